This design comes from an exercise in tuning for small area and few clock cycles on the open sky130 flow, not from production work. At most, simulation tests tie the RTL to the original design; equivalence was not proved. Order is by start time. A run may have started before the one above it ended, and the first run may already hold edits. The series may have gaps, and a smaller design here may also do less where the tests do not look. The RTL of runs 4, 5 and 8 was laid out without a check of its function. Power is estimated from default activity; no workload was simulated.

File: design/flow/design.v
`timescale 1ns / 1ps
package tde_pkg;
  localparam int NUM_TRACKERS = 5;
  localparam int COORD_W      = 32;
  localparam int TRK_W        = 3;
  localparam int CNT_W        = 8;
  localparam int FILL_W       = 2;
  localparam int DIFF_W       = COORD_W + 1;
  localparam int SUM_W        = DIFF_W + CNT_W + 1;
  typedef logic signed [COORD_W-1:0] coord_t;
  localparam coord_t COORD_MAX = {1'b0, {(COORD_W-1){1'b1}}};
  localparam coord_t COORD_MIN = {1'b1, {(COORD_W-1){1'b0}}};
endpackage
`timescale 1ns / 1ps
module tde_ram #(
  parameter int WIDTH = 32
) (
  input  logic             clk,
  input  logic             we,
  input  logic [WIDTH-1:0] wdata,
  output logic [WIDTH-1:0] newest,
  output logic [WIDTH-1:0] older
);
  logic [WIDTH-1:0] new_r;
  logic [WIDTH-1:0] old_r;
  always_ff @(posedge clk) begin
    if (we) begin
      new_r <= wdata;
      old_r <= new_r;
    end
  end
  assign newest = new_r;
  assign older  = old_r;
endmodule
`timescale 1ns / 1ps
module tde_update (
  input  logic                      clk,
  input  logic                      rst_n,
  input  logic                      accept,
  input  logic [tde_pkg::TRK_W-1:0] tracker,
  input  logic                      measured_ok,
  input  logic [tde_pkg::CNT_W-1:0] max_dropout,
  output logic                      in_range,
  output logic                      extrap,
  output logic                      empty,
  output logic [tde_pkg::NUM_TRACKERS-1:0] meas_we,
  input  logic [tde_pkg::TRK_W-1:0] rd_tracker,
  output logic [tde_pkg::CNT_W-1:0] rd_lost
);
  localparam int NT = tde_pkg::NUM_TRACKERS;
  logic [tde_pkg::FILL_W-1:0] fill_r [NT];
  logic [tde_pkg::CNT_W-1:0]  lost_r [NT];
  logic [tde_pkg::FILL_W-1:0] fill_sel;
  logic [tde_pkg::CNT_W-1:0]  lost_sel;
  logic [tde_pkg::CNT_W-1:0]  lost_inc;
  always_comb begin
    fill_sel = '0;
    lost_sel = '0;
    rd_lost  = '0;
    for (int t = 0; t < NT; t++) begin
      if (tracker == tde_pkg::TRK_W'(t)) begin
        fill_sel = fill_r[t];
        lost_sel = lost_r[t];
      end
      if (rd_tracker == tde_pkg::TRK_W'(t)) begin
        rd_lost = lost_r[t];
      end
    end
  end
  assign in_range = tracker < tde_pkg::TRK_W'(NT);
  assign extrap   = in_range && !measured_ok && (max_dropout != '0) &&
                    fill_sel[1] && (lost_sel < max_dropout);
  assign empty    = !in_range || (!measured_ok && (fill_sel == '0));
  assign lost_inc = lost_sel + tde_pkg::CNT_W'(1);
  always_comb begin
    for (int t = 0; t < NT; t++) begin
      meas_we[t] = accept && measured_ok && (tracker == tde_pkg::TRK_W'(t));
    end
  end
  always_ff @(posedge clk) begin
    for (int t = 0; t < NT; t++) begin
      if (!rst_n) begin
        fill_r[t] <= '0;
      end else if (meas_we[t]) begin
        fill_r[t] <= {fill_r[t][1] | fill_r[t][0], ~(fill_r[t][1] | fill_r[t][0])};
      end
    end
  end
  always_ff @(posedge clk) begin
    for (int t = 0; t < NT; t++) begin
      if (meas_we[t]) begin
        lost_r[t] <= '0;
      end else if (accept && extrap && (tracker == tde_pkg::TRK_W'(t))) begin
        lost_r[t] <= lost_inc;
      end
    end
  end
endmodule
`timescale 1ns / 1ps
module tde_extrap (
  input  logic [tde_pkg::COORD_W-1:0] newest,
  input  logic [tde_pkg::COORD_W-1:0] older,
  input  logic [tde_pkg::CNT_W-1:0]   steps,
  input  logic                        zero,
  output logic [tde_pkg::COORD_W-1:0] pos
);
  logic signed [tde_pkg::DIFF_W-1:0] diff;
  logic signed [tde_pkg::DIFF_W-1:0] diff_g;
  logic signed [tde_pkg::SUM_W-1:0]  sum;
  logic                              ovf;
  assign diff = $signed({newest[tde_pkg::COORD_W-1], newest}) -
                $signed({older[tde_pkg::COORD_W-1], older});
  assign diff_g = (|steps) ? diff : '0;
  assign sum    = $signed(newest) + diff_g * $signed({1'b0, steps});
  assign ovf  = !((&sum[tde_pkg::SUM_W-1:tde_pkg::COORD_W-1]) ||
                  (~|sum[tde_pkg::SUM_W-1:tde_pkg::COORD_W-1]));
  always_comb begin
    if (zero) begin
      pos = '0;
    end else if (!ovf) begin
      pos = sum[tde_pkg::COORD_W-1:0];
    end else if (sum[tde_pkg::SUM_W-1]) begin
      pos = tde_pkg::COORD_MIN;
    end else begin
      pos = tde_pkg::COORD_MAX;
    end
  end
endmodule
`timescale 1ns / 1ps
module tracker_dropout_extrapolator (
  input  logic        clk,
  input  logic        rst_n,
  input  logic        in_valid,
  output logic        in_ready,
  input  logic [2:0]  in_tracker_id,
  input  logic        in_measured_ok,
  input  logic [31:0] in_meas_x,
  input  logic [31:0] in_meas_y,
  input  logic [31:0] in_meas_z,
  output logic        out_valid,
  input  logic        out_ready,
  output logic [2:0]  out_tracker,
  output logic        out_valid_pose,
  output logic        out_extrapolated,
  output logic [31:0] out_rep_x,
  output logic [31:0] out_rep_y,
  output logic [31:0] out_rep_z,
  input  logic        cfg_valid,
  output logic        cfg_ready,
  input  logic [7:0]  cfg_max_dropout_frames
);
  localparam int NT = tde_pkg::NUM_TRACKERS;
  localparam int CW = tde_pkg::COORD_W;
  logic [tde_pkg::CNT_W-1:0] max_drop_r;
  logic                      accept;
  logic                      in_range;
  logic                      extrap;
  logic                      empty;
  logic [NT-1:0]             meas_we;
  logic                      out_v_r;
  logic [tde_pkg::TRK_W-1:0] out_trk_r;
  logic                      out_vp_r;
  logic                      out_ex_r;
  logic                      out_zero_r;
  logic [CW-1:0] new_x [NT];
  logic [CW-1:0] new_y [NT];
  logic [CW-1:0] new_z [NT];
  logic [CW-1:0] old_x [NT];
  logic [CW-1:0] old_y [NT];
  logic [CW-1:0] old_z [NT];
  logic [CW-1:0] sel_new_x, sel_new_y, sel_new_z;
  logic [CW-1:0] sel_old_x, sel_old_y, sel_old_z;
  logic [tde_pkg::CNT_W-1:0] sel_lost;
  assign cfg_ready = 1'b1;
  assign in_ready  = !out_v_r || out_ready;
  assign accept    = in_valid && in_ready;
  always_ff @(posedge clk) begin
    if (!rst_n) begin
      max_drop_r <= '0;
    end else if (cfg_valid) begin
      max_drop_r <= cfg_max_dropout_frames;
    end
  end
  tde_update u_update (
    .clk         (clk),
    .rst_n       (rst_n),
    .accept      (accept),
    .tracker     (in_tracker_id),
    .measured_ok (in_measured_ok),
    .max_dropout (max_drop_r),
    .in_range    (in_range),
    .extrap      (extrap),
    .empty       (empty),
    .meas_we     (meas_we),
    .rd_tracker  (out_trk_r),
    .rd_lost     (sel_lost)
  );
  for (genvar t = 0; t < NT; t++) begin : g_trk
    tde_ram #(.WIDTH(CW)) u_hx (.clk(clk), .we(meas_we[t]), .wdata(in_meas_x),
                                .newest(new_x[t]), .older(old_x[t]));
    tde_ram #(.WIDTH(CW)) u_hy (.clk(clk), .we(meas_we[t]), .wdata(in_meas_y),
                                .newest(new_y[t]), .older(old_y[t]));
    tde_ram #(.WIDTH(CW)) u_hz (.clk(clk), .we(meas_we[t]), .wdata(in_meas_z),
                                .newest(new_z[t]), .older(old_z[t]));
  end
  always_ff @(posedge clk) begin
    if (!rst_n) begin
      out_v_r <= 1'b0;
    end else begin
      out_v_r <= accept || (out_v_r && !out_ready);
    end
  end
  always_ff @(posedge clk) begin
    if (accept) begin
      out_trk_r  <= in_tracker_id;
      out_vp_r   <= in_range && (in_measured_ok || extrap);
      out_ex_r   <= extrap;
      out_zero_r <= empty;
    end
  end
  always_comb begin
    sel_new_x = '0; sel_new_y = '0; sel_new_z = '0;
    sel_old_x = '0; sel_old_y = '0; sel_old_z = '0;
    for (int t = 0; t < NT; t++) begin
      if (out_trk_r == tde_pkg::TRK_W'(t)) begin
        sel_new_x = new_x[t]; sel_new_y = new_y[t]; sel_new_z = new_z[t];
        sel_old_x = old_x[t]; sel_old_y = old_y[t]; sel_old_z = old_z[t];
      end
    end
  end
  tde_extrap u_ex (.newest(sel_new_x), .older(sel_old_x), .steps(sel_lost),
                   .zero(out_zero_r), .pos(out_rep_x));
  tde_extrap u_ey (.newest(sel_new_y), .older(sel_old_y), .steps(sel_lost),
                   .zero(out_zero_r), .pos(out_rep_y));
  tde_extrap u_ez (.newest(sel_new_z), .older(sel_old_z), .steps(sel_lost),
                   .zero(out_zero_r), .pos(out_rep_z));
  assign out_valid        = out_v_r;
  assign out_tracker      = out_trk_r;
  assign out_valid_pose   = out_vp_r;
  assign out_extrapolated = out_ex_r;
endmodule
File: design/flow/config.mk
export PLATFORM = sky130hd
export DESIGN_NAME = tracker_dropout_extrapolator
export DESIGN_NICKNAME = tracker_dropout_extrapolator
export VERILOG_FILES = /design/flow/design.v
export SDC_FILE = /design/flow/constraint.sdc
export NUM_CORES = 4
export LEC_CHECK = 0
export CAP_MARGIN = 20
export CORE_MARGIN = 2
export CORE_UTILIZATION = 40
export SLEW_MARGIN = 20
File: design/flow/constraint.sdc
create_clock -name core_clock -period 12.0 [get_ports {clk}]
set_input_delay 2.4000 -clock core_clock [delete_from_list [all_inputs] [get_ports {clk}]]
set_output_delay 2.4000 -clock core_clock [all_outputs]
set_load 0.01 [all_outputs]
File: design/flow/run.sh
#!/bin/bash
# synth_recipe.tcl (not shown) runs the flow's synth.tcl, then flattens the netlist and writes it again
# the make line also repeats each setting of config.mk as NAME=value (left out here)
make -C /OpenROAD-flow-scripts/flow DESIGN_CONFIG=/design/flow/config.mk WORK_HOME=/design/flow/orfs CLKGATE_MAP_FILE= SYNTH_SCRIPT=/design/flow/synth_recipe.tcl finish
==> impl_metrics.yaml, run 1 <==
outcome:
  status: "complete, but fails checks"
  failed_checks: "negative setup slack"
routing:
  routedLengthMet1_um: 91790
  drtIter0Drc: 3697
  wirelength_um: 218400
  vias: 55790
  met3WireLength_um: 9536
  wire_per_inst_um: 20.31
  dr.max_layer_used: "met4"
  dr.pass1.iters: 7
  ant_nets: 0
  route.detailed.drc: 0
  wl_met2_um: 110100
  vias_per_cell: 5.191
yosys:
  synth_area_leaders: "edfxtp_1, fa_1, ha_1, inv_1, mux4_2"
  synth_top_cells_by_count: "inv_1, edfxtp_1, fa_1"
  yosysWarnings: 12
  synthCells: 6740
  synth_edf_count: 966
  avgSynthCellArea_um2: 11.36
  synth_ff_type: "edfxtp_1"
  synth-seq-cells: 1025
  synth_seq_area_share_pct: 39.44
  yosys.area.top_type_share_pct: 37.90
  ys_async_sr_fraction_pct: 0
  syn-cell-area_um2: 76530
  synth_fp_nets: 7956
  yosysTopAreaCell: "edfxtp_1"
  yosys.cell_types.count: 93
  yosysMostFrequentCell: "inv_1"
sta:
  holdWs_ps: 368.9
  rsz0062_at_grt: "yes"
  tightestPinTransition_ps: 977.8
  maxSlewHeadroom_pct: 34.81
  finalCritPeriodShare_pct: 112.2
  maxSlewViolCount: 0
  fin_crit_ps: 13460
  hold_violations: 0
  fin_worst_skew_ps: 81.63
  setup_viol: 96
  layout_setup_ws_ps: -1460
  timing.fmax_mhz: 74.29
clock_tree:
  clkTransAtPathRegs_ps: 60
  cts_buffer_depth: 3
  cts.sink_count: 1025
  numCtsBuffers: 102
  cts_root_buf: "clkbuf_16"
  htree_levels: 3
  cts_tree: "built"
  worstSkewPairLatency_ps: 770
setup_path:
  crit_family: "compound AO/OA/AOI/OAI gates"
  crit_top_cell: "buf_6"
  r2r_cells: 6
  cpMaxStageDelayCell: "fa_1"
  timing.rr.end: "g_trk[2].u_hy.old_r[13]"
  critPathKind: "flop to output port"
  worstPathMaxFanout: 8
  cp.arrival_ps: 11060
  end_kind: "output port"
  path_buf_inv: 17
  ff2ff_setup_slack_ps: 8280
  rr_startpoint: "out_v_r"
  max_stage_delay_ps: 510
  critPathLaunchType: "flop"
  required_ps: 9600
pwr:
  power_density_nw_per_um2: 96.65
  cellLeakagePower_uw: 0.04323
  vdd_ir_drop_max_mv: 0.1394
  p_total_uw: 9499
flow_run:
  maxCapViolations: 0
floorplanning:
  core_um2: 190200
  initial_utilization_pct: 40.24
  dieArea_um2: 194900
  core.rowCount: 160
  die_width_um: 441.4
  ios: 217
  die_h_um: 441.4
hold_path:
  min_to: "g_trk[1].u_hx.old_r[28]"
  hp-start: "g_trk[1].u_hx.new_r[28]"
  hold_depth: 0
  min_path_type: "flop to flop"
placement:
  numPlacedInstances: 10400
  dp_hpwl_um: 164300
  place.gp.congestion: 0.9412
  numPortBuffers: 215
global_route:
  grt_pass1_vias: 59490
  grt_overflow: 0
  grt_antenna_before_repair: 24
  grt_use_total_pct: 22.39
  grt_max_degree: 99
  grt_first_pass_wirelength_um: 338300
finish:
  nets: 9360
  final_util_pct: 51.68
  layout-drive-gt1-share_pct: 27.48
  instances_no_fill: 10750
  area_delta_synth_final_pct: 28.41
==> cell usage in the layout (no fill, tap or decap), drive strengths merged, types with 14 or more instances in the layout <==
cell,synthesis,layout
inv,967,975
dfxtp,59,59
ha,377,377
a21o,120,120
mux4,115,115
o21a,95,95
a21oi,322,322
xnor2,153,153
a311oi,43,43
mux2,74,74
nor4,15,15
nand3,45,45
o21bai,35,35
a31oi,38,38
edfxtp,966,966
nand2,622,622
a22o,31,31
nor2,494,494
o211ai,24,24
and3,32,32
a22oi,132,132
nor2b,47,47
and2,109,109
or3,18,18
nor3b,14,14
clkdlybuf4s50,0,119
buf,60,1469
nand4,38,38
a211oi,22,22
nand2b,54,54
nor4b,31,31
xor2,89,89
fa,726,726
clkbuf,241,136
o21ai,175,175
o22a,17,17
clkinv,0,44
mux2i,149,149
nor3,42,42
==> sequential cells by signal, summed over array words and instances (netlist names), 10 cells and up <==
signal and count:
g_trk.u_hz.old_r 160, u_update.fill_r 10, u_update.lost_r 40, g_trk.u_hy.old_r 160, g_trk.u_hx.new_r 160, g_trk.u_hz.new_r 160, g_trk.u_hx.old_r 160, g_trk.u_hy.new_r 160
==> cell type report <==
type                    instances  area, um2
repair buffers               1600      13430
fillers                     16660      91900
flip-flops and latches       1025      30190
clock inverters                63      669.4
clock buffers                 127       2656
diodes                          8      20.02
inverters                     967       3635
multi-input cells            4448      44540
well taps                    2511       3142
==> repair_timing <==
item,in CTS,in global routing
pin swaps,115,157
cloned,10,8
hold buffers,0,0
setup endpoints to repair,96,96
resized for setup,605,299
setup buffers,61,82
==> how the worst max path moves through the flow <==
| stage | startpoint | end | slack, ps | depth (start not counted) |
|---|---|---|---|---|
| 2_1_floorplan | out_trk_r[0] | out_rep_z[10] | -390 | 45 |
| 3_3_place_gp | out_trk_r[0] | out_rep_x[12] | -1440 | 43 |
| 3_5_place_dp | out_trk_r[0] | out_rep_x[12] | -1590 | 43 |
| 4_1_cts | out_trk_r[0] | out_rep_z[21] | -1590 | 44 |
| 5_1_grt | out_trk_r[0] | out_rep_y[26] | -1910 | 49 |
| 6_report | out_trk_r[0] | out_rep_y[1] | -1460 | 47 |
==> layer usage <==
layer	GRT usage, %	vias up
met5	0	-
met4	7.181	0
met3	2.391	301
met2	39.65	1386
met1	28.67	28120
li1	-	25990
==> per-stage QoR <==
| step | cell area (um2) | TNS [ps] | setup slack (ps) |
|---|---|---|---|
| floorplan | 77640 | -28790 | -389.3 |
| global placement | 91350 | -121830 | -1442 |
| detailed placement | 91350 | -136150 | -1595 |
| CTS | 96310 | -138830 | -1586 |
| global route | 98280 | -167400 | -1914 |
| finish | 98280 | -125400 | -1460 |
==> kinds of logic (layout without fill, tap and decap cells) <==
logic type,count (synthesis),after routing,share of synthesized area (%)
AND/OR/NAND/NOR,1598,1598,9.521
buffers and inverters,1268,2757,6.301
AO/OA/AOI/OAI,1165,1166,10.38
adder cells (fa/ha/maj),1103,1103,25.15
flip-flops,1025,1025,39.44
multiplexers,338,338,6.422
XOR/XNOR,242,242,2.769
other,1,9,0.004900
==> worst register-to-register path, cell delays in order (launching register included) <==
cell,delay (ps)
dfxtp_1,320
nand2b_1,90
and2_0,690
nand3_1,290
nor3_2,260
buf_4,710
buf_4,860
==> power by group <==
| group | internal (uW) | switching, uW |
|---|---|---|
| Clock | 1730 | 1450 |
| Combinational | 1150 | 1220 |
| Sequential | 3930 | 13.0 |
| Total | 6810 | 2690 |
Testbench counts, summed over its fixed seeds: cycles 12,016.
==> run 2, diff against run 1 <==
==> design/flow/design.v (replaced) <==
`timescale 1ns / 1ps
package tde_pkg;
  localparam int NUM_TRACKERS = 5;
  localparam int COORD_W      = 32;
  localparam int TRK_W        = 3;
  localparam int CNT_W        = 8;
  localparam int FILL_W       = 2;
  localparam int DIFF_W       = COORD_W + 1;
  localparam int SUM_W        = DIFF_W + CNT_W + 1;
  typedef logic signed [COORD_W-1:0] coord_t;
  localparam coord_t COORD_MAX = {1'b0, {(COORD_W-1){1'b1}}};
  localparam coord_t COORD_MIN = {1'b1, {(COORD_W-1){1'b0}}};
endpackage
`timescale 1ns / 1ps
module tde_ram #(
  parameter int WIDTH = 32
) (
  input  logic             clk,
  input  logic             meas_we,
  input  logic [WIDTH-1:0] meas,
  input  logic             rep_we,
  input  logic [WIDTH-1:0] rep,
  output logic [WIDTH-1:0] newest,
  output logic [WIDTH-1:0] older,
  output logic [WIDTH-1:0] shown
);
  logic [WIDTH-1:0] new_r;
  logic [WIDTH-1:0] old_r;
  logic [WIDTH-1:0] shown_r;
  always_ff @(posedge clk) begin
    if (meas_we) begin
      new_r <= meas;
      old_r <= new_r;
    end
    if (rep_we) begin
      shown_r <= rep;
    end
  end
  assign newest = new_r;
  assign older  = old_r;
  assign shown  = shown_r;
endmodule
`timescale 1ns / 1ps
module tde_update (
  input  logic                      clk,
  input  logic                      rst_n,
  input  logic                      accept,
  input  logic [tde_pkg::TRK_W-1:0] tracker,
  input  logic                      measured_ok,
  input  logic [tde_pkg::CNT_W-1:0] max_dropout,
  output logic [tde_pkg::NUM_TRACKERS-1:0] hit,
  output logic                      extrap,
  output logic [2:0]                mode
);
  localparam int NT = tde_pkg::NUM_TRACKERS;
  logic [tde_pkg::FILL_W-1:0] fill_r [NT];
  logic [tde_pkg::CNT_W-1:0]  lost_r [NT];
  logic [tde_pkg::FILL_W-1:0] fill_sel;
  logic [tde_pkg::CNT_W-1:0]  lost_sel;
  logic [tde_pkg::CNT_W-1:0]  lost_inc;
  logic                       in_range;
  always_comb begin
    fill_sel = '0;
    lost_sel = '0;
    for (int t = 0; t < NT; t++) begin
      hit[t] = tracker == tde_pkg::TRK_W'(t);
      if (hit[t]) begin
        fill_sel = fill_r[t];
        lost_sel = lost_r[t];
      end
    end
  end
  assign in_range = |hit;
  assign extrap   = in_range && !measured_ok && (max_dropout != '0) &&
                    fill_sel[1] && (lost_sel < max_dropout);
  assign lost_inc = lost_sel + tde_pkg::CNT_W'(1);
  assign mode[0]  = in_range && measured_ok;
  assign mode[1]  = extrap;
  assign mode[2]  = in_range && !measured_ok && !extrap && (fill_sel != '0);
  always_ff @(posedge clk) begin
    for (int t = 0; t < NT; t++) begin
      if (!rst_n) begin
        fill_r[t] <= '0;
      end else if (accept && hit[t] && measured_ok) begin
        fill_r[t] <= {fill_r[t][1] | fill_r[t][0], ~(fill_r[t][1] | fill_r[t][0])};
      end
    end
  end
  always_ff @(posedge clk) begin
    for (int t = 0; t < NT; t++) begin
      if (accept && hit[t] && (measured_ok || extrap)) begin
        lost_r[t] <= measured_ok ? '0 : lost_inc;
      end
    end
  end
endmodule
`timescale 1ns / 1ps
module tde_extrap (
  input  logic [tde_pkg::COORD_W-1:0] newest,
  input  logic [tde_pkg::COORD_W-1:0] older,
  input  logic [tde_pkg::COORD_W-1:0] shown,
  input  logic [2:0]                  mode,
  output logic [tde_pkg::COORD_W-1:0] pos
);
  localparam int CW = tde_pkg::COORD_W;
  localparam int SW = CW + 2;
  logic [SW-1:0] sum;
  logic [CW-1:0] ext;
  assign sum = {{2{shown[CW-1]}}, shown} + {{2{newest[CW-1]}}, newest} -
               {{2{older[CW-1]}}, older};
  always_comb begin
    if (sum[SW-1:CW-1] == '0 || sum[SW-1:CW-1] == '1) begin
      ext = sum[CW-1:0];
    end else if (sum[SW-1]) begin
      ext = tde_pkg::COORD_MIN;
    end else begin
      ext = tde_pkg::COORD_MAX;
    end
  end
  assign pos = ({CW{mode[0]}} & newest) | ({CW{mode[1]}} & ext) | ({CW{mode[2]}} & shown);
endmodule
`timescale 1ns / 1ps
module tracker_dropout_extrapolator (
  input  logic        clk,
  input  logic        rst_n,
  input  logic        in_valid,
  output logic        in_ready,
  input  logic [2:0]  in_tracker_id,
  input  logic        in_measured_ok,
  input  logic [31:0] in_meas_x,
  input  logic [31:0] in_meas_y,
  input  logic [31:0] in_meas_z,
  output logic        out_valid,
  input  logic        out_ready,
  output logic [2:0]  out_tracker,
  output logic        out_valid_pose,
  output logic        out_extrapolated,
  output logic [31:0] out_rep_x,
  output logic [31:0] out_rep_y,
  output logic [31:0] out_rep_z,
  input  logic        cfg_valid,
  output logic        cfg_ready,
  input  logic [7:0]  cfg_max_dropout_frames
);
  localparam int NT = tde_pkg::NUM_TRACKERS;
  localparam int CW = tde_pkg::COORD_W;
  logic [tde_pkg::CNT_W-1:0] max_drop_r;
  logic                      accept;
  logic                      take;
  logic [NT-1:0]             hit;
  logic                      extrap;
  logic [2:0]                mode;
  logic                      out_v_r;
  logic [tde_pkg::TRK_W-1:0] out_trk_r;
  logic [NT-1:0]             out_sel_r;
  logic [2:0]                out_mode_r;
  logic [CW-1:0] new_x [NT];
  logic [CW-1:0] new_y [NT];
  logic [CW-1:0] new_z [NT];
  logic [CW-1:0] old_x [NT];
  logic [CW-1:0] old_y [NT];
  logic [CW-1:0] old_z [NT];
  logic [CW-1:0] shw_x [NT];
  logic [CW-1:0] shw_y [NT];
  logic [CW-1:0] shw_z [NT];
  logic [CW-1:0] sel_new_x, sel_new_y, sel_new_z;
  logic [CW-1:0] sel_old_x, sel_old_y, sel_old_z;
  logic [CW-1:0] sel_shw_x, sel_shw_y, sel_shw_z;
  logic [CW-1:0] pos_x, pos_y, pos_z;
  assign cfg_ready = 1'b1;
  assign in_ready  = !out_v_r || out_ready;
  assign accept    = in_valid && in_ready;
  assign take      = out_v_r && out_ready;
  always_ff @(posedge clk) begin
    if (!rst_n) begin
      max_drop_r <= '0;
    end else if (cfg_valid) begin
      max_drop_r <= cfg_max_dropout_frames;
    end
  end
  tde_update u_update (
    .clk         (clk),
    .rst_n       (rst_n),
    .accept      (accept),
    .tracker     (in_tracker_id),
    .measured_ok (in_measured_ok),
    .max_dropout (max_drop_r),
    .hit         (hit),
    .extrap      (extrap),
    .mode        (mode)
  );
  for (genvar t = 0; t < NT; t++) begin : g_trk
    logic meas_we;
    logic rep_we;
    assign meas_we = accept && hit[t] && in_measured_ok;
    assign rep_we  = take && out_sel_r[t];
    tde_ram #(.WIDTH(CW)) u_hx (.clk(clk), .meas_we(meas_we), .meas(in_meas_x),
                                .rep_we(rep_we), .rep(pos_x),
                                .newest(new_x[t]), .older(old_x[t]), .shown(shw_x[t]));
    tde_ram #(.WIDTH(CW)) u_hy (.clk(clk), .meas_we(meas_we), .meas(in_meas_y),
                                .rep_we(rep_we), .rep(pos_y),
                                .newest(new_y[t]), .older(old_y[t]), .shown(shw_y[t]));
    tde_ram #(.WIDTH(CW)) u_hz (.clk(clk), .meas_we(meas_we), .meas(in_meas_z),
                                .rep_we(rep_we), .rep(pos_z),
                                .newest(new_z[t]), .older(old_z[t]), .shown(shw_z[t]));
  end
  always_ff @(posedge clk) begin
    if (!rst_n) begin
      out_v_r <= 1'b0;
    end else begin
      out_v_r <= accept || (out_v_r && !out_ready);
    end
  end
  always_ff @(posedge clk) begin
    if (accept) begin
      out_trk_r  <= in_tracker_id;
      out_sel_r  <= hit;
      out_mode_r <= mode;
    end
  end
  always_comb begin
    sel_new_x = '0; sel_new_y = '0; sel_new_z = '0;
    sel_old_x = '0; sel_old_y = '0; sel_old_z = '0;
    sel_shw_x = '0; sel_shw_y = '0; sel_shw_z = '0;
    for (int t = 0; t < NT; t++) begin
      sel_new_x = sel_new_x | ({CW{out_sel_r[t]}} & new_x[t]);
      sel_new_y = sel_new_y | ({CW{out_sel_r[t]}} & new_y[t]);
      sel_new_z = sel_new_z | ({CW{out_sel_r[t]}} & new_z[t]);
      sel_old_x = sel_old_x | ({CW{out_sel_r[t]}} & old_x[t]);
      sel_old_y = sel_old_y | ({CW{out_sel_r[t]}} & old_y[t]);
      sel_old_z = sel_old_z | ({CW{out_sel_r[t]}} & old_z[t]);
      sel_shw_x = sel_shw_x | ({CW{out_sel_r[t]}} & shw_x[t]);
      sel_shw_y = sel_shw_y | ({CW{out_sel_r[t]}} & shw_y[t]);
      sel_shw_z = sel_shw_z | ({CW{out_sel_r[t]}} & shw_z[t]);
    end
  end
  tde_extrap u_ex (.newest(sel_new_x), .older(sel_old_x), .shown(sel_shw_x),
                   .mode(out_mode_r), .pos(pos_x));
  tde_extrap u_ey (.newest(sel_new_y), .older(sel_old_y), .shown(sel_shw_y),
                   .mode(out_mode_r), .pos(pos_y));
  tde_extrap u_ez (.newest(sel_new_z), .older(sel_old_z), .shown(sel_shw_z),
                   .mode(out_mode_r), .pos(pos_z));
  assign out_valid        = out_v_r;
  assign out_tracker      = out_trk_r;
  assign out_valid_pose   = out_mode_r[0] | out_mode_r[1];
  assign out_extrapolated = out_mode_r[1];
  assign out_rep_x        = pos_x;
  assign out_rep_y        = pos_y;
  assign out_rep_z        = pos_z;
endmodule
==> run 2 against run 1 <==
Against the previous run: the run now finishes clean; global-route usage decreased by 2.5 points; design area decreased by 23%; die area decreased by 15%; non-clock buffer count decreased by 1287; maximum frequency increased by 17%; setup slack improved by 2000 ps; synthesized cell count decreased by 34%; register-to-register slack got worse by 4100 ps; critical path type unchanged; highest routed layer is now met5.
==> impl_metrics.yaml, run 2 <==
yosys:
  synth-seq-cells: 1510
  ys_async_sr_fraction_pct: 0
  synthCells: 4450
  yosys.area.top_type_share_pct: 68.81
  synth_area_leaders: "edfxtp_1, a222oi_1, ha_1, a22oi_1, nand2_1"
  yosysMostFrequentCell: "edfxtp_1"
  yosysWarnings: 15
  synth_seq_area_share_pct: 69.39
  synth_edf_count: 1491
  avgSynthCellArea_um2: 14.62
  syn-cell-area_um2: 65070
  yosysTopAreaCell: "edfxtp_1"
  synth_top_cells_by_count: "edfxtp_1, nand2_1, a22oi_1"
  yosys.cell_types.count: 92
  synth_fp_nets: 4772
  synth_ff_type: "edfxtp_1"
floorplanning:
  dieArea_um2: 165900
  core.rowCount: 148
  ios: 217
  initial_utilization_pct: 40.11
  die_width_um: 407.3
  core_um2: 162200
  die_h_um: 407.3
clock_tree:
  numCtsBuffers: 160
  hold_buffers: 0
  cts_root_buf: "clkbuf_16"
  cts_tree: "built"
  htree_levels: 4
  cts_buffer_depth: 3
  cts.sink_count: 1510
  worstSkewPairLatency_ps: 800
  clkTransAtPathRegs_ps: 60
setup_path:
  required_ps: 9600
  end_kind: "output port"
  critPathKind: "flop to output port"
  rr_startpoint: "out_sel_r[1]"
  timing.rr.end: "g_trk[0].u_hx.shown_r[29]"
  critPathLaunchType: "flop"
  max_stage_delay_ps: 700
  crit_start: "out_sel_r[3]"
  worstPathMaxFanout: 53
  ff2ff_setup_slack_ps: 4130
  cpMaxStageDelayCell: "clkdlybuf4s50_1"
  cp.arrival_ps: 9060
  r2r_cells: 25
hold_path:
  hold_depth: 0
  hp-start: "g_trk[0].u_hx.new_r[19]"
  min_to: "g_trk[0].u_hx.old_r[19]"
  min_path_type: "flop to flop"
flow_run:
  maxCapViolations: 0
sta:
  fin_crit_ps: 11460
  rsz0062_at_grt: "yes"
  finalCritPeriodShare_pct: 95.50
  maxSlewHeadroom_pct: 27.16
  maxSlewViolCount: 0
  setup_viol: 0
  tightestPinTransition_ps: 1093
  timing.fmax_mhz: 87.26
  setup_tns_ps: 0
  layout_setup_ws_ps: 539.9
  hold_violations: 0
  fin_worst_skew_ps: 34.72
global_route:
  grt_use_total_pct: 19.84
  grt_overflow: 0
  grt_antenna_before_repair: 29
  grt_pass1_vias: 40540
  grt_first_pass_wirelength_um: 253100
  grt_max_degree: 148
finish:
  instances_no_fill: 7005
  layout-drive-gt1-share_pct: 8.105
  nets: 5017
  area_delta_synth_final_pct: 15.62
  final_area_um2: 75240
  layout_commonest_cell: "edfxtp_1"
  layout_common_cells: "edfxtp_1, nand2_1, a22oi_1"
routing:
  wirelength_um: 168300
  dr.pass1.iters: 9
  route.detailed.drc: 0
  wire_per_inst_um: 24.02
  ant_nets: 0
  drtIter0Drc: 4735
  vias: 40760
  vias_per_cell: 5.819
placement:
  numPlacedInstances: 6705
  numPortBuffers: 215
  place.gp.congestion: 0.8437
  dpl_cell_area_um2: 70030
  dp_hpwl_um: 105600
  pre_cts_slack_ps: 1055
pwr:
  cellLeakagePower_uw: 0.02552
  p_total_uw: 13550
  vdd_ir_drop_max_mv: 0.1497
  power_density_nw_per_um2: 180.1
outcome:
  status: "timing/DRC/antenna clean"
run 2: changes by cell type in the layout (fill, tap and decap cells not counted), moves of 279 or more:
cell and change:
fa_1 -707, buf_4 -1193, edfxtp_1 +525, a222oi_1 +288, nand2_1 -279, nor2_1 -305
inv_1 -768
run 2: per-layer routing:
layer | routed length (um) | part of all wire [%] | vias to the layer above | global-route usage [%]
met1 | 73250 | 44 | 20550 | 26.97
met2 | 79150 | 47 | 1299 | 31.74
met4 | 3952 | 2.3 | 22 | 6.028
met5 | 138 | 0.082 | - | 0
li1 | - | - | 18620 | -
met3 | 11770 | 7.0 | 275 | 4.501
run 2: worst max-delay path, delay by kind of cell, from the launching register on:
kind	cells	cell delay, ps
compound gates	12	3090
xor+xnor	1	140
fa+ha+maj	2	640
buf+inv	5	2050
flops	1	370
mux	1	170
simple gates	7	1710
run 2: final cells by class:
type,instances,area (um2)
clock inverter,92,882.1
antenna,6,15.01
inverter,182,683.2
multi-input combinational,2528,18450
tap,2175,2721
sequential,1510,45150
timing repair buffer,313,3092
fill,14240,86980
clock buffer,199,4245
run 2: worst max-delay path by stage:
| stage | end | cells past startpoint |
|---|---|---|
| finish | out_rep_z[2] | 28 |
| global route | out_rep_x[27] | 24 |
| CTS | out_rep_z[2] | 28 |
| detailed placement | out_rep_z[2] | 28 |
| global placement | out_rep_z[2] | 27 |
| floorplan | u_update.fill_r[2][0] | 7 |
run 2: cell families after synthesis:
logic type	synth area share, %
XOR/XNOR	2.127
flip-flops	69.39
AND/OR/NAND/NOR	5.269
buffers and inverters	2.448
other	0.005763
AO/OA/AOI/OAI	16.09
adder cells (fa/ha/maj)	4.088
multiplexers	0.5807
run 2: through the flow:
stage	hold slack (ps)	utilization [%]
2_1_floorplan	425.2	-
3_3_place_gp	427.3	43.16
3_5_place_dp	432.8	43.17
4_1_cts	436.1	46.33
5_1_grt	447.2	46.38
6_report	430.3	46.38
run 2: report_power, final:
| part | switching [uW] | internal [uW] | total [uW] |
|---|---|---|---|
| combinational | 1680 | 1050 | 2730 |
| clock | 2020 | 2780 | 4800 |
| sequential | 27.4 | 5990 | 6020 |
| total | 3730 | 9820 | 13600 |
run 2: repair_timing:
action / CTS / global route
resized for setup: 0 / 22
endpoints found under the setup margin: 0 / 50
setup buffers: 0 / 3
Testbench counts for the RTL of run 2, summed over its fixed seeds: cycles 12,016.
==> run 3, diff against run 2 <==
--- a/design/flow/config.mk
+++ b/design/flow/config.mk
@@ -7,5 +7,6 @@
 export LEC_CHECK = 0
 export CAP_MARGIN = 20
 export CORE_MARGIN = 2
-export CORE_UTILIZATION = 40
+export CORE_UTILIZATION = 65
+export CTS_BUF_LIST = sky130_fd_sc_hd__clkbuf_4 sky130_fd_sc_hd__clkbuf_8
 export SLEW_MARGIN = 20
==> run 3 against run 2 <==
Against the previous run: final cell count shrank 11%; power shrank 5.3%; critical endpoint is now out_rep_z[13]; via count grew 1.7%; sequential power is essentially flat; sequential share of layout area grew 1.5 points; synthesized cell count is the same; setup slack lost 63 ps; clock skew grew 1.3 ps; count of clock-buffer cells in the layout grew 116; utilization grew 27 points; hold slack gained 8.2 ps.
==> impl_metrics.yaml, run 3 <==
outcome:
  status: "timing/DRC/antenna clean"
placement:
  place.gp.congestion: 0.8952
  pre_cts_slack_ps: 1389
  dp_hpwl_um: 95150
  numPortBuffers: 215
floorplanning:
  core.rowCount: 116
  ios: 217
  core_um2: 99710
  dieArea_um2: 102700
  die_h_um: 320.4
  initial_utilization_pct: 65.26
  die_width_um: 320.4
sta:
  timing.fmax_mhz: 86.78
  maxSlewViolCount: 0
  fin_worst_skew_ps: 35.97
  setup_tns_ps: 0
  setup_viol: 0
  tightestPinTransition_ps: 1149
  hold_violations: 0
  layout_setup_ws_ps: 476.7
  fin_crit_ps: 11520
  finalCritPeriodShare_pct: 96.03
  maxSlewHeadroom_pct: 23.38
  holdWs_ps: 438.5
  rsz0062_at_grt: "no"
setup_path:
  max_stage_delay_ps: 670
  ff2ff_setup_slack_ps: 4130
  timing.rr.end: "g_trk[4].u_hz.shown_r[13]"
  path_buf_inv: 3
  crit_family: "compound AO/OA/AOI/OAI gates"
  worstPathMaxFanout: 89
  cp.arrival_ps: 9120
  r2r_cells: 25
  rr_startpoint: "out_sel_r[1]"
  critPathKind: "flop to output port"
  end_kind: "output port"
  required_ps: 9600
  cpMaxStageDelayCell: "clkdlybuf4s50_1"
  critPathLaunchType: "flop"
clock_tree:
  htree_levels: 4
  cts.sink_count: 1510
  numCtsBuffers: 226
  hold_buffers: 0
  cts_buffer_depth: 3
  cts_root_buf: "clkbuf_8"
  cts_resized: 0
  clkTransAtPathRegs_ps: 60
  post_cts_buffers: 0
  worstSkewPairLatency_ps: 910
  cts_tree: "built"
global_route:
  grt_overflow: 0
  grt_antenna_before_repair: 13
  grt_first_pass_wirelength_um: 239200
  grt_max_degree: 149
  grt_pass1_vias: 41340
  grt_use_total_pct: 30.42
finish:
  regArea_um2: 45150
  nets: 5058
  area_delta_synth_final_pct: 12.86
  n_fill_cell: 6348
  layout_common_cells: "edfxtp_1, nand2_1, a22oi_1"
  layout-drive-gt1-share_pct: 10.20
  layout_commonest_cell: "edfxtp_1"
  final_util_pct: 73.65
  multi_input_area_um2: 18470
yosys:
  yosysWarnings: 15
  synthCells: 4450
  yosysTopAreaCell: "edfxtp_1"
  synth_seq_area_share_pct: 69.39
  synth_top_cells_by_count: "edfxtp_1, nand2_1, a22oi_1"
  yosys.area.top_type_share_pct: 68.81
  yosysMostFrequentCell: "edfxtp_1"
  synth_edf_count: 1491
  synth-seq-cells: 1510
  ys_async_sr_fraction_pct: 0
  synth_fp_nets: 4772
  synth_area_leaders: "edfxtp_1, a222oi_1, ha_1, a22oi_1, nand2_1"
  avgSynthCellArea_um2: 14.62
  syn-cell-area_um2: 65070
  yosys.cell_types.count: 92
  synth_ff_type: "edfxtp_1"
hold_path:
  min_to: "g_trk[0].u_hz.old_r[27]"
  hold_depth: 0
  min_path_type: "flop to flop"
  hp-start: "g_trk[0].u_hz.new_r[27]"
routing:
  ant_nets: 0
  wirelength_um: 157300
  route.detailed.drc: 0
  vias: 41470
  vias_per_cell: 6.652
  wire_per_inst_um: 25.24
  drtIter0Drc: 5030
  dr.pass1.iters: 8
flow_run:
  maxCapViolations: 0
pwr:
  power_density_nw_per_um2: 174.8
  p_total_uw: 12840
  cellLeakagePower_uw: 0.02532
  vdd_ir_drop_max_mv: 0.1466
## run 3: cell counts after synthesis
No cell type changed its count.
## run 3: where the power goes
part / leakage (uW) / total, uW / internal [uW] / switching (uW)
registers: 0.0136 / 6020 / 5990 / 30.2
clock network: 0.00240 / 4160 / 2240 / 1910
logic: 0.00930 / 2660 / 1020 / 1640
## run 3: area by class of cell
class                      instances  share of cell area [%]
inverter                         182                  0.9302
timing repair buffer             288                   4.000
sequential                      1510                   61.48
clock buffer                     315                   5.171
clock inverter                   106                   1.036
multi-input combinational       2528                   25.15
tap                             1298                   2.211
antenna                            7                 0.02385
## run 3: worst max path at each step
| stage | from | endpoint | slack [ps] | cells past startpoint |
|---|---|---|---|---|
| 2_1_floorplan | out_ready | u_update.fill_r[2][0] | -130 | 7 |
| 3_3_place_gp | out_sel_r[1] | out_rep_z[4] | 1590 | 26 |
| 3_5_place_dp | out_sel_r[1] | out_rep_x[27] | 1390 | 25 |
| 4_1_cts | out_sel_r[1] | out_rep_x[27] | 390 | 25 |
| 5_1_grt | out_sel_r[1] | out_rep_z[7] | 9 | 26 |
| 6_report | out_sel_r[1] | out_rep_z[13] | 480 | 26 |
## run 3: metrics by stage
step | cell area (um2) | std cells
after CTS | 73370 | 6227
after floorplan | 65070 | 4450
after global routing | 73430 | 6229
final | 73440 | 6234
after detailed placement | 68820 | 5806
after global placement | 68810 | 5806
## run 3: kinds of logic (layout without fill, tap and decap cells)
family	count (synthesis)	count (layout)	synth area share [%]
flops	1510	1510	69.39
other cells	1	8	0.005763
xor+xnor	158	158	2.127
mux	28	28	0.5807
fa+ha+maj	209	209	4.088
compound gates	1375	1375	16.09
buf+inv	412	891	2.448
simple gates	757	757	5.269
## run 3: routing by layer
layer | GRT usage (%) | vias up | part of all wire, %
li1 | - | 18740 | -
met1 | 43.13 | 20620 | 42
met2 | 48.96 | 1864 | 47
met3 | 5.664 | 227 | 8.6
met4 | 8.409 | 16 | 2.1
met5 | 0 | - | 0.066
==> run 4, diff against run 3 <==
--- a/design/flow/design.v
+++ b/design/flow/design.v
@@ -104,10 +104,34 @@
 );
   localparam int CW = tde_pkg::COORD_W;
   localparam int SW = CW + 2;
+  function automatic logic [SW-1:0] bk_add(input logic [SW-1:0] a, input logic [SW-1:0] b);
+    logic [SW-1:0] g, p, h;
+    g = a & b;
+    p = a ^ b;
+    h = p;
+    for (int l = 0; (1 << l) < SW; l++) begin
+      for (int i = (2 << l) - 1; i < SW; i += (2 << l)) begin
+        g[i] = g[i] | (p[i] & g[i - (1 << l)]);
+        p[i] = p[i] & p[i - (1 << l)];
+      end
+    end
+    for (int l = $clog2(SW) - 2; l >= 0; l--) begin
+      for (int i = 3 * (1 << l) - 1; i < SW; i += (2 << l)) begin
+        g[i] = g[i] | (p[i] & g[i - (1 << l)]);
+        p[i] = p[i] & p[i - (1 << l)];
+      end
+    end
+    bk_add = h ^ {g[SW-2:0], 1'b0};
+  endfunction
   logic [SW-1:0] sum;
   logic [CW-1:0] ext;
-  assign sum = {{2{shown[CW-1]}}, shown} + {{2{newest[CW-1]}}, newest} -
-               {{2{older[CW-1]}}, older};
+  logic [SW-1:0] csa_a, csa_b, csa_c, csa_s, csa_k;
+  assign csa_a = {{2{shown[CW-1]}}, shown};
+  assign csa_b = {{2{newest[CW-1]}}, newest};
+  assign csa_c = ~{{2{older[CW-1]}}, older};
+  assign csa_s = csa_a ^ csa_b ^ csa_c;
+  assign csa_k = (csa_a & csa_b) | (csa_a & csa_c) | (csa_b & csa_c);
+  assign sum   = bk_add(csa_s, {csa_k[SW-2:0], 1'b1});
   always_comb begin
     if (sum[SW-1:CW-1] == '0 || sum[SW-1:CW-1] == '1) begin
       ext = sum[CW-1:0];
--- a/design/flow/config.mk
+++ b/design/flow/config.mk
@@ -8,5 +8,7 @@
 export CAP_MARGIN = 20
 export CORE_MARGIN = 2
 export CORE_UTILIZATION = 65
-export CTS_BUF_LIST = sky130_fd_sc_hd__clkbuf_4 sky130_fd_sc_hd__clkbuf_8
+export CTS_BUF_LIST = sky130_fd_sc_hd__clkbuf_8 sky130_fd_sc_hd__clkbuf_16
+export CTS_CLUSTER_DIAMETER = 60
+export CTS_CLUSTER_SIZE = 20
 export SLEW_MARGIN = 20
==> run 4 against run 3 <==
Against the previous run: routed wire length decreased by 5.5%; critical endpoint is now out_rep_x[0]; critical path type unchanged; count of clock-buffer cells in the layout decreased by 207; final cell count decreased by 14%.
==> impl_metrics.yaml, run 4 <==
hold_path:
  min_path_type: "flop to flop"
  hold_depth: 0
  min_to: "g_trk[3].u_hy.old_r[28]"
  hp-start: "g_trk[3].u_hy.new_r[28]"
setup_path:
  max_stage_delay_ps: 760
  cp.arrival_ps: 8720
  timing.rr.end: "g_trk[3].u_hx.shown_r[0]"
  cpMaxStageDelayCell: "clkdlybuf4s50_1"
  crit_top_cell: "o21ai_0"
  path_cells: "buf_12 -> buf_4 -> a222oi_1 -> and3_1 -> fa_1 -> inv_1 -> ha_1 -> and4_1 -> a221oi_1 -> o21ai_0 -> nor4_1 -> o21ai_0 -> a221oi_1 -> a211o_1 -> fa_1 -> o21ai_1 -> buf_4 -> nand2_1 -> o21ai_0 -> clkdlybuf4s50_1"
  r2r_cells: 19
  critPathLaunchType: "flop"
  worstPathMaxFanout: 69
  required_ps: 9600
  critPathKind: "flop to output port"
  rr_startpoint: "out_sel_r[1]"
  ff2ff_setup_slack_ps: 4450
  end_kind: "output port"
yosys:
  synth_area_leaders: "edfxtp_1, a222oi_1, fa_1, nand2_1, ha_1"
  ys_async_sr_fraction_pct: 0
  syn-cell-area_um2: 61930
  yosysWarnings: 15
  synth_ff_type: "edfxtp_1"
  yosysTopAreaCell: "edfxtp_1"
  avgSynthCellArea_um2: 16.09
  synth_edf_count: 1491
  yosysMostFrequentCell: "edfxtp_1"
  synth_seq_area_share_pct: 72.91
  synth_fp_nets: 4196
  synthCells: 3850
  synth_top_cells_by_count: "edfxtp_1, nand2_1, a222oi_1"
  yosys.area.top_type_share_pct: 72.30
  synth-seq-cells: 1510
  yosys.cell_types.count: 64
sta:
  fin_worst_skew_ps: 31.43
  timing.fmax_mhz: 89.90
  maxSlewHeadroom_pct: 25.74
  hold_violations: 0
  setup_viol: 0
  fin_crit_ps: 11120
  setup_tns_ps: 0
  rsz0062_at_grt: "no"
  finalCritPeriodShare_pct: 92.70
  tightestPinTransition_ps: 1114
  maxSlewViolCount: 0
placement:
  numPortBuffers: 215
  dpl_cell_area_um2: 65560
  dp_hpwl_um: 85450
  place.gp.congestion: 0.8288
clock_tree:
  cts_buffer_depth: 3
  cts.sink_count: 1510
  htree_levels: 3
  worstSkewPairLatency_ps: 710
  hold_buffers: 0
  numCtsBuffers: 105
  cts_resized: 0
  clkTransAtPathRegs_ps: 80
  post_cts_buffers: 0
  cts_root_buf: "clkbuf_16"
  cts_tree: "built"
finish:
  layout-drive-gt1-share_pct: 6.439
  n_fill_cell: 5907
  nets: 4371
  final_area_um2: 69050
  layout_common_cells: "edfxtp_1, nand2_1, a222oi_1"
  layout_commonest_cell: "edfxtp_1"
  area_delta_synth_final_pct: 11.50
floorplanning:
  die_width_um: 312.7
  initial_utilization_pct: 65.37
  dieArea_um2: 97760
  core_um2: 94730
  core.rowCount: 113
  ios: 217
  die_h_um: 312.7
global_route:
  grt_pass1_vias: 37460
  grt_first_pass_wirelength_um: 225000
  grt_use_total_pct: 30.42
  grt_max_degree: 140
  grt_antenna_before_repair: 13
  grt_overflow: 0
pwr:
  cellLeakagePower_uw: 0.02355
  vdd_ir_drop_max_mv: 0.1436
  power_density_nw_per_um2: 171.1
routing:
  drtIter0Drc: 4777
  route.detailed.drc: 0
  vias_per_cell: 6.712
  wire_per_inst_um: 27.68
  dr.pass1.iters: 10
  vias: 36040
  wirelength_um: 148600
  ant_nets: 0
flow_run:
  maxCapViolations: 0
outcome:
  status: "timing/DRC/antenna clean"
==> run 4: routing by layer <==
metal,track usage (%),wire length (um),vias to the layer above
met5,0,105,-
met4,7.351,3056,16
met1,42.13,58580,18400
met3,4.803,12450,208
li1,-,-,15640
met2,51.51,74420,1772
==> run 4: kinds of logic (layout without fill, tap and decap cells) <==
group / count (synthesis) / count (layout) / share of synthesized area (%)
compound gates: 788 / 788 / 10.64
xor+xnor: 84 / 84 / 1.188
fa+ha+maj: 242 / 242 / 6.380
buf+inv: 424 / 674 / 2.608
flops: 1510 / 1510 / 72.91
mux: 23 / 23 / 0.5516
other cells: 1 / 5 / 0.006055
simple gates: 778 / 778 / 5.718
==> run 4: final cells by class <==
cell class	count	area [um2]	share of cell area (%)
inverter	216	810.8	1.174
clock inverter	74	780.7	1.131
antenna	4	10.01	0.01450
clock buffer	108	2703	3.914
tap	1265	1583	2.292
multi-input combinational	1916	15220	22.05
sequential	1510	45150	65.39
timing repair buffer	276	2785	4.034
==> run 4: worst max-delay path by stage <==
stage                  from                     to  slack (ps)  cells after the start
2_1_floorplan     out_ready  u_update.fill_r[3][0]        -110                      6
3_3_place_gp   out_sel_r[1]           out_rep_x[0]        1900                     20
3_5_place_dp   out_sel_r[1]           out_rep_x[0]        1700                     20
4_1_cts        out_sel_r[1]           out_rep_x[0]         860                     20
5_1_grt        out_sel_r[1]           out_rep_x[0]         340                     20
6_report       out_sel_r[1]           out_rep_x[0]         880                     20
==> run 4: where the power goes <==
part / internal, uW / total, uW / switching, uW / leakage [uW]
Sequential: 5990 / 6020 / 31.7 / 0.0136
Clock: 1860 / 3680 / 1820 / 0.00171
Combinational: 792 / 2110 / 1320 / 0.00819
Total: 8640 / 11800 / 3170 / 0.0235
==> run 4: metrics by stage <==
stage | power (uW) | util [%] | hold WS [ps] | setup WS, ps | instances
after floorplan | 7409 | - | 426.0 | -113.5 | 3850
after global placement | 8166 | 69.20 | 426.8 | 1898 | 5183
after detailed placement | 8233 | 69.20 | 433.3 | 1698 | 5183
after CTS | 11850 | 72.88 | 443.0 | 858.7 | 5365
after global routing | 12240 | 72.88 | 447.8 | 342.2 | 5366
final | 11810 | 72.89 | 441.5 | 876.0 | 5369
==> run 4: critical path: cells and delay by family (launching register included) <==
family          cells  cell delay (ps)
flops               1              700
buf+inv             5             1910
simple gates        4             1630
fa+ha+maj           3             1290
compound gates      8             2410
==> run 5, diff against run 4 <==
--- a/design/flow/config.mk
+++ b/design/flow/config.mk
@@ -8,7 +8,7 @@
 export CAP_MARGIN = 20
 export CORE_MARGIN = 2
 export CORE_UTILIZATION = 65
-export CTS_BUF_LIST = sky130_fd_sc_hd__clkbuf_8 sky130_fd_sc_hd__clkbuf_16
-export CTS_CLUSTER_DIAMETER = 60
-export CTS_CLUSTER_SIZE = 20
+export CTS_BUF_LIST = sky130_fd_sc_hd__clkbuf_8
+export CTS_CLUSTER_DIAMETER = 45
+export CTS_CLUSTER_SIZE = 16
 export SLEW_MARGIN = 20
==> run 5 against run 4 <==
Against the previous run: routed wire length rose by 0.24%; still clean on timing, DRC and antenna; area after synthesis did not move; global-route usage rose by 0.16 points; largest cell class unchanged; highest routed layer unchanged; power fell by 2.5%; critical path type unchanged; largest power group unchanged; count of clock-buffer cells in the layout rose by 50; register-to-register slack got worse by 60 ps; clock skew rose by 11 ps; clock power fell by 8.2%.
==> impl_metrics.yaml, run 5 <==
finish:
  nets: 4410
  multi_input_area_um2: 15220
  final_util_pct: 72.58
  instances_no_fill: 5449
  layout-drive-gt1-share_pct: 7.946
  layout_common_cells: "edfxtp_1, nand2_1, a222oi_1"
  n_fill_cell: 5987
  regArea_um2: 45150
  layout_commonest_cell: "edfxtp_1"
  area_delta_synth_final_pct: 11.03
floorplanning:
  die_width_um: 312.7
  dieArea_um2: 97760
  initial_utilization_pct: 65.37
  die_h_um: 312.7
  ios: 217
  core_um2: 94730
  core.rowCount: 113
global_route:
  grt_antenna_before_repair: 13
  grt_overflow: 0
  grt_pass1_vias: 37910
  grt_use_total_pct: 30.58
  grt_max_degree: 140
  grt_first_pass_wirelength_um: 225500
sta:
  tightestPinTransition_ps: 1132
  maxSlewHeadroom_pct: 24.56
  finalCritPeriodShare_pct: 94.24
  setup_viol: 0
  maxSlewViolCount: 0
  fin_crit_ps: 11310
  timing.fmax_mhz: 88.42
  rsz0062_at_grt: "no"
  fin_worst_skew_ps: 42.69
  hold_violations: 0
routing:
  vias_per_cell: 6.669
  ant_nets: 0
  drtIter0Drc: 4759
  vias: 36340
  route.detailed.drc: 0
  dr.pass1.iters: 10
  wirelength_um: 149000
  wire_per_inst_um: 27.34
placement:
  numPortBuffers: 215
  dp_hpwl_um: 85450
  numPlacedInstances: 5183
  place.gp.congestion: 0.8288
pwr:
  power_density_nw_per_um2: 167.4
  vdd_ir_drop_max_mv: 0.1215
  cellLeakagePower_uw: 0.02347
clock_tree:
  htree_levels: 4
  numCtsBuffers: 144
  clkTransAtPathRegs_ps: 90
  cts_tree: "built"
  cts_buffer_depth: 3
  worstSkewPairLatency_ps: 850
  cts_root_buf: "clkbuf_8"
  cts_resized: 0
  cts.sink_count: 1510
  hold_buffers: 0
  post_cts_buffers: 0
setup_path:
  path_buf_inv: 5
  critPathKind: "flop to output port"
  cpMaxStageDelayCell: "o21ai_0"
  end_kind: "output port"
  critPathLaunchType: "flop"
  path_cells: "buf_12 -> buf_4 -> a222oi_1 -> and3_1 -> fa_1 -> inv_1 -> ha_1 -> and4_1 -> a221oi_1 -> o21ai_0 -> nor4_1 -> o21ai_0 -> a221oi_1 -> a211o_1 -> fa_1 -> o21ai_1 -> buf_4 -> nand2_1 -> o21ai_0 -> clkdlybuf4s50_1"
  ff2ff_setup_slack_ps: 4390
  crit_top_cell: "o21ai_0"
  worstPathMaxFanout: 69
  crit_family: "compound AO/OA/AOI/OAI gates"
  cp.arrival_ps: 8910
  max_stage_delay_ps: 760
  required_ps: 9600
yosys:
  synth_fp_nets: 4196
  syn-cell-area_um2: 61930
  ys_async_sr_fraction_pct: 0
  yosys.area.top_type_share_pct: 72.30
  yosysMostFrequentCell: "edfxtp_1"
  avgSynthCellArea_um2: 16.09
  synthCells: 3850
  synth_edf_count: 1491
  synth-seq-cells: 1510
  yosysTopAreaCell: "edfxtp_1"
  yosysWarnings: 15
  yosys.cell_types.count: 64
  synth_seq_area_share_pct: 72.91
  synth_area_leaders: "edfxtp_1, a222oi_1, fa_1, nand2_1, ha_1"
  synth_ff_type: "edfxtp_1"
  synth_top_cells_by_count: "edfxtp_1, nand2_1, a222oi_1"
hold_path:
  min_path_type: "flop to flop"
flow_run:
  maxCapViolations: 0
outcome:
  status: "timing/DRC/antenna clean"
[run 5: cell counts after synthesis]
No cell type changed its count.
[run 5: layout make-up]
class                      count  share of cell area (%)
timing repair buffer         276                   4.051
tap                         1265                   2.302
sequential                  1510                   65.67
multi-input combinational   1916                   22.14
clock inverter               102                   1.474
antenna                        6                 0.02184
inverter                     216                   1.179
clock buffer                 158                   3.163
[run 5: layer usage]
| metal | share of wire [%] | routed length [um] | track usage (%) |
|---|---|---|---|
| met4 | 2.3 | 3391 | 8.917 |
| met5 | 0.061 | 91 | 0 |
| met1 | 39 | 58170 | 41.80 |
| met3 | 8.7 | 12980 | 5.194 |
| met2 | 50 | 74330 | 51.39 |
[run 5: worst paths after layout]
| path | start | endpoint | cells after the start |
|---|---|---|---|
| worst max-delay path | out_sel_r[1] | out_rep_x[0] | 20 |
| worst min-delay path | g_trk[3].u_hz.new_r[4] | g_trk[3].u_hz.old_r[4] | 0 |
| worst max register to register | out_sel_r[1] | g_trk[3].u_hx.shown_r[0] | 19 |
| worst min register to register | g_trk[3].u_hz.new_r[4] | g_trk[3].u_hz.old_r[4] | 0 |
[run 5: report_power, final]
part	switching, uW	internal (uW)
registers	31.6	5990
logic	1330	793
clock network	1810	1560
total	3170	8340
[run 5: per-stage QoR]
step / worst slack, ps / hold slack, ps / total power, uW / TNS (ps) / area [um2]
after detailed placement: 1698 / 433.3 / 8233 / 0 / 65560
after global routing: 204.7 / 433.2 / 11950 / 0 / 68750
final: 690.9 / 432.8 / 11510 / 0 / 68760
after floorplan: -113.5 / 426.0 / 7409 / -14970 / 61930
after global placement: 1898 / 426.8 / 8166 / 0 / 65560
after CTS: 677.1 / 430.5 / 11560 / 0 / 68740
[run 5: kinds of logic (layout without fill, tap and decap cells)]
family                   after synthesis  after routing  synth area share (%)
AND/OR/NAND/NOR                      778            778                 5.718
AO/OA/AOI/OAI                        788            788                 10.64
other                                  1              7              0.006055
multiplexers                          23             23                0.5516
buffers and inverters                424            752                 2.608
flip-flops                          1510           1510                 72.91
XOR/XNOR                              84             84                 1.188
adder cells (fa/ha/maj)              242            242                 6.380
[run 5: worst register-to-register path, cell delays in order (launching register included)]
cell and delay, ps:
edfxtp_1 700, buf_12 420, buf_4 450, a222oi_1 150, and3_1 210, fa_1 560, inv_1 60, ha_1 280
and4_1 220, a221oi_1 270, o21ai_0 210, nor4_1 530, o21ai_0 320, a221oi_1 370, a211o_1 210, fa_1 440
o21ai_1 160, buf_4 280, nand2_1 690, o21ai_0 770
==> run 6, diff against run 5 <==
--- a/design/flow/design.v
+++ b/design/flow/design.v
@@ -99,7 +99,6 @@
   input  logic [tde_pkg::COORD_W-1:0] newest,
   input  logic [tde_pkg::COORD_W-1:0] older,
   input  logic [tde_pkg::COORD_W-1:0] shown,
-  input  logic [2:0]                  mode,
   output logic [tde_pkg::COORD_W-1:0] pos
 );
   localparam int CW = tde_pkg::COORD_W;
@@ -141,7 +140,7 @@
       ext = tde_pkg::COORD_MAX;
     end
   end
-  assign pos = ({CW{mode[0]}} & newest) | ({CW{mode[1]}} & ext) | ({CW{mode[2]}} & shown);
+  assign pos = ext;
 endmodule
 `timescale 1ns / 1ps
 module tracker_dropout_extrapolator (
@@ -242,28 +241,29 @@
       out_mode_r <= mode;
     end
   end
+  logic [NT-1:0] use_new, use_old, use_shw;
+  assign use_new = out_sel_r & {NT{out_mode_r[0] | out_mode_r[1]}};
+  assign use_old = out_sel_r & {NT{out_mode_r[1]}};
+  assign use_shw = out_sel_r & {NT{out_mode_r[1] | out_mode_r[2]}};
   always_comb begin
     sel_new_x = '0; sel_new_y = '0; sel_new_z = '0;
     sel_old_x = '0; sel_old_y = '0; sel_old_z = '0;
     sel_shw_x = '0; sel_shw_y = '0; sel_shw_z = '0;
     for (int t = 0; t < NT; t++) begin
-      sel_new_x = sel_new_x | ({CW{out_sel_r[t]}} & new_x[t]);
-      sel_new_y = sel_new_y | ({CW{out_sel_r[t]}} & new_y[t]);
-      sel_new_z = sel_new_z | ({CW{out_sel_r[t]}} & new_z[t]);
-      sel_old_x = sel_old_x | ({CW{out_sel_r[t]}} & old_x[t]);
-      sel_old_y = sel_old_y | ({CW{out_sel_r[t]}} & old_y[t]);
-      sel_old_z = sel_old_z | ({CW{out_sel_r[t]}} & old_z[t]);
-      sel_shw_x = sel_shw_x | ({CW{out_sel_r[t]}} & shw_x[t]);
-      sel_shw_y = sel_shw_y | ({CW{out_sel_r[t]}} & shw_y[t]);
-      sel_shw_z = sel_shw_z | ({CW{out_sel_r[t]}} & shw_z[t]);
-    end
-  end
-  tde_extrap u_ex (.newest(sel_new_x), .older(sel_old_x), .shown(sel_shw_x),
-                   .mode(out_mode_r), .pos(pos_x));
-  tde_extrap u_ey (.newest(sel_new_y), .older(sel_old_y), .shown(sel_shw_y),
-                   .mode(out_mode_r), .pos(pos_y));
-  tde_extrap u_ez (.newest(sel_new_z), .older(sel_old_z), .shown(sel_shw_z),
-                   .mode(out_mode_r), .pos(pos_z));
+      sel_new_x = sel_new_x | ({CW{use_new[t]}} & new_x[t]);
+      sel_new_y = sel_new_y | ({CW{use_new[t]}} & new_y[t]);
+      sel_new_z = sel_new_z | ({CW{use_new[t]}} & new_z[t]);
+      sel_old_x = sel_old_x | ({CW{use_old[t]}} & old_x[t]);
+      sel_old_y = sel_old_y | ({CW{use_old[t]}} & old_y[t]);
+      sel_old_z = sel_old_z | ({CW{use_old[t]}} & old_z[t]);
+      sel_shw_x = sel_shw_x | ({CW{use_shw[t]}} & shw_x[t]);
+      sel_shw_y = sel_shw_y | ({CW{use_shw[t]}} & shw_y[t]);
+      sel_shw_z = sel_shw_z | ({CW{use_shw[t]}} & shw_z[t]);
+    end
+  end
+  tde_extrap u_ex (.newest(sel_new_x), .older(sel_old_x), .shown(sel_shw_x), .pos(pos_x));
+  tde_extrap u_ey (.newest(sel_new_y), .older(sel_old_y), .shown(sel_shw_y), .pos(pos_y));
+  tde_extrap u_ez (.newest(sel_new_z), .older(sel_old_z), .shown(sel_shw_z), .pos(pos_z));
   assign out_valid        = out_v_r;
   assign out_tracker      = out_trk_r;
   assign out_valid_pose   = out_mode_r[0] | out_mode_r[1];
==> run 6 against run 5 <==
Against the previous run: clock power up 2%; highest routed layer unchanged; sequential share of layout area up 0.95 points; still clean; critical path type unchanged; count of clock-buffer cells in the layout down 2; largest power group unchanged; clock skew up 0.53 ps.
==> impl_metrics.yaml, run 6 <==
routing:
  wire_per_inst_um: 28.61
  vias: 34740
  ant_nets: 0
  drtIter0Drc: 4971
  wirelength_um: 151900
  route.detailed.drc: 0
  vias_per_cell: 6.541
  dr.pass1.iters: 8
clock_tree:
  worstSkewPairLatency_ps: 870
  cts_root_buf: "clkbuf_8"
  cts_tree: "built"
  hold_buffers: 0
  clkTransAtPathRegs_ps: 90
  htree_levels: 4
  cts_buffer_depth: 3
  numCtsBuffers: 144
  post_cts_buffers: 0
  cts_resized: 0
  cts.sink_count: 1510
yosys:
  synth_edf_count: 1491
  yosysTopAreaCell: "edfxtp_1"
  synth_area_leaders: "edfxtp_1, fa_1, a22oi_1, a221oi_1, a222oi_1"
  synth_ff_type: "edfxtp_1"
  yosys.cell_types.count: 57
  ys_async_sr_fraction_pct: 0
  synthCells: 3701
  yosysWarnings: 15
  synth_seq_area_share_pct: 74.28
  synth-seq-cells: 1510
  syn-cell-area_um2: 60790
  yosys.area.top_type_share_pct: 73.65
  yosysMostFrequentCell: "edfxtp_1"
  synth_fp_nets: 4059
  synth_top_cells_by_count: "edfxtp_1, inv_1, nand2_1"
  avgSynthCellArea_um2: 16.42
sta:
  setup_viol: 0
  hold_violations: 0
  setup_tns_ps: 0
  tightestPinTransition_ps: 1189
  finalCritPeriodShare_pct: 93.78
  layout_setup_ws_ps: 746.5
  maxSlewHeadroom_pct: 20.73
  rsz0062_at_grt: "no"
  fin_worst_skew_ps: 43.22
  timing.fmax_mhz: 88.86
  maxSlewViolCount: 0
  holdWs_ps: 431.3
  fin_crit_ps: 11250
pwr:
  power_density_nw_per_um2: 212.5
  switching_share_pct: 31.29
  clkPwrFrac_pct: 23.9
  p_seq_share_pct: 47.0
  cellLeakagePower_uw: 0.02357
  p_int_uw: 9895
  switchingPower_uw: 4506
  p_total_uw: 14400
  vdd_ir_drop_max_mv: 0.2171
  p_comb_share_pct: 29.1
floorplanning:
  ios: 217
  die_width_um: 309.8
  die_h_um: 309.8
  core_um2: 93050
  dieArea_um2: 95980
  initial_utilization_pct: 65.33
  core.rowCount: 112
finish:
  regArea_um2: 45150
  instances_no_fill: 5311
  area_delta_synth_final_pct: 11.49
  multi_input_area_um2: 13790
  layout_commonest_cell: "edfxtp_1"
  layout-drive-gt1-share_pct: 8.638
  layout_common_cells: "edfxtp_1, inv_1, nand2_1"
  nets: 4295
  n_fill_cell: 5857
placement:
  numPlacedInstances: 5045
  dp_hpwl_um: 88870
  place.gp.congestion: 0.8789
  pre_cts_slack_ps: 1768
  numPortBuffers: 215
setup_path:
  critPathKind: "flop to output port"
  critPathLaunchType: "flop"
  end_kind: "output port"
  required_ps: 9600
  cp.arrival_ps: 8850
  worstPathMaxFanout: 43
global_route:
  grt_overflow: 0
  grt_max_degree: 155
  grt_use_total_pct: 31.96
  grt_antenna_before_repair: 17
  grt_pass1_vias: 34870
  grt_first_pass_wirelength_um: 222000
flow_run:
  maxCapViolations: 0
outcome:
  status: "timing/DRC/antenna clean"
hold_path:
  min_path_type: "flop to flop"
-- run 6: cell count changes in the layout (fill, tap and decap cells not counted), sizes merged, moves of 99 or more --
cell	previous run	this run
inv	252	372
a222oi	291	128
a221oi	9	177
and3	154	12
a22oi	149	276
nand2	462	308
nand3	11	110
-- run 6: final timing paths --
check / start / endpoint / slack (ps) / cells after the start
setup / recovery: out_mode_r[1] / out_rep_x[2] / 750 / 23
hold reg to reg: g_trk[3].u_hy.new_r[24] / g_trk[3].u_hy.old_r[24] / 430 / 0
hold / removal: g_trk[3].u_hy.new_r[24] / g_trk[3].u_hy.old_r[24] / 430 / 0
setup reg to reg: out_mode_r[1] / g_trk[0].u_hx.shown_r[2] / 4350 / 22
-- run 6: power by group through the flow --
| stage | registers [uW] | logic [uW] | clock network (uW) |
|---|---|---|---|
| 2_1_floorplan | 6880 | 2100 | 0 |
| 3_3_place_gp | 6880 | 4030 | 0 |
| 3_5_place_dp | 6890 | 4140 | 0 |
| 4_1_cts | 6770 | 4180 | 3480 |
| 5_1_grt | 6790 | 4520 | 3680 |
| 6_report | 6770 | 4180 | 3440 |
-- run 6: worst max-delay path, stage by stage (launching register included) --
cell and delay [ps]:
edfxtp_1 510, nor2_1 90, buf_4 190, nor2b_4 760
buf_4 780, a222oi_1 250, inv_1 100, a221oi_1 60
fa_1 600, inv_1 50, ha_1 300, nand4_1 220
nor2_1 100, a211oi_1 640, o21a_1 220, a21oi_1 110
o21ai_0 340, nand2_1 130, fa_1 460, xor2_1 330
a21oi_2 100, buf_4 230, o21ai_0 690, clkdlybuf4s50_1 680
-- run 6: through the flow --
stage / instance area, um2 / util, %
5_1_grt: 67780 / 72.84
3_3_place_gp: 64490 / 69.31
2_1_floorplan: 60790 / -
6_report: 67780 / 72.84
4_1_cts: 67750 / 72.81
3_5_place_dp: 64500 / 69.32
-- run 6: cells by family (layout without fill, tap and decap cells) --
family          Yosys count  count (layout)  synth area share [%]
flops                  1510            1510                 74.28
buf+inv                 526             877                 3.345
xor+xnor                 51              51                0.7348
mux                      23              23                0.5496
compound gates          802             802                 10.24
simple gates            543             543                 3.983
fa+ha+maj               245             245                 6.858
other cells               1               6              0.006169
-- run 6: cell type report --
| class | count | share of cell area, % |
|---|---|---|
| clock buffers | 156 | 3.168 |
| well taps | 1254 | 2.315 |
| diodes | 5 | 0.01846 |
| clock inverters | 105 | 1.636 |
| flip-flops and latches | 1510 | 66.62 |
| repair buffers | 279 | 4.032 |
| inverters | 337 | 1.866 |
| multi-input cells | 1665 | 20.34 |
-- run 6: routing by layer --
metal	track usage (%)	routed length [um]	share of wire, %	up-vias
li1	-	-	-	14890
met1	44.62	58350	38	17630
met2	51.81	74720	49	1901
met3	5.820	14290	9.4	305
met4	10.54	4468	2.9	18
met5	0	103	0.068	-
Testbench counts for the RTL of run 6, summed over its fixed seeds: cycles 12,016.
==> run 7, diff against run 6 <==
==> design/flow/flow/run.sh (new file) <==
#!/bin/bash
set -o pipefail
cp standard.sh standard_sh_copy.log 2>/dev/null
export BUFFER_PORTS_ARGS="-buffer_cell sky130_fd_sc_hd__buf_1"
bash standard.sh finish > standard.log 2>&1
==> design/flow/standard.sh (new file) <==
#!/bin/bash
# synth_recipe.tcl (not shown) runs the flow's synth.tcl, then flattens the netlist and writes it again
# the make line also repeats each setting of config.mk as NAME=value (left out here)
make -C /OpenROAD-flow-scripts/flow DESIGN_CONFIG=/design/flow/config.mk WORK_HOME=/design/flow/orfs CLKGATE_MAP_FILE= SYNTH_SCRIPT=/design/flow/synth_recipe.tcl "${@:-finish}"
removed: design/flow/run.sh
==> run 7 against run 6 <==
Against the previous run: sequential power hardly changed; design area is 2.0% lower; still clean on timing, DRC and antenna; flip-flop and latch count stayed put; largest cell class unchanged.
==> impl_metrics.yaml, run 7 <==
sta:
  finalCritPeriodShare_pct: 92.32
  maxSlewViolCount: 0
  fin_crit_ps: 11080
  setup_viol: 0
  maxSlewHeadroom_pct: 27.10
  tightestPinTransition_ps: 1093
  fin_worst_skew_ps: 49.59
  holdWs_ps: 419.1
  setup_tns_ps: 0
  timing.fmax_mhz: 90.27
  rsz0062_at_grt: "no"
  hold_violations: 0
yosys:
  synth_seq_area_share_pct: 74.28
  synth_ff_type: "edfxtp_1"
  avgSynthCellArea_um2: 16.42
  synth_fp_nets: 4059
  synth_edf_count: 1491
  syn-cell-area_um2: 60790
  yosysWarnings: 15
  yosysTopAreaCell: "edfxtp_1"
  yosys.cell_types.count: 57
  synth_top_cells_by_count: "edfxtp_1, inv_1, nand2_1"
  synthCells: 3701
  synth-seq-cells: 1510
  yosysMostFrequentCell: "edfxtp_1"
  synth_area_leaders: "edfxtp_1, fa_1, a22oi_1, a221oi_1, a222oi_1"
  ys_async_sr_fraction_pct: 0
  yosys.area.top_type_share_pct: 73.65
routing:
  wirelength_um: 149400
  dr.pass1.iters: 8
  wire_per_inst_um: 28.10
  vias_per_cell: 6.526
  ant_nets: 0
  drtIter0Drc: 4587
  route.detailed.drc: 0
  vias: 34690
clock_tree:
  cts_resized: 0
  cts_buffer_depth: 3
  cts_root_buf: "clkbuf_8"
  cts_tree: "built"
  post_cts_buffers: 0
  clkTransAtPathRegs_ps: 100
  htree_levels: 4
  worstSkewPairLatency_ps: 870
  cts.sink_count: 1510
  hold_buffers: 0
  numCtsBuffers: 146
global_route:
  grt_pass1_vias: 34560
  grt_first_pass_wirelength_um: 219400
  grt_antenna_before_repair: 28
  grt_max_degree: 148
  grt_use_total_pct: 31.47
  grt_overflow: 0
finish:
  layout_common_cells: "edfxtp_1, inv_1, nand2_1"
  final_area_um2: 66410
  nets: 4294
  regArea_um2: 45150
  instances_no_fill: 5316
  area_delta_synth_final_pct: 9.244
  n_fill_cell: 6068
  layout-drive-gt1-share_pct: 8.613
  multi_input_area_um2: 13790
  layout_commonest_cell: "edfxtp_1"
setup_path:
  r2r_cells: 19
  cp.arrival_ps: 8680
  critPathLaunchType: "flop"
  max_stage_delay_ps: 860
  critPathKind: "flop to output port"
  ff2ff_setup_slack_ps: 4030
  path_buf_inv: 4
  end_kind: "output port"
  crit_top_cell: "buf_4"
  required_ps: 9600
  crit_family: "compound AO/OA/AOI/OAI gates"
  cpMaxStageDelayCell: "nor2b_4"
  rr_startpoint: "out_mode_r[1]"
  worstPathMaxFanout: 28
  path_cells: "nor2_1 -> nor2b_4 -> buf_4 -> buf_4 -> a22oi_1 -> nand3_1 -> fa_1 -> ha_1 -> a21o_1 -> a21o_1 -> a21oi_1 -> and3_1 -> and3_1 -> o21ai_0 -> o31a_1 -> fa_1 -> o21ai_2 -> buf_4 -> o21ai_0 -> buf_1"
  timing.rr.end: "g_trk[3].u_hy.shown_r[7]"
flow_run:
  maxCapViolations: 0
pwr:
  power_density_nw_per_um2: 207.3
  switchingPower_uw: 4503
  p_int_uw: 9265
  p_total_uw: 13770
  cellLeakagePower_uw: 0.02297
  switching_share_pct: 32.71
  clkPwrFrac_pct: 24.6
  vdd_ir_drop_max_mv: 0.2409
  p_seq_share_pct: 49.2
  p_comb_share_pct: 26.2
hold_path:
  min_path_type: "flop to flop"
  hp-start: "g_trk[3].u_hy.new_r[9]"
  min_to: "g_trk[3].u_hy.old_r[9]"
  hold_depth: 0
placement:
  place.gp.congestion: 0.8744
  dp_hpwl_um: 87230
  numPortBuffers: 215
  numPlacedInstances: 5042
  dpl_cell_area_um2: 63180
floorplanning:
  die_h_um: 309.8
  core_um2: 93050
  die_width_um: 309.8
  core.rowCount: 112
  dieArea_um2: 95980
  ios: 217
  initial_utilization_pct: 65.33
outcome:
  status: "timing/DRC/antenna clean"
==> run 7: changes by cell type in the layout (fill, tap and decap cells not counted), moves of 3 or more <==
cell             change
diode_2              +5
clkbuf_8             -5
buf_12               +4
clkinv_2            +13
buf_4                -7
inv_8                +4
inv_6                -4
clkinv_4             -3
clkdlybuf4s50_1    -215
buf_1              +215
==> run 7: logic make-up (layout without fill, tap and decap cells) <==
group           count (synthesis)  in the layout  synth area share, %
buf+inv                       526            877                3.345
flops                        1510           1510                74.28
compound gates                802            802                10.24
xor+xnor                       51             51               0.7348
mux                            23             23               0.5496
fa+ha+maj                     245            245                6.858
simple gates                  543            543                3.983
other cells                     1             11             0.006169
==> run 7: power by group through the flow <==
| stage | Clock [uW] | Combinational [uW] | Sequential [uW] |
|---|---|---|---|
| 6_report | 3390 | 3600 | 6770 |
| 4_1_cts | 3430 | 3590 | 6770 |
| 2_1_floorplan | 0 | 2100 | 6880 |
| 3_3_place_gp | 0 | 3430 | 6880 |
| 5_1_grt | 3620 | 3960 | 6790 |
| 3_5_place_dp | 0 | 3570 | 6890 |
==> run 7: stage by stage <==
step                      util (%)  setup slack (ps)
final                        71.37             922.1
after global routing         71.36             559.5
after CTS                    71.32             789.2
after detailed placement     67.90              1794
after global placement       67.86              2178
after floorplan                  -            -131.5
==> run 7: how the worst max path moves through the flow <==
stage / from / end / slack (ps) / depth (start not counted)
global route: out_mode_r[1] / out_rep_z[4] / 560 / 22
floorplan: out_ready / u_update.fill_r[2][0] / -130 / 6
detailed placement: out_mode_r[1] / out_rep_y[8] / 1790 / 20
CTS: out_mode_r[1] / out_rep_y[8] / 790 / 20
global placement: out_mode_r[1] / out_rep_y[22] / 2180 / 20
finish: out_mode_r[1] / out_rep_y[7] / 920 / 20
==> run 7: layer usage <==
metal,part of all wire (%),GRT usage [%]
met1,39,44.32
met2,49,50.93
met3,9.5,6.011
met4,2.4,9.235
met5,0.15,0
==> run 7: worst reg2reg max path, cell delays in order (launching register included) <==
cell and delay (ps):
edfxtp_1 500, nor2_1 280, nor2b_4 860, buf_4 580
buf_4 520, a22oi_1 150, nand3_1 190, fa_1 460
ha_1 350, a21o_1 200, a21o_1 190, a21oi_1 350
and3_1 210, and3_1 250, o21ai_0 200, o31a_1 330
fa_1 560, o21ai_2 800, buf_4 360, o21ai_0 290
==> run 7: cell type report <==
class                      instances  share of cell area [%]
clock buffer                     151                   3.130
clock inverter                   113                   1.667
tap                             1254                   2.363
antenna                           10                 0.03768
sequential                      1510                   67.99
multi-input combinational       1665                   20.77
inverter                         337                   1.905
timing repair buffer             276                   2.131
==> run 8, diff against run 7 <==
--- a/design/flow/design.v
+++ b/design/flow/design.v
@@ -128,8 +128,14 @@
   assign csa_a = {{2{shown[CW-1]}}, shown};
   assign csa_b = {{2{newest[CW-1]}}, newest};
   assign csa_c = ~{{2{older[CW-1]}}, older};
-  assign csa_s = csa_a ^ csa_b ^ csa_c;
-  assign csa_k = (csa_a & csa_b) | (csa_a & csa_c) | (csa_b & csa_c);
+  logic [SW-1:0] nca, ncb, ncc, ns, nk;
+  assign nca = ~csa_a;
+  assign ncb = ~csa_b;
+  assign ncc = ~csa_c;
+  assign ns  = nca ^ ncb ^ ncc;
+  assign nk  = (nca & ncb) | (nca & ncc) | (ncb & ncc);
+  assign csa_s = ~ns;
+  assign csa_k = ~nk;
   assign sum   = bk_add(csa_s, {csa_k[SW-2:0], 1'b1});
   always_comb begin
     if (sum[SW-1:CW-1] == '0 || sum[SW-1:CW-1] == '1) begin
--- a/design/flow/config.mk
+++ b/design/flow/config.mk
@@ -7,7 +7,7 @@
 export LEC_CHECK = 0
 export CAP_MARGIN = 20
 export CORE_MARGIN = 2
-export CORE_UTILIZATION = 65
+export CORE_UTILIZATION = 75
 export CTS_BUF_LIST = sky130_fd_sc_hd__clkbuf_8
 export CTS_CLUSTER_DIAMETER = 45
 export CTS_CLUSTER_SIZE = 16
==> run 8 against run 7 <==
Against the previous run: maximum frequency fell by 1.3%; first-iteration DRC count rose by 13%; setup slack got worse by 150 ps; critical path type unchanged; utilization rose by 11 points; hold slack improved by 16 ps; routed wire length rose by 2.6%; flip-flop and latch count did not move; largest cell class unchanged; non-clock buffer count rose by 9; die area fell by 13%.
==> impl_metrics.yaml, run 8 <==
setup_path:
  r2r_cells: 19
  critPathKind: "flop to output port"
  timing.rr.end: "g_trk[1].u_hx.shown_r[22]"
  critPathLaunchType: "flop"
  end_kind: "output port"
  worstPathMaxFanout: 30
  rr_startpoint: "out_mode_r[1]"
  cp.arrival_ps: 8830
  ff2ff_setup_slack_ps: 3920
  required_ps: 9600
pwr:
  power_density_nw_per_um2: 211.7
  switchingPower_uw: 4641
  clkPwrFrac_pct: 24.7
  p_comb_share_pct: 27.0
  p_seq_share_pct: 48.3
  vdd_ir_drop_max_mv: 0.2000
  cellLeakagePower_uw: 0.02253
  switching_share_pct: 33.14
  p_int_uw: 9363
sta:
  hold_violations: 0
  maxSlewViolCount: 0
  holdWs_ps: 434.7
  setup_viol: 0
  finalCritPeriodShare_pct: 93.54
  fin_worst_skew_ps: 45.61
  tightestPinTransition_ps: 1316
  rsz0062_at_grt: "no"
  maxSlewHeadroom_pct: 12.24
  setup_tns_ps: 0
  fin_crit_ps: 11230
  timing.fmax_mhz: 89.08
  layout_setup_ws_ps: 774.7
floorplanning:
  dieArea_um2: 83120
  ios: 217
  initial_utilization_pct: 75.51
  core_um2: 80290
  core.rowCount: 104
  die_width_um: 288.3
  die_h_um: 288.3
finish:
  regArea_um2: 45150
  final_area_um2: 66160
  layout-drive-gt1-share_pct: 8.849
  layout_commonest_cell: "edfxtp_1"
  n_fill_cell: 3947
  nets: 4275
  layout_common_cells: "edfxtp_1, nand2_1, a22oi_1"
  instances_no_fill: 5101
  area_delta_synth_final_pct: 9.137
  multi_input_area_um2: 14220
hold_path:
  min_path_type: "flop to flop"
  hold_depth: 0
  min_to: "g_trk[2].u_hy.old_r[20]"
  hp-start: "g_trk[2].u_hy.new_r[20]"
routing:
  drtIter0Drc: 5173
  wirelength_um: 153200
  vias_per_cell: 6.998
  dr.pass1.iters: 9
  wire_per_inst_um: 30.03
  vias: 35700
  route.detailed.drc: 0
  ant_nets: 0
clock_tree:
  cts_resized: 0
  htree_levels: 4
  cts_tree: "built"
  worstSkewPairLatency_ps: 840
  hold_buffers: 0
  post_cts_buffers: 0
  numCtsBuffers: 143
  cts.sink_count: 1510
  cts_root_buf: "clkbuf_8"
  clkTransAtPathRegs_ps: 90
  cts_buffer_depth: 3
yosys:
  ys_async_sr_fraction_pct: 0
  synthCells: 3679
  synth_fp_nets: 4037
  yosysTopAreaCell: "edfxtp_1"
  synth-seq-cells: 1510
  synth_top_cells_by_count: "edfxtp_1, nand2_1, a22oi_1"
  synth_seq_area_share_pct: 74.48
  synth_edf_count: 1491
  yosys.area.top_type_share_pct: 73.86
  yosysWarnings: 15
  synth_ff_type: "edfxtp_1"
  avgSynthCellArea_um2: 16.48
  synth_area_leaders: "edfxtp_1, fa_1, a22oi_1, nand2_1, a221oi_1"
  yosys.cell_types.count: 69
  yosysMostFrequentCell: "edfxtp_1"
  syn-cell-area_um2: 60620
global_route:
  grt_antenna_before_repair: 16
  grt_use_total_pct: 37.46
  grt_pass1_vias: 36680
  gr-usage-met2_pct: 59.51
  grt.met3_usage_pct: 8.791
  grt_overflow: 0
  grt_max_degree: 157
  use_met1_pct: 50.29
  grt_first_pass_wirelength_um: 225400
  grt-busiest-layer: "met2"
placement:
  numPortBuffers: 215
  place.gp.congestion: 0.9035
  pre_cts_slack_ps: 1232
  numPlacedInstances: 4830
  dp_hpwl_um: 91000
  dpl_cell_area_um2: 62830
outcome:
  status: "timing/DRC/antenna clean"
flow_run:
  maxCapViolations: 0
-- run 8: changes by cell type after synthesis, sizes merged, moves of 14 or more --
cell	previous run	this run
nand2	308	426
a21o	36	51
a221oi	177	142
a222oi	128	80
xor2	33	19
a22oi	276	359
inv	337	171
-- run 8: worst max-delay path by stage --
stage	from	to	slack, ps	depth (start not counted)
finish	out_mode_r[1]	out_rep_x[18]	770	21
CTS	out_mode_r[1]	out_rep_x[25]	280	20
global placement	out_mode_r[1]	out_rep_x[13]	1870	19
floorplan	out_ready	u_update.fill_r[3][0]	-160	7
global route	out_mode_r[1]	out_rep_x[18]	310	21
detailed placement	out_mode_r[1]	out_rep_x[25]	1230	20
-- run 8: routing by layer --
layer | vias up | wire length (um)
met2 | 2619 | 74470
met4 | 4 | 6649
met5 | - | 22
li1 | 14890 | -
met3 | 393 | 18770
met1 | 17790 | 53290
-- run 8: cell families after synthesis --
kind of cell | count (synthesis) | synth area share (%)
buf+inv | 363 | 2.328
fa+ha+maj | 245 | 6.877
flops | 1510 | 74.48
compound gates | 807 | 10.14
mux | 29 | 0.5428
simple gates | 675 | 4.914
other cells | 1 | 0.006186
xor+xnor | 49 | 0.7079
-- run 8: power by group through the flow --
stage / clock [uW] / sequential (uW) / combinational [uW]
CTS: 3470 / 6760 / 3700
detailed placement: 0 / 6880 / 3660
finish: 3460 / 6760 / 3780
global route: 3660 / 6780 / 4080
global placement: 0 / 6860 / 3480
floorplan: 0 / 6860 / 2110
-- run 8: layout make-up --
type	instances	area share [%]
timing repair buffer	285	2.309
clock buffer	146	3.037
sequential	1510	68.25
tap	1060	2.005
inverter	171	0.9702
antenna	18	0.06808
clock inverter	105	1.868
multi-input combinational	1806	21.49
-- run 8: critical path: stages (launching register included) --
cell	delay [ps]
edfxtp_1	500
nor2_1	720
nor2b_4	350
buf_12	290
a222oi_1	310
inv_1	80
a221oi_1	670
fa_1	580
inv_1	80
ha_1	250
nand4_1	210
inv_1	80
a221oi_1	310
o31ai_1	110
a21oi_1	800
o211ai_1	260
a41oi_1	330
fa_1	490
o21ai_2	840
nand2_1	130
nand2_1	200
buf_1	320
-- run 8: metrics by stage --
step,util (%),power (uW)
4_1_cts,82.29,13930
5_1_grt,82.38,14520
3_3_place_gp,78.25,10340
3_5_place_dp,78.25,10540
6_report,82.41,14000
2_1_floorplan,-,8973
==> run 9, diff against run 8 <==
--- a/design/flow/design.v
+++ b/design/flow/design.v
@@ -128,14 +128,8 @@
   assign csa_a = {{2{shown[CW-1]}}, shown};
   assign csa_b = {{2{newest[CW-1]}}, newest};
   assign csa_c = ~{{2{older[CW-1]}}, older};
-  logic [SW-1:0] nca, ncb, ncc, ns, nk;
-  assign nca = ~csa_a;
-  assign ncb = ~csa_b;
-  assign ncc = ~csa_c;
-  assign ns  = nca ^ ncb ^ ncc;
-  assign nk  = (nca & ncb) | (nca & ncc) | (ncb & ncc);
-  assign csa_s = ~ns;
-  assign csa_k = ~nk;
+  assign csa_s = csa_a ^ csa_b ^ csa_c;
+  assign csa_k = (csa_a & csa_b) | (csa_a & csa_c) | (csa_b & csa_c);
   assign sum   = bk_add(csa_s, {csa_k[SW-2:0], 1'b1});
   always_comb begin
     if (sum[SW-1:CW-1] == '0 || sum[SW-1:CW-1] == '1) begin
--- a/design/flow/config.mk
+++ b/design/flow/config.mk
@@ -7,8 +7,8 @@
 export LEC_CHECK = 0
 export CAP_MARGIN = 20
 export CORE_MARGIN = 2
-export CORE_UTILIZATION = 75
+export CORE_UTILIZATION = 65
 export CTS_BUF_LIST = sky130_fd_sc_hd__clkbuf_8
-export CTS_CLUSTER_DIAMETER = 45
-export CTS_CLUSTER_SIZE = 16
+export CTS_CLUSTER_DIAMETER = 50
+export CTS_CLUSTER_SIZE = 20
 export SLEW_MARGIN = 20
==> run 9 against run 8 <==
Against the previous run: clock power down 3%; register-to-register slack better by 80 ps; critical path type unchanged; highest routed layer unchanged; routed wire length down 2.6%; synthesized cell count up 0.60%; via count down 3.5%; utilization down 11 points; count of clock-buffer cells in the layout up 4; critical path depth down 1; area after synthesis up 0.27%; power down 1.8%.
==> impl_metrics.yaml, run 9 <==
clock_tree:
  cts_root_buf: "clkbuf_8"
  htree_levels: 4
  post_cts_buffers: 0
  cts_tree: "built"
  cts.sink_count: 1510
  worstSkewPairLatency_ps: 870
  cts_resized: 0
  clkTransAtPathRegs_ps: 90
  hold_buffers: 0
  cts_buffer_depth: 3
  numCtsBuffers: 139
yosys:
  synth_seq_area_share_pct: 74.28
  synth_fp_nets: 4059
  avgSynthCellArea_um2: 16.42
  ys_async_sr_fraction_pct: 0
  yosysTopAreaCell: "edfxtp_1"
  yosysMostFrequentCell: "edfxtp_1"
  syn-cell-area_um2: 60790
  synthCells: 3701
  synth_edf_count: 1491
  synth-seq-cells: 1510
  synth_area_leaders: "edfxtp_1, fa_1, a22oi_1, a221oi_1, a222oi_1"
  synth_ff_type: "edfxtp_1"
  synth_top_cells_by_count: "edfxtp_1, inv_1, nand2_1"
  yosys.area.top_type_share_pct: 73.65
  yosysWarnings: 15
  yosys.cell_types.count: 57
setup_path:
  worstPathMaxFanout: 28
  end_kind: "output port"
  critPathLaunchType: "flop"
  ff2ff_setup_slack_ps: 4000
  required_ps: 9600
  rr_startpoint: "out_mode_r[1]"
  timing.rr.end: "g_trk[4].u_hy.shown_r[8]"
  crit_start: "out_mode_r[1]"
  r2r_cells: 19
  cp.arrival_ps: 8730
  critPathKind: "flop to output port"
  cp-endpoint: "out_rep_y[8]"
finish:
  layout_commonest_cell: "edfxtp_1"
  layout-drive-gt1-share_pct: 8.550
  layout_common_cells: "edfxtp_1, inv_1, nand2_1"
  nets: 4287
  n_fill_cell: 6079
  regArea_um2: 45150
  final_util_pct: 71.35
  multi_input_area_um2: 13800
  final_area_um2: 66390
  area_delta_synth_final_pct: 9.217
sta:
  tightestPinTransition_ps: 1085
  fin_crit_ps: 11130
  fin_worst_skew_ps: 43.08
  maxSlewViolCount: 0
  maxSlewHeadroom_pct: 27.53
  timing.fmax_mhz: 89.85
  setup_viol: 0
  setup_tns_ps: 0
  rsz0062_at_grt: "no"
  hold_violations: 0
  finalCritPeriodShare_pct: 92.75
flow_run:
  maxCapViolations: 0
pwr:
  p_int_uw: 9226
  switching_share_pct: 32.93
  p_comb_share_pct: 26.3
  power_density_nw_per_um2: 207.2
  clkPwrFrac_pct: 24.5
  p_seq_share_pct: 49.2
  vdd_ir_drop_max_mv: 0.1768
  switchingPower_uw: 4530
  cellLeakagePower_uw: 0.02292
floorplanning:
  core.rowCount: 112
  die_width_um: 309.8
  dieArea_um2: 95980
  core_um2: 93050
  die_h_um: 309.8
  initial_utilization_pct: 65.33
  ios: 217
global_route:
  grt_overflow: 0
  grt_first_pass_wirelength_um: 219200
  grt_antenna_before_repair: 29
  grt_pass1_vias: 34650
  grt_max_degree: 148
  grt_use_total_pct: 31.44
routing:
  drtIter0Drc: 4368
  ant_nets: 0
  dr.pass1.iters: 6
  wire_per_inst_um: 28.10
  vias: 34450
  vias_per_cell: 6.485
  wirelength_um: 149300
  route.detailed.drc: 0
placement:
  dpl_cell_area_um2: 63180
  dp_hpwl_um: 87230
  place.gp.congestion: 0.8744
  numPortBuffers: 215
outcome:
  status: "timing/DRC/antenna clean"
hold_path:
  min_path_type: "flop to flop"
==> run 9: cell types whose count changed in the layout (fill, tap and decap cells not counted), sizes merged, moves of 8 or more <==
cell    change
a21o       -15
a221oi     +35
a222oi     +48
a22oi      -83
buf         -9
bufinv      -8
inv       +173
mux2i      -10
nand2     -118
nand3      -12
nor3        -9
o21ai      +10
xnor2      -12
xor2       +14
==> run 9: how the worst min path moves through the flow <==
stage | slack (ps) | start | depth (start not counted) | end
2_1_floorplan | 430 | g_trk[0].u_hx.new_r[0] | 0 | g_trk[0].u_hx.old_r[0]
3_3_place_gp | 430 | g_trk[0].u_hz.new_r[6] | 0 | g_trk[0].u_hz.old_r[6]
3_5_place_dp | 430 | g_trk[1].u_hy.new_r[18] | 0 | g_trk[1].u_hy.old_r[18]
4_1_cts | 440 | g_trk[4].u_hy.new_r[0] | 0 | g_trk[4].u_hy.old_r[0]
5_1_grt | 440 | g_trk[4].u_hy.new_r[0] | 0 | g_trk[4].u_hy.old_r[0]
6_report | 440 | g_trk[0].u_hz.new_r[27] | 0 | g_trk[0].u_hz.old_r[27]
==> run 9: cells by family after synthesis <==
| group | Yosys count | synth area share, % |
|---|---|---|
| other cells | 1 | 0.006169 |
| xor+xnor | 51 | 0.7348 |
| buf+inv | 526 | 3.345 |
| mux | 23 | 0.5496 |
| fa+ha+maj | 245 | 6.858 |
| simple gates | 543 | 3.983 |
| flops | 1510 | 74.28 |
| compound gates | 802 | 10.24 |
==> run 9: power by group through the flow <==
stage               Combinational [uW]  Sequential (uW)  Clock [uW]
detailed placement                3570             6890           0
global route                      3970             6790        3590
finish                            3610             6770        3370
floorplan                         2100             6880           0
global placement                  3430             6880           0
CTS                               3600             6770        3410
==> run 9: critical path, cell delays in order, from the launching register on <==
cell and delay, ps:
edfxtp_1 500, nor2_1 270, nor2b_4 890, buf_4 540, buf_4 500, a22oi_1 130, nand3_1 190, fa_1 470
ha_1 350, a21o_1 200, a21o_1 190, a21oi_1 340, and3_1 210, and3_1 250, o21ai_0 200, o31a_1 320
fa_1 560, o21ai_2 820, buf_4 360, o21ai_0 290, buf_1 210
==> run 9: metal layers <==
metal / GRT usage (%) / wire length, um / up-vias
li1: - / - / 14900
met1: 44.37 / 58660 / 17490
met2: 50.83 / 72870 / 1746
met3: 5.813 / 13810 / 284
met4: 9.493 / 3722 / 34
met5: 0 / 229 / -
==> run 9: per-stage QoR <==
stage	hold slack, ps	setup slack [ps]	total power [uW]	cells
3_3_place_gp	426.9	2178	10300	5040
6_report	442.9	870.0	13760	5312
3_5_place_dp	432.1	1794	10460	5042
5_1_grt	436.6	530.8	14350	5309
2_1_floorplan	425.2	-131.5	8980	3701
4_1_cts	435.5	806.6	13770	5301
==> run 9: cell type report <==
cell class	instances	area share [%]
Tap cell	1254	2.363
Multi-Input combinational cell	1665	20.79
Antenna cell	11	0.04146
Timing Repair Buffer	276	2.131
Sequential cell	1510	68.01
Clock buffer	150	3.110
Inverter	337	1.905
Clock inverter	109	1.647
Testbench counts for the RTL of run 9, summed over its fixed seeds: cycles 12,016.
==> run 10, diff against run 9 <==
==> design/flow/config.mk (replaced) <==
export PLATFORM = sky130hd
export DESIGN_NAME = tracker_dropout_extrapolator
export DESIGN_NICKNAME = tracker_dropout_extrapolator
export VERILOG_FILES = /design/flow/design.v
export SDC_FILE = /design/flow/constraint.sdc
export NUM_CORES = 4
export LEC_CHECK = 0
export CAP_MARGIN = 5
export CORE_MARGIN = 2
export CORE_UTILIZATION = 65
export CTS_BUF_LIST = sky130_fd_sc_hd__clkbuf_8
export CTS_CLUSTER_DIAMETER = 45
export CTS_CLUSTER_SIZE = 16
export SLEW_MARGIN = 5
==> run 10 against run 9 <==
Against the previous run: still clean; flip-flop and latch count unchanged; clock skew down 10 ps; sequential share of layout area about the same; area after synthesis unchanged; largest cell class unchanged; highest routed layer unchanged.
==> impl_metrics.yaml, run 10 <==
outcome:
  status: "timing/DRC/antenna clean"
setup_path:
  r2r_cells: 19
  cp.arrival_ps: 8710
  worstPathMaxFanout: 28
  rr_startpoint: "out_mode_r[1]"
  max_stage_delay_ps: 860
  timing.rr.end: "g_trk[0].u_hy.shown_r[8]"
  path_cells: "nor2_1 -> nor2b_4 -> buf_4 -> buf_4 -> a22oi_1 -> nand3_1 -> fa_1 -> ha_1 -> a21o_1 -> a21o_1 -> a21oi_1 -> and3_1 -> and3_1 -> o21ai_0 -> o31a_1 -> fa_1 -> o21ai_2 -> buf_4 -> o21ai_0 -> buf_1"
  cpMaxStageDelayCell: "o21ai_2"
  critPathLaunchType: "flop"
  ff2ff_setup_slack_ps: 4000
  critPathKind: "flop to output port"
  crit_family: "compound AO/OA/AOI/OAI gates"
  path_buf_inv: 4
  required_ps: 9600
  crit_top_cell: "buf_4"
  end_kind: "output port"
routing:
  route.detailed.drc: 0
  vias: 34540
  wire_per_inst_um: 28.16
  vias_per_cell: 6.504
  ant_nets: 0
  dr.pass1.iters: 11
  wirelength_um: 149500
  drtIter0Drc: 4739
pwr:
  p_seq_share_pct: 49.0
  switchingPower_uw: 4494
  vdd_ir_drop_max_mv: 0.1722
  switching_share_pct: 32.49
  p_comb_share_pct: 26.0
  power_density_nw_per_um2: 208.2
  p_total_uw: 13830
  cellLeakagePower_uw: 0.02298
  clkPwrFrac_pct: 25.0
  p_int_uw: 9339
finish:
  multi_input_area_um2: 13780
  layout-drive-gt1-share_pct: 8.531
  layout_common_cells: "edfxtp_1, inv_1, nand2_1"
  n_fill_cell: 6045
  nets: 4290
  regArea_um2: 45150
  area_delta_synth_final_pct: 9.287
  layout_commonest_cell: "edfxtp_1"
sta:
  tightestPinTransition_ps: 1215
  setup_tns_ps: 0
  timing.fmax_mhz: 90.01
  fin_crit_ps: 11110
  fin_worst_skew_ps: 32.83
  hold_violations: 0
  setup_viol: 0
  maxSlewHeadroom_pct: 19.03
  maxSlewViolCount: 0
  rsz0062_at_grt: "no"
  finalCritPeriodShare_pct: 92.58
floorplanning:
  die_h_um: 309.8
  core.rowCount: 112
  die_width_um: 309.8
  ios: 217
  core_um2: 93050
  initial_utilization_pct: 65.33
  dieArea_um2: 95980
clock_tree:
  hold_buffers: 0
  worstSkewPairLatency_ps: 850
  cts_root_buf: "clkbuf_8"
  cts.sink_count: 1510
  cts_buffer_depth: 3
  cts_tree: "built"
  post_cts_buffers: 0
  htree_levels: 4
  cts_resized: 0
  clkTransAtPathRegs_ps: 90
  numCtsBuffers: 144
yosys:
  synth-seq-cells: 1510
  synth_fp_nets: 4059
  yosysWarnings: 15
  syn-cell-area_um2: 60790
  synthCells: 3701
  synth_top_cells_by_count: "edfxtp_1, inv_1, nand2_1"
  yosys.cell_types.count: 57
  yosys.area.top_type_share_pct: 73.65
  yosysMostFrequentCell: "edfxtp_1"
  synth_area_leaders: "edfxtp_1, fa_1, a22oi_1, a221oi_1, a222oi_1"
  avgSynthCellArea_um2: 16.42
  yosysTopAreaCell: "edfxtp_1"
  synth_edf_count: 1491
  synth_seq_area_share_pct: 74.28
  ys_async_sr_fraction_pct: 0
  synth_ff_type: "edfxtp_1"
placement:
  place.gp.congestion: 0.8744
  dp_hpwl_um: 86800
  numPortBuffers: 215
flow_run:
  maxCapViolations: 0
global_route:
  grt_overflow: 0
  grt_antenna_before_repair: 29
  grt_pass1_vias: 34660
  grt_max_degree: 148
  grt_use_total_pct: 31.50
  grt_first_pass_wirelength_um: 219400
hold_path:
  min_to: "g_trk[4].u_hy.old_r[0]"
  hp-start: "g_trk[4].u_hy.new_r[0]"
  hold_depth: 0
  min_path_type: "flop to flop"
## run 10: how the worst max path moves through the flow
stage                        from  depth (start not counted)               endpoint
detailed placement  out_mode_r[1]                         20           out_rep_y[8]
floorplan               out_ready                          6  u_update.fill_r[2][0]
global placement    out_mode_r[1]                         20          out_rep_y[22]
finish              out_mode_r[1]                         20           out_rep_y[6]
global route        out_mode_r[1]                         22          out_rep_z[23]
CTS                 out_mode_r[1]                         20           out_rep_y[8]
## run 10: per-stage QoR
step                cell area (um2)  hold slack, ps  setup slack [ps]  std cells  util (%)
global placement              63140           426.9              2178       5040     67.86
finish                        66430           436.0             890.2       5310     71.40
floorplan                     60790           425.2            -131.5       3701         -
detailed placement            63140           432.7              1823       5040     67.86
CTS                           66400           421.2             828.4       5298     71.36
global route                  66420           439.9             490.9       5305     71.38
## run 10: cell families after synthesis
logic type | Yosys count | share of synthesized area, %
adder cells (fa/ha/maj) | 245 | 6.858
other | 1 | 0.006169
AND/OR/NAND/NOR | 543 | 3.983
XOR/XNOR | 51 | 0.7348
multiplexers | 23 | 0.5496
buffers and inverters | 526 | 3.345
flip-flops | 1510 | 74.28
AO/OA/AOI/OAI | 802 | 10.24
## run 10: area by class of cell
cell class                      instances  share of cell area, %
Clock inverter                        105                  1.742
Sequential cell                      1510                  67.97
Inverter                              337                  1.904
Antenna cell                           12                0.04520
Tap cell                             1254                  2.362
Timing Repair Buffer                  274                  2.070
Multi-Input combinational cell       1665                  20.74
Clock buffer                          153                  3.170
## run 10: power groups by stage
stage	Combinational, uW	Clock, uW	Sequential (uW)
2_1_floorplan	2100	0	6880
3_3_place_gp	3430	0	6880
3_5_place_dp	3560	0	6890
4_1_cts	3590	3510	6770
5_1_grt	3960	3690	6790
6_report	3600	3460	6770
## run 10: per-layer routing
layer	global-route usage (%)	vias up	share of wire [%]
met5	0	-	0.12
met4	10.06	28	2.7
met1	44.27	17630	39
met3	6.107	282	9.2
met2	50.64	1712	49
li1	-	14880	-

re-timing with driven ports:
The results above use ideal ports. As a check the final layouts listed here were re-extracted and re-timed, cells and wires unchanged.
Step 1 assumes that a clkbuf_16 drives the clock port and a buf_2 every other input.
Step 2 also shifts input and output timing later by t, the mid clock arrival at the registers, as if the neighbouring blocks saw the same clock.
Three values: ideal, step 1, step 2; two values: the first two.
run	t (ns)	setup WS [ns]	hold slack, ns
run 1	0.827	-1.460 / -1.540 / -0.714	0.369 / 0.369 / 0.369
run 2	0.854	0.540 / 0.466 / 1.320	0.430 / 0.430 / 0.430
run 3	0.960	0.477 / 0.407 / 1.367	0.438 / 0.438 / 0.438
run 4	0.765	0.876 / 0.803 / 1.568	0.442 / 0.442 / 0.442
run 5	0.893	0.691 / 0.624 / 1.517	0.433 / 0.433 / 0.433
run 6	0.912	0.747 / 0.683 / 1.595	0.431 / 0.431 / 0.431
run 7	0.914	0.922 / 0.856 / 1.770	0.419 / 0.419 / 0.419
run 8	0.889	0.775 / 0.708 / 1.597	0.435 / 0.435 / 0.435
run 9	0.915	0.870 / 0.803 / 1.718	0.443 / 0.443 / 0.443
run 10	0.903	0.890 / 0.821 / 1.724	0.436 / 0.436 / 0.436
